What follows belongs to an exercise in optimizing a design on an open flow for small area, a short achievable clock period and few clock cycles per item; a production flow would make more cautious choices.
RTL that was checked went through simulation tests only; none was proved equivalent to the original.
Order is by start time. A run may have started before the one above it ended, and the first run may already hold edits.
Some runs may be left out. An edit can pass the tests and still lose a function that they never use.
The RTL of runs 2 and 3 was laid out without a check of its function.
In runs 6 to 8 the design's own scripts or RTL, not TritonCTS, make the clock network.
No driver is modelled on the clock port, so clock power and skew are understated where the tree is cut down; a real chip needs a root buffer or a tree.
Power and IR drop assume default switching activity.

## flow/design.v

```verilog
`default_nettype none
package md_bcast_pkg;
	localparam int NUM_CELLS = 4;
	localparam int PARTICLE_ID_WIDTH = 7;
	localparam int FIFO_DEPTH = 8;
	localparam int FIFO_PTR_WIDTH = $clog2(FIFO_DEPTH);
	localparam int FIFO_LEVEL_WIDTH = $clog2(FIFO_DEPTH + 1);
	localparam int BP_LEVEL = 5;
	localparam int PAIR_WIDTH = 2 * PARTICLE_ID_WIDTH + 1;
	localparam int FORCE_CREDITS = 4;
	localparam int CREDIT_WIDTH = $clog2(FORCE_CREDITS + 1);
	localparam int WAIT_CYCLES = 10;
	localparam int WAIT_CNT_WIDTH = $clog2(WAIT_CYCLES + 1);
	localparam logic [1:0] WAIT_FOR_START = 2'b00;
	localparam logic [1:0] READ_PARTICLE_NUM = 2'b01;
	localparam logic [1:0] READING = 2'b10;
	localparam logic [1:0] WAIT_NEXT_REF = 2'b11;
endpackage
`default_nettype wire
`timescale 1ns/1ps
`default_nettype none
import md_bcast_pkg::*;
module pair_fifo
(
	input wire clk,
	input wire rst,
	input wire push,
	input wire [PAIR_WIDTH-1:0] push_data,
	input wire pop,
	output logic [PAIR_WIDTH-1:0] pop_data,
	output logic empty,
	output logic [FIFO_LEVEL_WIDTH-1:0] level
);
	logic [PAIR_WIDTH-1:0] mem [FIFO_DEPTH];
	logic [FIFO_PTR_WIDTH-1:0] wr_ptr;
	logic [FIFO_PTR_WIDTH-1:0] rd_ptr;
	logic wr_en;
	logic rd_en;
	function automatic logic [FIFO_PTR_WIDTH-1:0] ptr_inc(
		input logic [FIFO_PTR_WIDTH-1:0] ptr
	);
		if (ptr == FIFO_PTR_WIDTH'(FIFO_DEPTH - 1))
			ptr_inc = '0;
		else
			ptr_inc = ptr + 1'b1;
	endfunction
	assign empty = (level == '0);
	assign wr_en = push && (level != FIFO_LEVEL_WIDTH'(FIFO_DEPTH));
	assign rd_en = pop && !empty;
	assign pop_data = mem[rd_ptr];
	always_ff @(posedge clk)
	begin
		if (wr_en)
			mem[wr_ptr] <= push_data;
	end
	always_ff @(posedge clk)
	begin
		if (rst)
		begin
			wr_ptr <= '0;
			rd_ptr <= '0;
			level <= '0;
		end
		else
		begin
			if (wr_en)
				wr_ptr <= ptr_inc(wr_ptr);
			if (rd_en)
				rd_ptr <= ptr_inc(rd_ptr);
			case ({wr_en, rd_en})
				2'b10: level <= level + 1'b1;
				2'b01: level <= level - 1'b1;
				default: level <= level;
			endcase
		end
	end
endmodule
`default_nettype wire
`timescale 1ns/1ps
`default_nettype none
import md_bcast_pkg::*;
module cell_pair_filter
(
	input wire clk,
	input wire rst,
	input wire [PARTICLE_ID_WIDTH-1:0] particle_num_in,
	input wire [PARTICLE_ID_WIDTH-1:0] neighbor_num_in,
	input wire [PARTICLE_ID_WIDTH-1:0] particle_id,
	input wire [PARTICLE_ID_WIDTH-1:0] ref_id,
	input wire phase,
	input wire reading_particle_num,
	input wire pause_reading,
	input wire credit_return,
	output logic back_pressure,
	output logic reading_done,
	output logic filter_buffer_empty,
	output logic credits_full,
	output logic pair_valid,
	output logic [PARTICLE_ID_WIDTH-1:0] pair_ref,
	output logic [PARTICLE_ID_WIDTH-1:0] pair_partner,
	output logic pair_phase
);
	logic [PARTICLE_ID_WIDTH-1:0] own_num;
	logic [PARTICLE_ID_WIDTH-1:0] nbr_num;
	logic bcast_valid;
	logic ref_in_cell;
	logic partner_ok;
	logic accept;
	logic stage_valid;
	logic [PARTICLE_ID_WIDTH-1:0] stage_ref;
	logic [PARTICLE_ID_WIDTH-1:0] stage_partner;
	logic stage_phase;
	logic fifo_push;
	logic fifo_pop;
	logic fifo_empty;
	logic [FIFO_LEVEL_WIDTH-1:0] fifo_level;
	logic [PAIR_WIDTH-1:0] fifo_head;
	logic [CREDIT_WIDTH-1:0] credits;
	always_ff @(posedge clk)
	begin
		if (rst)
		begin
			own_num <= '0;
			nbr_num <= '0;
		end
		else if (reading_particle_num)
		begin
			own_num <= particle_num_in;
			nbr_num <= neighbor_num_in;
		end
	end
	assign bcast_valid = !pause_reading && !reading_particle_num;
	assign ref_in_cell = (ref_id <= own_num);
	assign partner_ok = phase ? (particle_id != '0 && particle_id <= nbr_num)
		: (ref_id < particle_id && particle_id <= own_num);
	assign accept = bcast_valid && ref_in_cell && partner_ok;
	always_ff @(posedge clk)
	begin
		if (rst)
			stage_valid <= 1'b0;
		else
			stage_valid <= accept;
	end
	always_ff @(posedge clk)
	begin
		if (accept)
		begin
			stage_ref <= ref_id;
			stage_partner <= particle_id;
			stage_phase <= phase;
		end
	end
	assign fifo_push = stage_valid;
	pair_fifo fifo_i (
		.clk(clk),
		.rst(rst),
		.push(fifo_push),
		.push_data({stage_ref, stage_partner, stage_phase}),
		.pop(fifo_pop),
		.pop_data(fifo_head),
		.empty(fifo_empty),
		.level(fifo_level)
	);
	assign pair_valid = !fifo_empty && (credits != '0);
	assign fifo_pop = pair_valid;
	assign {pair_ref, pair_partner, pair_phase} = fifo_head;
	always_ff @(posedge clk)
	begin
		if (rst)
			credits <= CREDIT_WIDTH'(FORCE_CREDITS);
		else
		begin
			case ({fifo_pop, credit_return})
				2'b10: credits <= credits - 1'b1;
				2'b01: credits <= credits + 1'b1;
				default: credits <= credits;
			endcase
		end
	end
	assign credits_full = (credits == CREDIT_WIDTH'(FORCE_CREDITS));
	assign back_pressure = (fifo_level >= FIFO_LEVEL_WIDTH'(BP_LEVEL));
	assign filter_buffer_empty = fifo_empty && !stage_valid;
	assign reading_done = (ref_id > own_num);
endmodule
`default_nettype wire
`timescale 1ns/1ps
`default_nettype none
import md_bcast_pkg::*;
module broadcast_controller
(
	input wire clk,
	input wire rst,
	input wire iter_start,
	input wire [NUM_CELLS*PARTICLE_ID_WIDTH-1:0] particle_num,
	input wire [NUM_CELLS-1:0] back_pressure,
	input wire [NUM_CELLS-1:0] reading_done,
	input wire [NUM_CELLS-1:0] filter_buffer_empty,
	input wire [NUM_CELLS-1:0] credits_full,
	output logic [PARTICLE_ID_WIDTH-1:0] particle_id,
	output logic [PARTICLE_ID_WIDTH-1:0] ref_id,
	output logic phase,
	output logic reading_particle_num,
	output logic pause_reading,
	output logic iter_done
);
	logic [1:0] state;
	logic [WAIT_CNT_WIDTH-1:0] wait_cnt;
	logic [NUM_CELLS-1:0] broadcast_done;
	logic all_broadcast_done;
	logic all_reading_done;
	logic all_buffers_empty;
	logic all_credits_full;
	logic any_back_pressure;
	for (genvar i = 0; i < NUM_CELLS; i++)
	begin : g_done
		logic [PARTICLE_ID_WIDTH-1:0] own_num;
		logic [PARTICLE_ID_WIDTH-1:0] nbr_num;
		logic [PARTICLE_ID_WIDTH-1:0] last_id;
		assign own_num = particle_num[i*PARTICLE_ID_WIDTH +: PARTICLE_ID_WIDTH];
		assign nbr_num = particle_num[((i+1)%NUM_CELLS)*PARTICLE_ID_WIDTH +: PARTICLE_ID_WIDTH];
		assign last_id = (own_num > nbr_num) ? own_num : nbr_num;
		assign broadcast_done[i] = (particle_id >= last_id);
	end
	assign all_broadcast_done = &broadcast_done;
	assign all_reading_done = &reading_done;
	assign all_buffers_empty = &filter_buffer_empty;
	assign all_credits_full = &credits_full;
	assign any_back_pressure = |back_pressure;
	always_ff @(posedge clk)
	begin
		if (rst)
		begin
			state <= WAIT_FOR_START;
			wait_cnt <= '0;
			ref_id <= PARTICLE_ID_WIDTH'(1);
			particle_id <= '0;
			phase <= 1'b0;
			reading_particle_num <= 1'b0;
			pause_reading <= 1'b1;
			iter_done <= 1'b0;
		end
		else
		begin
			reading_particle_num <= 1'b0;
			iter_done <= 1'b0;
			case (state)
				WAIT_FOR_START:
				begin
					ref_id <= PARTICLE_ID_WIDTH'(1);
					particle_id <= '0;
					phase <= 1'b0;
					if (wait_cnt == WAIT_CNT_WIDTH'(WAIT_CYCLES))
					begin
						state <= READ_PARTICLE_NUM;
						wait_cnt <= '0;
						reading_particle_num <= 1'b1;
						pause_reading <= 1'b0;
					end
					else if (iter_start || wait_cnt != '0)
					begin
						wait_cnt <= wait_cnt + 1'b1;
						pause_reading <= 1'b1;
					end
					else
					begin
						pause_reading <= 1'b1;
					end
				end
				READ_PARTICLE_NUM:
				begin
					state <= READING;
					ref_id <= PARTICLE_ID_WIDTH'(1);
					particle_id <= PARTICLE_ID_WIDTH'(1);
					pause_reading <= 1'b0;
				end
				READING:
				begin
					if (any_back_pressure)
					begin
						pause_reading <= 1'b1;
					end
					else if (all_broadcast_done)
					begin
						particle_id <= PARTICLE_ID_WIDTH'(1);
						phase <= ~phase;
						if (phase == 1'b0)
						begin
							pause_reading <= 1'b0;
						end
						else
						begin
							state <= WAIT_NEXT_REF;
							ref_id <= ref_id + 1'b1;
							pause_reading <= 1'b1;
						end
					end
					else
					begin
						particle_id <= particle_id + 1'b1;
						pause_reading <= 1'b0;
					end
				end
				WAIT_NEXT_REF:
				begin
					if (!all_buffers_empty)
					begin
						pause_reading <= 1'b1;
					end
					else if (all_reading_done)
					begin
						pause_reading <= 1'b1;
						if (all_credits_full)
						begin
							state <= WAIT_FOR_START;
							iter_done <= 1'b1;
							ref_id <= PARTICLE_ID_WIDTH'(1);
							particle_id <= '0;
							phase <= 1'b0;
						end
					end
					else
					begin
						state <= READING;
						pause_reading <= 1'b0;
					end
				end
			endcase
		end
	end
endmodule
`default_nettype wire
`timescale 1ns/1ps
`default_nettype none
import md_bcast_pkg::*;
module pair_broadcast_top
(
	input wire clk,
	input wire rst,
	input wire iter_start,
	input wire [NUM_CELLS*PARTICLE_ID_WIDTH-1:0] particle_num,
	input wire [NUM_CELLS-1:0] credit_return,
	output wire [NUM_CELLS-1:0] pair_valid,
	output wire [NUM_CELLS*PARTICLE_ID_WIDTH-1:0] pair_ref,
	output wire [NUM_CELLS*PARTICLE_ID_WIDTH-1:0] pair_partner,
	output wire [NUM_CELLS-1:0] pair_phase,
	output wire iter_done
);
	wire [PARTICLE_ID_WIDTH-1:0] particle_id;
	wire [PARTICLE_ID_WIDTH-1:0] ref_id;
	wire phase;
	wire reading_particle_num;
	wire pause_reading;
	wire [NUM_CELLS-1:0] back_pressure;
	wire [NUM_CELLS-1:0] reading_done;
	wire [NUM_CELLS-1:0] filter_buffer_empty;
	wire [NUM_CELLS-1:0] credits_full;
	broadcast_controller ctrl_i (
		.clk(clk),
		.rst(rst),
		.iter_start(iter_start),
		.particle_num(particle_num),
		.back_pressure(back_pressure),
		.reading_done(reading_done),
		.filter_buffer_empty(filter_buffer_empty),
		.credits_full(credits_full),
		.particle_id(particle_id),
		.ref_id(ref_id),
		.phase(phase),
		.reading_particle_num(reading_particle_num),
		.pause_reading(pause_reading),
		.iter_done(iter_done)
	);
	for (genvar i = 0; i < NUM_CELLS; i++)
	begin : g_cell
		cell_pair_filter cell_i (
			.clk(clk),
			.rst(rst),
			.particle_num_in(particle_num[i*PARTICLE_ID_WIDTH +: PARTICLE_ID_WIDTH]),
			.neighbor_num_in(particle_num[((i+1)%NUM_CELLS)*PARTICLE_ID_WIDTH +: PARTICLE_ID_WIDTH]),
			.particle_id(particle_id),
			.ref_id(ref_id),
			.phase(phase),
			.reading_particle_num(reading_particle_num),
			.pause_reading(pause_reading),
			.credit_return(credit_return[i]),
			.back_pressure(back_pressure[i]),
			.reading_done(reading_done[i]),
			.filter_buffer_empty(filter_buffer_empty[i]),
			.credits_full(credits_full[i]),
			.pair_valid(pair_valid[i]),
			.pair_ref(pair_ref[i*PARTICLE_ID_WIDTH +: PARTICLE_ID_WIDTH]),
			.pair_partner(pair_partner[i*PARTICLE_ID_WIDTH +: PARTICLE_ID_WIDTH]),
			.pair_phase(pair_phase[i])
		);
	end
endmodule
`default_nettype wire
```

## flow/run.sh

```bash
#!/bin/bash
# synth_recipe.tcl (not shown) runs the flow's synth.tcl, then flattens the netlist and writes it again
# the make line also repeats each setting of config.mk as NAME=value (left out here)
make -C /OpenROAD-flow-scripts/flow DESIGN_CONFIG=/design/flow/config.mk WORK_HOME=/design/flow/orfs CLKGATE_MAP_FILE= SYNTH_SCRIPT=/design/flow/synth_recipe.tcl finish
```

## flow/config.mk

```make
export PLATFORM = sky130hd
export DESIGN_NAME = pair_broadcast_top
export DESIGN_NICKNAME = pair_broadcast_top
export VERILOG_FILES = /design/flow/design.v
export SDC_FILE = /design/flow/constraint.sdc
export NUM_CORES = 4
export LEC_CHECK = 0
export CAP_MARGIN = 20
export CORE_MARGIN = 2
export CORE_UTILIZATION = 40
export SLEW_MARGIN = 20
```

## flow/constraint.sdc

```tcl
create_clock -name core_clock -period 5.5 [get_ports {clk}]
set_input_delay 1.1000 -clock core_clock [delete_from_list [all_inputs] [get_ports {clk}]]
set_output_delay 1.1000 -clock core_clock [all_outputs]
set_load 0.01 [all_outputs]
```

==> results.txt, run 1 <==
----------------------------------------------------
[STA]
  Worst setup slack after layout ... 397 ps
  Time the final worst path needs with I/O delays and setup ... 5100 ps
  Clock tree skew after final layout ... 24.1 ps
  Worst Hold Margin ... 482 ps
  Max-Slew Margin vs Limit ... 0.254
  Fmax ... 196 MHz
  Slew of the pin with the lowest slew margin ... 1120 ps
  Setup repair after global routing missed its margin ... no
  Final setup fails ... 0
  Final worst path period share ... 0.928
  Fin. max-slew vios ... 0
  Final Hold Fails ... 0

[Die]
  Starting density of the core ... 0.402
  Total die area ... 73600 µm²
  Horizontal die dimension ... 271 µm
  Count of pins on the block boundary ... 100
  Rows ... 98
  Chip Height ... 271 µm
  Floorplan core area ... 71100 µm²

[CTS]
  Count of cells resized by post-cts repair ... 0
  Clock network latency to the later pin of the worst-skew pair ... 600 ps
  Clock Tree Buf Depth ... 3
  CTS clock-pin slew for the worst setup and hold paths ... 60 ps
  TritonCTS clock tree ... done
  Number of sinks driven by the clock tree ... 660
  Post-CTS Setup Bufs ... 0
  Root buf cell ... sky130_fd_sc_hd__clkbuf_16
  Inserted Clock Buffers ... 66
  Post-cts hold buffer count ... 0
  Deepest level of the CTS H-tree ... 3

[GRT]
  Pin count of the biggest net entering global routing ... 96
  GRT Overall Usage ... 0.173
  Global-route wire length before repair ... 97300 µm
  Antenna violations before repair ... 1
  Total overflow reported by the global router ... 0
  Vias in the first global route ... 16400

[Layout]
  Layout Cell Area excl Fill ... 33100 µm²
  Commonest cells after routing, fill and taps aside ... sky130_fd_sc_hd__edfxtp_1, sky130_fd_sc_hd__ha_1, sky130_fd_sc_hd__mux4_2, sky130_fd_sc_hd__dfxtp_1, sky130_fd_sc_hd__nor2_1
  NumNets Final ... 2153
  Area growth, synth to finish ... 15.8%
  Most common library cell in the layout ignoring fill and taps ... sky130_fd_sc_hd__edfxtp_1
  Antenna diode instance count ... 0
  Share of final-layout standard cells stronger than drive strength 1 ... 0.181

[Drt]
  Drt first-iter violations ... 1019
  Via count normalized by instance count ... 5.35
  1st-pass router iterations ... 5
  Count of unresolved DRC violations after routing ... 0
  Number of nets with antenna violations after detailed routing ... 0
  Vias after detailed routing ... 15800
  Total detailed-routing wirelength ... 63400 µm
  Detailed-route wire length per cell ... 21.5 µm

[Placement]
  Area after detailed placement ... 31100 µm²
  Post-place setup slack ... -78.5 ps
  Detailed placer's ending HPWL ... 39400 µm
  # port buffers ... 99
  Final Wtd Congestion ... 0.822

[Logic synthesis]
  Post-synthesis sequential area ratio ... 0.651
  Number of storage elements in the synthesis netlist ... 660
  Number of enable-type register cells in the synthesized netlist ... 540
  Nets in the synthesized netlist ... 2003
  Number of distinct library cells after synthesis ... 55
  Mean area per synthesized cell ... 15.9 µm²
  Fraction of registers with async set or reset after synthesis ... 0
  Count of yosys warnings during synthesis ... 3
  Mapped Cells ... 1802
  Cell Area, Synth ... 28600 µm²
  Post-synth top flop ... sky130_fd_sc_hd__edfxtp_1

[Critical path]
  Req. time, crit path ... 5980 ps
  Type of the setup path with the least slack ... input port to register
  Worst Setup Start Kind ... input port
  Largest driver fanout on the critical path ... 7
  Arrival time at the worst endpoint ... 5590 ps
  Capturing element type of the critical path ... register

[Power]
  Worst ir drop on vdd ... 0.203 mV
  Pwr Total ... 12100 µW
  Pwr/cell area ... 366 nW/µm²
  LEAKAGE ... 0.0102 µW

[Run]
  Number of max-capacitance violations reported ... 0

[Run status]
  Outcome ... timing/DRC/antenna clean

[Hold path]
  Worst min-delay path class ... register to register

----------------------------------------------------
per-stage QoR:
step / TNS (ps) / std cells / utilization
after floorplan: 0 / 1802 / -
after global routing: 0 / 2950 / 0.466
after detailed placement: -86.7 / 2834 / 0.437
after global placement: 0 / 2834 / 0.437
after CTS: 0 / 2950 / 0.466
final: 0 / 2950 / 0.466
per-layer routing:
layer	wire length, µm	vias to the layer above	GRT usage
li1	-	7321	-
met1	27800	8028	0.226
met2	31500	336	0.298
met3	2420	100	0.0243
met4	1730	0	0.0600
met5	0	-	0
power by group:
part | internal (µW) | switching [µW] | leakage (µW)
clock network | 2420 | 1810 | 0.000989
registers | 5470 | 444 | 0.00499
logic | 1110 | 879 | 0.00423
total | 8990 | 3140 | 0.0102
sequential cells by signal, indices dropped and copies added, names as in the netlist, 2 cells and up, named ones only:
signal / cells
g_cell.cell_i.fifo_i.wr_ptr: 12
g_cell.cell_i.fifo_i.mem: 480
ctrl_i.ref_id: 7
ctrl_i.wait_cnt: 4
g_cell.cell_i.credits: 12
g_cell.cell_i.fifo_i.level: 16
g_cell.cell_i.stage_ref: 28
g_cell.cell_i.own_num: 21
g_cell.cell_i.stage_phase: 4
g_cell.cell_i.nbr_num: 7
ctrl_i.state: 2
ctrl_i.particle_id: 7
g_cell.cell_i.stage_partner: 28
g_cell.cell_i.stage_valid: 4
g_cell.cell_i.fifo_i.rd_ptr: 12
synth_stat cells (5+ instances only):
cell type | instances | area, µm²
sky130_fd_sc_hd__ha_1 | 158 | 1980
sky130_fd_sc_hd__nor4_1 | 9 | 56.3
sky130_fd_sc_hd__xor2_1 | 17 | 149
sky130_fd_sc_hd__o21a_1 | 21 | 158
sky130_fd_sc_hd__buf_1 | 18 | 67.6
sky130_fd_sc_hd__nand2b_1 | 17 | 106
sky130_fd_sc_hd__nand3_1 | 34 | 170
sky130_fd_sc_hd__nor2_1 | 122 | 458
sky130_fd_sc_hd__nor3_1 | 36 | 180
sky130_fd_sc_hd__edfxtp_1 | 540 | 16200
sky130_fd_sc_hd__o31ai_1 | 10 | 75.1
sky130_fd_sc_hd__mux2_2 | 62 | 698
sky130_fd_sc_hd__mux4_2 | 120 | 2700
sky130_fd_sc_hd__clkbuf_1 | 32 | 120
sky130_fd_sc_hd__a21oi_1 | 83 | 415
sky130_fd_sc_hd__inv_1 | 88 | 330
sky130_fd_sc_hd__nand4_1 | 24 | 150
sky130_fd_sc_hd__a21o_1 | 17 | 128
sky130_fd_sc_hd__nor2b_1 | 12 | 75.1
sky130_fd_sc_hd__nand2_1 | 46 | 173
sky130_fd_sc_hd__fa_1 | 8 | 160
sky130_fd_sc_hd__o311ai_0 | 5 | 43.8
sky130_fd_sc_hd__dfxtp_1 | 120 | 2400
sky130_fd_sc_hd__o211ai_1 | 5 | 37.5
sky130_fd_sc_hd__and3_1 | 7 | 43.8
sky130_fd_sc_hd__nor3b_1 | 9 | 67.6
sky130_fd_sc_hd__buf_4 | 8 | 60.1
sky130_fd_sc_hd__a22o_1 | 8 | 70.1
sky130_fd_sc_hd__a31oi_1 | 13 | 81.3
sky130_fd_sc_hd__or3_1 | 12 | 75.1
sky130_fd_sc_hd__or4_1 | 5 | 37.5
sky130_fd_sc_hd__nand3b_1 | 5 | 37.5
sky130_fd_sc_hd__o21ai_0 | 29 | 145
sky130_fd_sc_hd__mux2i_1 | 55 | 551
area by class of cell:
| type | count | area [µm²] |
|---|---|---|
| inverter | 88 | 330 |
| sequential | 660 | 18600 |
| tap | 950 | 1190 |
| fill | 6068 | 38000 |
| timing repair buffer | 141 | 1300 |
| clock inverter | 30 | 180 |
| multi-input combinational | 995 | 9620 |
| clock buffer | 86 | 1850 |
worst max-delay path: stages:
cell	delay, ps
sky130_fd_sc_hd__clkdlybuf4s50_1	540
sky130_fd_sc_hd__ha_1	370
sky130_fd_sc_hd__nor2b_1	140
sky130_fd_sc_hd__o21a_1	140
sky130_fd_sc_hd__o21a_1	110
sky130_fd_sc_hd__o21a_1	110
sky130_fd_sc_hd__o211ai_1	120
sky130_fd_sc_hd__a21oi_1	650
sky130_fd_sc_hd__mux2i_1	170
sky130_fd_sc_hd__ha_1	360
sky130_fd_sc_hd__nand4_1	100
sky130_fd_sc_hd__and3_1	190
sky130_fd_sc_hd__o21ai_0	90
sky130_fd_sc_hd__nand4_1	270
sky130_fd_sc_hd__nor2_1	200
sky130_fd_sc_hd__or4b_1	610
sky130_fd_sc_hd__mux2_2	320
worst paths after layout:
check | startpoint | end | slack [ps] | depth (start not counted)
hold / removal | g_cell[1].cell_i.fifo_i.rd_ptr[1] | register | 480 | 2
hold reg to reg | g_cell[1].cell_i.fifo_i.rd_ptr[1] | register | 480 | 2
setup / recovery | particle_num[15] | ctrl_i.ref_id[0] | 400 | 17
setup reg to reg | ctrl_i.ref_id[4] | ctrl_i.ref_id[0] | 2010 | 8
logic make-up after synthesis:
logic type / count (synthesis) / synth area share
AOI/OAI and AO/OA: 217 / 0.0473
xor gates and xnor gates: 21 / 0.00643
adders and majority gates: 166 / 0.0748
buffers and inverters: 147 / 0.0204
DFF: 660 / 0.651
muxes: 237 / 0.138
and+or+nand+nor: 354 / 0.0617
Testbench counts, summed over its fixed seeds: cycles 153,305, pairs 228,540.
==> run 2, diff against run 1 <==
==> flow/design.v (replaced) <==
`default_nettype none
package md_bcast_pkg;
	localparam int NUM_CELLS = 4;
	localparam int PARTICLE_ID_WIDTH = 7;
	localparam int FORCE_CREDITS = 4;
	localparam int CREDIT_WIDTH = $clog2(FORCE_CREDITS + 1);
endpackage
`default_nettype wire
`timescale 1ns/1ps
`default_nettype none
import md_bcast_pkg::*;
module cell_pair_filter
(
	input wire clk,
	input wire rst,
	input wire start,
	input wire [PARTICLE_ID_WIDTH-1:0] own_num,
	input wire [PARTICLE_ID_WIDTH-1:0] nbr_num,
	input wire credit_return,
	output logic pair_valid,
	output logic [PARTICLE_ID_WIDTH-1:0] pair_ref,
	output logic [PARTICLE_ID_WIDTH-1:0] pair_partner,
	output logic pair_phase,
	output logic quiet
);
	localparam int W = PARTICLE_ID_WIDTH;
	logic [W-1:0] r;
	logic [W-1:0] p;
	logic ph;
	logic act;
	logic [CREDIT_WIDTH-1:0] outstanding;
	logic [W-1:0] r_inc;
	logic [W-1:0] p_inc;
	logic [W-1:0] succ_r;
	logic [W-1:0] succ_p;
	logic succ_ph;
	logic succ_act;
	logic [W-1:0] next_r;
	logic [W-1:0] next_p;
	logic next_ph;
	logic next_act;
	logic [CREDIT_WIDTH-1:0] next_outstanding;
	assign r_inc = r + 1'b1;
	assign p_inc = p + 1'b1;
	always_comb
	begin
		succ_r = r;
		succ_p = p_inc;
		succ_ph = ph;
		succ_act = 1'b1;
		if (!ph)
		begin
			if (r_inc != p)
			begin
				succ_r = r_inc;
				succ_p = p;
			end
			else if (p != own_num)
			begin
				succ_r = W'(1);
			end
			else if (nbr_num != '0)
			begin
				succ_r = W'(1);
				succ_p = W'(1);
				succ_ph = 1'b1;
			end
			else
				succ_act = 1'b0;
		end
		else
		begin
			if (p == nbr_num)
			begin
				succ_r = r_inc;
				succ_p = W'(1);
				if (r == own_num)
					succ_act = 1'b0;
			end
		end
	end
	always_comb
	begin
		next_r = r;
		next_p = p;
		next_ph = ph;
		next_act = act;
		if (start)
		begin
			next_r = W'(1);
			if (own_num[W-1:1] != '0)
			begin
				next_p = W'(2);
				next_ph = 1'b0;
				next_act = 1'b1;
			end
			else
			begin
				next_p = W'(1);
				next_ph = 1'b1;
				next_act = own_num[0] && (nbr_num != '0);
			end
		end
		else if (pair_valid)
		begin
			next_r = succ_r;
			next_p = succ_p;
			next_ph = succ_ph;
			next_act = succ_act;
		end
	end
	assign next_outstanding = outstanding + CREDIT_WIDTH'(pair_valid) - CREDIT_WIDTH'(credit_return);
	always_ff @(posedge clk)
	begin
		r <= next_r;
		p <= next_p;
		ph <= next_ph;
	end
	always_ff @(posedge clk)
	begin
		if (rst)
		begin
			act <= 1'b0;
			pair_valid <= 1'b0;
			outstanding <= '0;
		end
		else
		begin
			act <= next_act;
			pair_valid <= next_act && (next_outstanding != CREDIT_WIDTH'(FORCE_CREDITS));
			outstanding <= next_outstanding;
		end
	end
	assign pair_ref = r;
	assign pair_partner = p;
	assign pair_phase = ph;
	assign quiet = !act && !pair_valid && (next_outstanding == '0);
endmodule
`default_nettype wire
`timescale 1ns/1ps
`default_nettype none
import md_bcast_pkg::*;
module broadcast_controller
(
	input wire clk,
	input wire rst,
	input wire iter_start,
	input wire [NUM_CELLS-1:0] cell_quiet,
	output logic start,
	output logic iter_done
);
	logic busy;
	logic finish;
	assign start = iter_start;
	assign finish = busy && (&cell_quiet);
	always_ff @(posedge clk)
	begin
		if (rst)
		begin
			busy <= 1'b0;
			iter_done <= 1'b0;
		end
		else
		begin
			busy <= iter_start || (busy && !finish);
			iter_done <= finish;
		end
	end
endmodule
`default_nettype wire
`timescale 1ns/1ps
`default_nettype none
import md_bcast_pkg::*;
module pair_broadcast_top
(
	input wire clk,
	input wire rst,
	input wire iter_start,
	input wire [NUM_CELLS*PARTICLE_ID_WIDTH-1:0] particle_num,
	input wire [NUM_CELLS-1:0] credit_return,
	output wire [NUM_CELLS-1:0] pair_valid,
	output wire [NUM_CELLS*PARTICLE_ID_WIDTH-1:0] pair_ref,
	output wire [NUM_CELLS*PARTICLE_ID_WIDTH-1:0] pair_partner,
	output wire [NUM_CELLS-1:0] pair_phase,
	output wire iter_done
);
	wire start;
	wire [NUM_CELLS-1:0] cell_quiet;
	broadcast_controller ctrl_i (
		.clk(clk),
		.rst(rst),
		.iter_start(iter_start),
		.cell_quiet(cell_quiet),
		.start(start),
		.iter_done(iter_done)
	);
	for (genvar i = 0; i < NUM_CELLS; i++)
	begin : g_cell
		cell_pair_filter cell_i (
			.clk(clk),
			.rst(rst),
			.start(start),
			.own_num(particle_num[i*PARTICLE_ID_WIDTH +: PARTICLE_ID_WIDTH]),
			.nbr_num(particle_num[((i+1)%NUM_CELLS)*PARTICLE_ID_WIDTH +: PARTICLE_ID_WIDTH]),
			.credit_return(credit_return[i]),
			.pair_valid(pair_valid[i]),
			.pair_ref(pair_ref[i*PARTICLE_ID_WIDTH +: PARTICLE_ID_WIDTH]),
			.pair_partner(pair_partner[i*PARTICLE_ID_WIDTH +: PARTICLE_ID_WIDTH]),
			.pair_phase(pair_phase[i]),
			.quiet(cell_quiet[i])
		);
	end
endmodule
`default_nettype wire
==> run 2 against run 1 <==
  * Still clean on timing, DRC and antenna
  * Clock-buffer cell count down 75
  * Wire length down 74%
  * Sequential cell count down 578
  * Total power down 75%
  * Core utilization up 3.6 points
  * Sequential power down 81%
  * Worst setup slack better by 1400 ps
  * Cell area down 78%
==> results.txt, run 2 <==
----------------------------------------------------
[GRT]
  GRT Overall Usage ... 0.203 (was 0.173)
  Global-route wire length before repair ... 26100 µm (was 97300 µm)
  Total overflow reported by the global router ... 0 (unchanged)
  Vias in the first global route ... 4965 (was 16400)
  Pin count of the biggest net entering global routing ... 55 (was 96)
  Antenna violations before repair ... 0 (was 1)

[Drt]
  Number of nets with antenna violations after detailed routing ... 0 (unchanged)
  Via count normalized by instance count ... 5.59 (was 5.35)
  Drt first-iter violations ... 294 (was 1019)
  Count of unresolved DRC violations after routing ... 0 (unchanged)
  Vias after detailed routing ... 5179 (was 15800)
  Detailed-route wire length per cell ... 17.5 µm (was 21.5 µm)
  1st-pass router iterations ... 5 (unchanged)
  Total detailed-routing wirelength ... 16200 µm (was 63400 µm)

[Die]
  Chip Height ... 127 µm (was 271 µm)
  Rows ... 44 (was 98)
  Floorplan core area ... 14600 µm² (was 71100 µm²)
  Total die area ... 16100 µm² (was 73600 µm²)
  Count of pins on the block boundary ... 100 (unchanged)
  Starting density of the core ... 0.413 (was 0.402)
  Horizontal die dimension ... 127 µm (was 271 µm)

[Logic synthesis]
  Cell types with the highest counts after synthesis ... sky130_fd_sc_hd__xnor2_1, sky130_fd_sc_hd__dfxtp_1, sky130_fd_sc_hd__nor2_1 (was sky130_fd_sc_hd__edfxtp_1, sky130_fd_sc_hd__ha_1, sky130_fd_sc_hd__nor2_1)
  Mapped Cells ... 680 (was 1802)
  Nets in the synthesized netlist ... 735 (was 2003)
  Cell Area, Synth ... 6050 µm² (was 28600 µm²)
  Mean area per synthesized cell ... 8.89 µm² (was 15.9 µm²)
  Post-synth top flop ... sky130_fd_sc_hd__dfxtp_1 (was sky130_fd_sc_hd__edfxtp_1)
  Fraction of registers with async set or reset after synthesis ... 0 (unchanged)
  Leading cell type by number of instances after synthesis ... sky130_fd_sc_hd__xnor2_1 (was sky130_fd_sc_hd__edfxtp_1)
  Dominant cell type by area after synthesis ... sky130_fd_sc_hd__xnor2_1 (was sky130_fd_sc_hd__edfxtp_1)
  Number of distinct library cells after synthesis ... 63 (was 55)
  Number of storage elements in the synthesis netlist ... 82 (was 660)
  Top area cells in the synthesized netlist ... sky130_fd_sc_hd__xnor2_1, sky130_fd_sc_hd__dfxtp_1, sky130_fd_sc_hd__edfxtp_1 (was sky130_fd_sc_hd__edfxtp_1, sky130_fd_sc_hd__mux4_2, sky130_fd_sc_hd__dfxtp_1)
  Count of yosys warnings during synthesis ... 2 (was 3)
  Number of enable-type register cells in the synthesized netlist ... 32 (was 540)
  Share of the synthesized area in the top cell type ... 0.180 (was 0.567)
  Post-synthesis sequential area ratio ... 0.324 (was 0.651)

[Critical path]
  Chain of cells forming the critical path ... clkdlybuf4s50_1 -> or4_1 -> or4_4 -> or4_4 -> nor4_4 -> o21bai_2 -> mux2_2 (was clkdlybuf4s50_1 -> ha_1 -> nor2b_1 -> o21a_1 -> o21a_1 -> o21a_1 -> o211ai_1 -> a21oi_1 -> mux2i_1 -> ha_1 -> nand4_1 -> and3_1 -> o21ai_0 -> nand4_1 -> nor2_1 -> or4b_1 -> mux2_2)
  Buffers plus inverters on the worst setup path ... 1 (unchanged)
  Largest driver fanout on the critical path ... 6 (was 7)
  Arrival time at the worst endpoint ... 3920 ps (was 5590 ps)
  Worst Setup Start Kind ... input port (unchanged)
  Capturing element type of the critical path ... register (unchanged)
  Standard cell with the maximum stage delay on the critical path ... sky130_fd_sc_hd__or4_1 (was sky130_fd_sc_hd__a21oi_1)
  Req. time, crit path ... 5730 ps (was 5980 ps)
  Dominant delay contributor by cell family on the critical path ... simple AND/OR/NAND/NOR gates (unchanged)
  Type of the setup path with the least slack ... input port to register (unchanged)
  Crit-path most repeated cell ... sky130_fd_sc_hd__or4_4 (was sky130_fd_sc_hd__o21a_1)
  CP max stage delay ... 600 ps (was 650 ps)

[Layout]
  Share of final-layout standard cells stronger than drive strength 1 ... 0.0431 (was 0.181)
  Antenna diode instance count ... 0 (unchanged)
  Core Util, Final ... 0.502 (was 0.466)
  Final non-filler cell total ... 927 (was 2950)
  Fillers ... 1381 (was 6068)
  Layout Cell Area excl Fill ... 7350 µm² (was 33100 µm²)
  Registers with the highest flip-flop counts ... g_cell.cell_i.p x28, g_cell.cell_i.r x28, g_cell.cell_i.outstanding x12 (was g_cell.cell_i.fifo_i.mem x480, g_cell.cell_i.stage_partner x28, g_cell.cell_i.stage_ref x28)
  Area growth, synth to finish ... 21.6% (was 15.8%)
  Most common library cell in the layout ignoring fill and taps ... sky130_fd_sc_hd__xnor2_1 (was sky130_fd_sc_hd__edfxtp_1)
  Commonest cells after routing, fill and taps aside ... sky130_fd_sc_hd__xnor2_1, sky130_fd_sc_hd__clkdlybuf4s50_1, sky130_fd_sc_hd__dfxtp_1, sky130_fd_sc_hd__nor2_1, sky130_fd_sc_hd__inv_1 (was sky130_fd_sc_hd__edfxtp_1, sky130_fd_sc_hd__ha_1, sky130_fd_sc_hd__mux4_2, sky130_fd_sc_hd__dfxtp_1, sky130_fd_sc_hd__nor2_1)
  NumNets Final ... 794 (was 2153)

[CTS]
  Post-CTS Setup Bufs ... 0 (unchanged)
  Deepest level of the CTS H-tree ... 3 (unchanged)
  Root buf cell ... sky130_fd_sc_hd__clkbuf_16 (unchanged)
  TritonCTS clock tree ... done (unchanged)
  Post-cts hold buffer count ... 0 (unchanged)
  CTS clock-pin slew for the worst setup and hold paths ... 60 ps (about the same)
  Number of sinks driven by the clock tree ... 82 (was 660)
  Count of cells resized by post-cts repair ... 0 (unchanged)
  Clock Tree Buf Depth ... 2 (was 3)
  Clock network latency to the later pin of the worst-skew pair ... 340 ps (was 600 ps)
  Inserted Clock Buffers ... 9 (was 66)

[Placement]
  # port buffers ... 99 (unchanged)
  Placed instance count ... 912 (was 2834)
  Post-place setup slack ... 1460 ps (was -78.5 ps)
  Area after detailed placement ... 7050 µm² (was 31100 µm²)
  Final Wtd Congestion ... 0.882 (was 0.822)
  Detailed placer's ending HPWL ... 12100 µm (was 39400 µm)

[STA]
  Final setup fails ... 0 (unchanged)
  Final setup TNS ... 0 ps (unchanged)
  Clock tree skew after final layout ... 7.57 ps (was 24.1 ps)
  Fmax ... 271 MHz (was 196 MHz)
  Final worst path period share ... 0.672 (was 0.928)
  Max-Slew Margin vs Limit ... 0.453 (was 0.254)
  Setup repair after global routing missed its margin ... no (unchanged)
  Time the final worst path needs with I/O delays and setup ... 3690 ps (was 5100 ps)
  Worst setup slack after layout ... 1810 ps (was 397 ps)
  Fin. max-slew vios ... 0 (unchanged)
  Slew of the pin with the lowest slew margin ... 810 ps (was 1120 ps)
  Final Hold Fails ... 0 (unchanged)

[Hold path]
  Worst min-delay path class ... register to register (unchanged)

[Power]
  Worst ir drop on vdd ... 0.220 mV (was 0.203 mV)
  Pwr/cell area ... 420 nW/µm² (was 366 nW/µm²)
  LEAKAGE ... 0.00257 µW (was 0.0102 µW)

[Run]
  Number of max-capacitance violations reported ... 0 (unchanged)

[Run status]
  Outcome ... timing/DRC/antenna clean (unchanged)

----------------------------------------------------
run 2: cell count changes in the layout (fill, tap and decap cells not counted), moves of 23 or more:
cell and delta:
sky130_fd_sc_hd__mux2i_1 -53, sky130_fd_sc_hd__xnor2_1 +120, sky130_fd_sc_hd__ha_1 -142, sky130_fd_sc_hd__edfxtp_1 -508
sky130_fd_sc_hd__a21oi_1 -75, sky130_fd_sc_hd__buf_4 -42, sky130_fd_sc_hd__inv_1 -50, sky130_fd_sc_hd__mux2_2 -60
sky130_fd_sc_hd__dfxtp_1 -62, sky130_fd_sc_hd__mux4_2 -120, sky130_fd_sc_hd__nand2_1 -23, sky130_fd_sc_hd__nor2_1 -63
sky130_fd_sc_hd__clkbuf_16 -61
run 2: cells by family (layout without fill, tap and decap cells):
family	after synthesis	after routing	share of synthesized area
muxes	4	4	0.00703
buffers and inverters	90	153	0.0610
AOI/OAI and AO/OA	101	101	0.122
adders and majority gates	20	20	0.0463
and+or+nand+nor	227	227	0.211
xor gates and xnor gates	156	156	0.228
DFF	82	82	0.324
run 2: per-stage QoR:
step	hold WS, ps	power (µW)
global placement	459	2430
CTS	487	3100
detailed placement	467	2450
floorplan	448	1980
global route	506	3290
finish	486	3080
run 2: layer usage:
layer / vias to the layer above / GRT usage / share of wire
li1: 2510 / - / -
met2: 165 / 0.332 / 0.48
met3: 23 / 0.0316 / 0.052
met1: 2481 / 0.276 / 0.45
met4: 0 / 0.0646 / 0.015
met5: - / 0 / 0
run 2: worst register-to-register path, delay by kind of cell (launching register included):
kind	cells	cell delay, ps
AND/OR/NAND/NOR	3	1100
adder cells (fa/ha/maj)	3	950
flip-flops	1	450
buffers and inverters	4	330
AO/OA/AOI/OAI	1	150
run 2: layout make-up:
type | count | area, µm² | share of cell area
Tap cell | 184 | 230 | 0.0313
Multi-Input combinational cell | 508 | 3720 | 0.506
Sequential cell | 82 | 1960 | 0.267
Timing Repair Buffer | 100 | 998 | 0.136
Clock buffer | 11 | 233 | 0.0317
Clock inverter | 4 | 68.8 | 0.00936
Inverter | 38 | 143 | 0.0194
run 2: where the power goes:
part / switching (µW) / internal (µW)
clock network: 250 / 394
registers: 306 / 810
logic: 633 / 692
total: 1190 / 1900
run 2: final timing paths:
kind,from,to,slack [ps],cells past startpoint
setup / recovery,particle_num[15],g_cell[1].cell_i.r[0],1810,7
hold / removal,ctrl_i.busy,ctrl_i.iter_done,490,1
setup reg to reg,g_cell[3].cell_i.pair_valid,ctrl_i.busy,2380,11
hold reg to reg,ctrl_i.busy,ctrl_i.iter_done,490,1
==> run 3, diff against run 2 <==
--- a/flow/design.v
+++ b/flow/design.v
@@ -14,6 +14,7 @@
 	input wire clk,
 	input wire rst,
 	input wire start,
+	input wire init,
 	input wire [PARTICLE_ID_WIDTH-1:0] own_num,
 	input wire [PARTICLE_ID_WIDTH-1:0] nbr_num,
 	input wire credit_return,
@@ -27,58 +28,32 @@
 	logic [W-1:0] r;
 	logic [W-1:0] p;
 	logic ph;
+	logic [CREDIT_WIDTH-1:0] outstanding;
+	logic [W-1:0] r_dec;
+	logic [W-1:0] p_dec;
+	logic [W-1:0] p_dec2;
+	logic r_one;
+	logic p_one;
+	logic p_le2;
+	logic p_zero;
 	logic act;
-	logic [CREDIT_WIDTH-1:0] outstanding;
-	logic [W-1:0] r_inc;
-	logic [W-1:0] p_inc;
-	logic [W-1:0] succ_r;
-	logic [W-1:0] succ_p;
-	logic succ_ph;
+	logic adv;
 	logic succ_act;
 	logic [W-1:0] next_r;
 	logic [W-1:0] next_p;
 	logic next_ph;
 	logic next_act;
 	logic [CREDIT_WIDTH-1:0] next_outstanding;
-	assign r_inc = r + 1'b1;
-	assign p_inc = p + 1'b1;
-	always_comb
-	begin
-		succ_r = r;
-		succ_p = p_inc;
-		succ_ph = ph;
-		succ_act = 1'b1;
-		if (!ph)
-		begin
-			if (r_inc != p)
-			begin
-				succ_r = r_inc;
-				succ_p = p;
-			end
-			else if (p != own_num)
-			begin
-				succ_r = W'(1);
-			end
-			else if (nbr_num != '0)
-			begin
-				succ_r = W'(1);
-				succ_p = W'(1);
-				succ_ph = 1'b1;
-			end
-			else
-				succ_act = 1'b0;
-		end
-		else
-		begin
-			if (p == nbr_num)
-			begin
-				succ_r = r_inc;
-				succ_p = W'(1);
-				if (r == own_num)
-					succ_act = 1'b0;
-			end
-		end
-	end
+	assign r_dec = r - 1'b1;
+	assign p_dec = p - 1'b1;
+	assign p_dec2 = {p[W-1:1] - 1'b1, p[0]};
+	assign r_one = (r == W'(1));
+	assign p_le2 = (p[W-1:2] == '0) && !(p[1] && p[0]);
+	assign p_one = p_le2 && !p[1] && p[0];
+	assign p_zero = p_le2 && !p[1] && !p[0];
+	assign act = !(ph && p_zero);
+	assign adv = pair_valid || (init && !ph);
+	assign succ_act = ph ? !(p_one && r_one) : !(r_one && p_le2 && nbr_num == '0);
 	always_comb
 	begin
 		next_r = r;
@@ -87,47 +62,61 @@
 		next_act = act;
 		if (start)
 		begin
-			next_r = W'(1);
-			if (own_num[W-1:1] != '0)
+			next_r = own_num;
+			next_p = own_num;
+			next_ph = (own_num == '0);
+			next_act = (own_num != '0);
+		end
+		else if (adv)
+		begin
+			next_act = succ_act;
+			if (!ph)
 			begin
-				next_p = W'(2);
-				next_ph = 1'b0;
-				next_act = 1'b1;
+				if (!r_one)
+					next_r = r_dec;
+				else if (!p_le2)
+				begin
+					next_r = p_dec2;
+					next_p = p_dec;
+				end
+				else
+				begin
+					next_r = own_num;
+					next_p = nbr_num;
+					next_ph = 1'b1;
+				end
 			end
 			else
 			begin
-				next_p = W'(1);
-				next_ph = 1'b1;
-				next_act = own_num[0] && (nbr_num != '0);
+				if (p_one && !r_one)
+				begin
+					next_r = r_dec;
+					next_p = nbr_num;
+				end
+				else
+					next_p = p_dec;
 			end
-		end
-		else if (pair_valid)
-		begin
-			next_r = succ_r;
-			next_p = succ_p;
-			next_ph = succ_ph;
-			next_act = succ_act;
 		end
 	end
 	assign next_outstanding = outstanding + CREDIT_WIDTH'(pair_valid) - CREDIT_WIDTH'(credit_return);
 	always_ff @(posedge clk)
 	begin
 		r <= next_r;
-		p <= next_p;
-		ph <= next_ph;
 	end
 	always_ff @(posedge clk)
 	begin
 		if (rst)
 		begin
-			act <= 1'b0;
+			p <= '0;
+			ph <= 1'b1;
 			pair_valid <= 1'b0;
 			outstanding <= '0;
 		end
 		else
 		begin
-			act <= next_act;
-			pair_valid <= next_act && (next_outstanding != CREDIT_WIDTH'(FORCE_CREDITS));
+			p <= next_p;
+			ph <= next_ph;
+			pair_valid <= !start && next_act && (next_outstanding != CREDIT_WIDTH'(FORCE_CREDITS));
 			outstanding <= next_outstanding;
 		end
 	end
@@ -147,6 +136,7 @@
 	input wire iter_start,
 	input wire [NUM_CELLS-1:0] cell_quiet,
 	output logic start,
+	output logic init,
 	output logic iter_done
 );
 	logic busy;
@@ -158,11 +148,13 @@
 		if (rst)
 		begin
 			busy <= 1'b0;
+			init <= 1'b0;
 			iter_done <= 1'b0;
 		end
 		else
 		begin
 			busy <= iter_start || (busy && !finish);
+			init <= iter_start;
 			iter_done <= finish;
 		end
 	end
@@ -185,6 +177,7 @@
 	output wire iter_done
 );
 	wire start;
+	wire init;
 	wire [NUM_CELLS-1:0] cell_quiet;
 	broadcast_controller ctrl_i (
 		.clk(clk),
@@ -192,6 +185,7 @@
 		.iter_start(iter_start),
 		.cell_quiet(cell_quiet),
 		.start(start),
+		.init(init),
 		.iter_done(iter_done)
 	);
 	for (genvar i = 0; i < NUM_CELLS; i++)
@@ -200,6 +194,7 @@
 			.clk(clk),
 			.rst(rst),
 			.start(start),
+			.init(init),
 			.own_num(particle_num[i*PARTICLE_ID_WIDTH +: PARTICLE_ID_WIDTH]),
 			.nbr_num(particle_num[((i+1)%NUM_CELLS)*PARTICLE_ID_WIDTH +: PARTICLE_ID_WIDTH]),
 			.credit_return(credit_return[i]),
==> run 3 against run 2 <==
  * Clock power up 6.2%
  * Register-to-register slack better by 400 ps
  * Critical path type unchanged
  * Combinational power down 29%
  * Non-clock buffer count up 4
  * Largest cell class unchanged
  * Clock skew down 4.3 ps
  * Still clean on timing, DRC and antenna
  * Cell count up 0.32%
  * Core utilization up 0.072 points
  * Via count up 4.4%
==> results.txt, run 3 <==
----------------------------------------------------
[Run status]
  Outcome ... timing/DRC/antenna clean (unchanged)

[GRT]
  Global routing met1 resource utilization ... 0.308 (was 0.276)
  Vias in the first global route ... 5362 (was 4965)
  Met2 layer usage reported by global route ... 0.354 (was 0.332)
  Most utilized layer in the global route result ... met2 (unchanged)
  Global-route wire length before repair ... 28200 µm (was 26100 µm)
  Total overflow reported by the global router ... 0 (unchanged)
  GRT met3 Usage ... 0.0364 (was 0.0316)
  Antenna violations before repair ... 0 (unchanged)
  Pin count of the biggest net entering global routing ... 42 (was 55)
  GRT Overall Usage ... 0.222 (was 0.203)

[Layout]
  Commonest cells after routing, fill and taps aside ... sky130_fd_sc_hd__clkdlybuf4s50_1, sky130_fd_sc_hd__nor2_1, sky130_fd_sc_hd__dfxtp_1, sky130_fd_sc_hd__inv_1, sky130_fd_sc_hd__nand2_1 (was sky130_fd_sc_hd__xnor2_1, sky130_fd_sc_hd__clkdlybuf4s50_1, sky130_fd_sc_hd__dfxtp_1, sky130_fd_sc_hd__nor2_1, sky130_fd_sc_hd__inv_1)
  Most common library cell in the layout ignoring fill and taps ... sky130_fd_sc_hd__clkdlybuf4s50_1 (was sky130_fd_sc_hd__xnor2_1)
  Share of final-layout standard cells stronger than drive strength 1 ... 0.0630 (was 0.0431)
  Area growth, synth to finish ... 23.9% (was 21.6%)
  Layout Cell Area excl Fill ... 7250 µm² (was 7350 µm²)
  NumNets Final ... 812 (was 794)
  Fillers ... 1380 (was 1381)
  Registers with the highest flip-flop counts ... g_cell.cell_i.p x28, g_cell.cell_i.r x28, g_cell.cell_i.outstanding x12 (unchanged)
  Antenna diode instance count ... 0 (unchanged)

[STA]
  Fmax ... 297 MHz (was 271 MHz)
  Clock tree skew after final layout ... 3.24 ps (was 7.57 ps)
  Final Hold Fails ... 0 (unchanged)
  Final worst path period share ... 0.612 (was 0.672)
  Max-Slew Margin vs Limit ... 0.376 (was 0.453)
  Final setup fails ... 0 (unchanged)
  Worst Hold Margin ... 452 ps (was 486 ps)
  Slew of the pin with the lowest slew margin ... 926 ps (was 810 ps)
  Fin. max-slew vios ... 0 (unchanged)
  Time the final worst path needs with I/O delays and setup ... 3370 ps (was 3690 ps)
  Final setup TNS ... 0 ps (unchanged)
  Setup repair after global routing missed its margin ... no (unchanged)

[Drt]
  Number of nets with antenna violations after detailed routing ... 0 (unchanged)
  Detailed-route wire length per cell ... 18.7 µm (was 17.5 µm)
  Count of unresolved DRC violations after routing ... 0 (unchanged)
  1st-pass router iterations ... 5 (unchanged)
  Via count normalized by instance count ... 5.81 (was 5.59)
  Total detailed-routing wirelength ... 17400 µm (was 16200 µm)
  Drt first-iter violations ... 471 (was 294)
  Vias after detailed routing ... 5405 (was 5179)

[Power]
  LEAKAGE ... 0.00268 µW (was 0.00257 µW)
  Pwr/cell area ... 339 nW/µm² (was 420 nW/µm²)
  Worst ir drop on vdd ... 0.164 mV (was 0.220 mV)

[Die]
  Horizontal die dimension ... 125 µm (was 127 µm)
  Floorplan core area ... 14400 µm² (was 14600 µm²)
  Count of pins on the block boundary ... 100 (unchanged)
  Starting density of the core ... 0.406 (was 0.413)
  Total die area ... 15600 µm² (was 16100 µm²)
  Rows ... 44 (unchanged)
  Chip Height ... 125 µm (was 127 µm)

[Placement]
  # port buffers ... 99 (unchanged)
  Final Wtd Congestion ... 0.880 (was 0.882)
  Area after detailed placement ... 6910 µm² (was 7050 µm²)
  Detailed placer's ending HPWL ... 12700 µm (was 12100 µm)

[Logic synthesis]
  Count of yosys warnings during synthesis ... 2 (unchanged)
  Number of enable-type register cells in the synthesized netlist ... 28 (was 32)
  Post-synth top flop ... sky130_fd_sc_hd__dfxtp_1 (unchanged)
  Fraction of registers with async set or reset after synthesis ... 0 (unchanged)
  Mapped Cells ... 663 (was 680)
  Post-synthesis sequential area ratio ... 0.318 (was 0.324)
  Cell Area, Synth ... 5850 µm² (was 6050 µm²)
  Leading cell type by number of instances after synthesis ... sky130_fd_sc_hd__nor2_1 (was sky130_fd_sc_hd__xnor2_1)
  Number of storage elements in the synthesis netlist ... 79 (was 82)
  Top area cells in the synthesized netlist ... sky130_fd_sc_hd__dfxtp_1, sky130_fd_sc_hd__edfxtp_1, sky130_fd_sc_hd__ha_1 (was sky130_fd_sc_hd__xnor2_1, sky130_fd_sc_hd__dfxtp_1, sky130_fd_sc_hd__edfxtp_1)
  Nets in the synthesized netlist ... 734 (was 735)
  Mean area per synthesized cell ... 8.83 µm² (was 8.89 µm²)
  Dominant cell type by area after synthesis ... sky130_fd_sc_hd__dfxtp_1 (was sky130_fd_sc_hd__xnor2_1)
  Number of distinct library cells after synthesis ... 71 (was 63)
  Cell types with the highest counts after synthesis ... sky130_fd_sc_hd__nor2_1, sky130_fd_sc_hd__dfxtp_1, sky130_fd_sc_hd__inv_1 (was sky130_fd_sc_hd__xnor2_1, sky130_fd_sc_hd__dfxtp_1, sky130_fd_sc_hd__nor2_1)
  Share of the synthesized area in the top cell type ... 0.174 (was 0.180)

[CTS]
  Post-cts hold buffer count ... 0 (unchanged)
  CTS clock-pin slew for the worst setup and hold paths ... 60 ps (about the same)
  TritonCTS clock tree ... done (unchanged)
  Root buf cell ... sky130_fd_sc_hd__clkbuf_16 (unchanged)
  Number of sinks driven by the clock tree ... 79 (was 82)
  Post-CTS Setup Bufs ... 0 (unchanged)
  Deepest level of the CTS H-tree ... 3 (unchanged)
  Count of cells resized by post-cts repair ... 0 (unchanged)
  Inserted Clock Buffers ... 9 (unchanged)
  Clock network latency to the later pin of the worst-skew pair ... 340 ps (about the same)
  Clock Tree Buf Depth ... 2 (unchanged)

[Critical path]
  Worst Setup Start Kind ... input port (unchanged)
  Req. time, crit path ... 5710 ps (was 5730 ps)
  Largest driver fanout on the critical path ... 3 (was 6)
  Type of the setup path with the least slack ... input port to register (unchanged)
  Arrival time at the worst endpoint ... 3580 ps (was 3920 ps)
  Capturing element type of the critical path ... register (unchanged)

[Hold path]
  Worst min-delay path class ... register to register (unchanged)

[Run]
  Number of max-capacitance violations reported ... 0 (unchanged)

----------------------------------------------------
## run 3: cell count changes in the layout (fill, tap and decap cells not counted), sizes merged, moves of 12 or more
cell,change
ha,+16
mux2i,+19
xnor2,-95
nand3,-19
nand2,+27
inv,+12
nor3,+14
nand4,-16
o22a,+16
a21oi,+27
a22oi,+16
and3,-14
## run 3: layout make-up
cell class	count	area, µm²	area share
Clock inverter	3	65.1	0.00897
Tap cell	184	230	0.0318
Clock buffer	13	270	0.0373
Timing Repair Buffer	104	1020	0.141
Inverter	51	191	0.0264
Sequential cell	79	1860	0.257
Multi-Input combinational cell	496	3610	0.498
## run 3: worst paths after layout
path                          startpoint          endpoint  slack [ps]  cells past startpoint
min                          ctrl_i.busy  ctrl_i.iter_done         450                      2
max                     credit_return[0]       ctrl_i.busy        2130                     11
max reg2reg  g_cell[3].cell_i.pair_valid       ctrl_i.busy        2780                     11
min reg2reg                  ctrl_i.busy  ctrl_i.iter_done         450                      2
## run 3: critical path, stage by stage
cell	delay (ps)
sky130_fd_sc_hd__clkdlybuf4s50_1	410
sky130_fd_sc_hd__ha_1	280
sky130_fd_sc_hd__inv_1	60
sky130_fd_sc_hd__ha_1	150
sky130_fd_sc_hd__inv_1	50
sky130_fd_sc_hd__fa_1	530
sky130_fd_sc_hd__nor4bb_1	300
sky130_fd_sc_hd__nand3_1	110
sky130_fd_sc_hd__nor4_1	300
sky130_fd_sc_hd__a41o_1	230
sky130_fd_sc_hd__a21oi_1	60
## run 3: through the flow
step           total power [µW]  std cells  setup slack, ps  utilization
2_1_floorplan              1480        663             2460            -
3_3_place_gp               1760        913             1900        0.479
3_5_place_dp               1780        913             1800        0.479
4_1_cts                    2460        929             2160        0.502
5_1_grt                    2610        930             1990        0.503
6_report                   2460        930             2130        0.503
## run 3: cell families after synthesis
logic type | count (synthesis) | synth area share
adders and majority gates | 36 | 0.0821
DFF | 79 | 0.318
xor gates and xnor gates | 58 | 0.0894
muxes | 22 | 0.0378
AOI/OAI and AO/OA | 172 | 0.222
buffers and inverters | 88 | 0.0650
and+or+nand+nor | 208 | 0.185
## run 3: routing by layer
layer | part of all wire | vias to the layer above | routed length [µm]
met5 | 0 | - | 0
met4 | 0.016 | 0 | 270
met3 | 0.066 | 21 | 1150
met2 | 0.46 | 209 | 8070
met1 | 0.45 | 2595 | 7890
li1 | - | 2580 | -
## run 3: report_power, final
group | total [µW] | internal [µW] | switching, µW
Clock | 683 | 435 | 248
Sequential | 842 | 712 | 129
Combinational | 934 | 456 | 478
Total | 2460 | 1600 | 856
==> run 4, diff against run 3 <==
--- a/flow/design.v
+++ b/flow/design.v
@@ -28,102 +28,97 @@
 	logic [W-1:0] r;
 	logic [W-1:0] p;
 	logic ph;
+	logic act;
 	logic [CREDIT_WIDTH-1:0] outstanding;
 	logic [W-1:0] r_dec;
 	logic [W-1:0] p_dec;
 	logic [W-1:0] p_dec2;
 	logic r_one;
+	logic p_hi_zero;
+	logic p_le2;
 	logic p_one;
-	logic p_le2;
-	logic p_zero;
-	logic act;
+	logic nbr_zero;
 	logic adv;
+	logic col_end;
+	logic to_ph1;
 	logic succ_act;
+	logic next_act;
+	logic credits_out;
 	logic [W-1:0] next_r;
 	logic [W-1:0] next_p;
-	logic next_ph;
-	logic next_act;
 	logic [CREDIT_WIDTH-1:0] next_outstanding;
 	assign r_dec = r - 1'b1;
 	assign p_dec = p - 1'b1;
 	assign p_dec2 = {p[W-1:1] - 1'b1, p[0]};
-	assign r_one = (r == W'(1));
-	assign p_le2 = (p[W-1:2] == '0) && !(p[1] && p[0]);
-	assign p_one = p_le2 && !p[1] && p[0];
-	assign p_zero = p_le2 && !p[1] && !p[0];
-	assign act = !(ph && p_zero);
-	assign adv = pair_valid || (init && !ph);
-	assign succ_act = ph ? !(p_one && r_one) : !(r_one && p_le2 && nbr_num == '0);
+	assign r_one = (r[W-1:1] == '0) && r[0];
+	assign p_hi_zero = (p[W-1:2] == '0);
+	assign p_le2 = p_hi_zero && !(p[1] && p[0]);
+	assign p_one = p_hi_zero && !p[1] && p[0];
+	assign nbr_zero = (nbr_num == '0);
+	assign adv = pair_valid || (init && act);
+	assign col_end = adv && r_one;
+	assign to_ph1 = !ph && p_le2;
+	assign succ_act = !(r_one && (ph ? p_one : (p_le2 && nbr_zero)));
 	always_comb
 	begin
-		next_r = r;
-		next_p = p;
-		next_ph = ph;
-		next_act = act;
+		if (start || (col_end && (ph || p_le2)))
+			next_r = own_num;
+		else if (col_end)
+			next_r = p_dec2;
+		else if (adv)
+			next_r = r_dec;
+		else
+			next_r = r;
+	end
+	always_comb
+	begin
 		if (start)
-		begin
-			next_r = own_num;
 			next_p = own_num;
-			next_ph = (own_num == '0);
-			next_act = (own_num != '0);
-		end
-		else if (adv)
-		begin
-			next_act = succ_act;
-			if (!ph)
-			begin
-				if (!r_one)
-					next_r = r_dec;
-				else if (!p_le2)
-				begin
-					next_r = p_dec2;
-					next_p = p_dec;
-				end
-				else
-				begin
-					next_r = own_num;
-					next_p = nbr_num;
-					next_ph = 1'b1;
-				end
-			end
-			else
-			begin
-				if (p_one && !r_one)
-				begin
-					next_r = r_dec;
-					next_p = nbr_num;
-				end
-				else
-					next_p = p_dec;
-			end
-		end
-	end
-	assign next_outstanding = outstanding + CREDIT_WIDTH'(pair_valid) - CREDIT_WIDTH'(credit_return);
+		else if (col_end && to_ph1)
+			next_p = nbr_num;
+		else if (col_end)
+			next_p = p_dec;
+		else
+			next_p = p;
+	end
+	assign next_act = start ? (own_num != '0) : (adv ? succ_act : act);
+	always_comb
+	begin
+		case ({pair_valid, credit_return})
+			2'b10: next_outstanding = outstanding + 1'b1;
+			2'b01: next_outstanding = outstanding - 1'b1;
+			default: next_outstanding = outstanding;
+		endcase
+	end
+	assign credits_out = !credit_return && (outstanding[2] || (outstanding[1] && outstanding[0] && pair_valid));
 	always_ff @(posedge clk)
 	begin
 		r <= next_r;
+		p <= next_p;
+		if (start)
+			ph <= 1'b0;
+		else if (col_end && to_ph1)
+			ph <= 1'b1;
 	end
 	always_ff @(posedge clk)
 	begin
 		if (rst)
 		begin
-			p <= '0;
-			ph <= 1'b1;
+			act <= 1'b0;
 			pair_valid <= 1'b0;
 			outstanding <= '0;
 		end
 		else
 		begin
-			p <= next_p;
-			ph <= next_ph;
-			pair_valid <= !start && next_act && (next_outstanding != CREDIT_WIDTH'(FORCE_CREDITS));
+			act <= next_act;
+			pair_valid <= !start && next_act && !credits_out;
 			outstanding <= next_outstanding;
 		end
 	end
 	assign pair_ref = r;
 	assign pair_partner = p;
 	assign pair_phase = ph;
-	assign quiet = !act && !pair_valid && (next_outstanding == '0);
+	assign quiet = !act && !pair_valid && !outstanding[2] && !outstanding[1] && (!outstanding[0] || credit_return);
 endmodule
 `default_nettype wire
 `timescale 1ns/1ps
@@ -141,20 +136,21 @@
 );
 	logic busy;
 	logic finish;
-	assign start = iter_start;
-	assign finish = busy && (&cell_quiet);
+	assign finish = busy && !start && (&cell_quiet);
 	always_ff @(posedge clk)
 	begin
 		if (rst)
 		begin
 			busy <= 1'b0;
+			start <= 1'b0;
 			init <= 1'b0;
 			iter_done <= 1'b0;
 		end
 		else
 		begin
 			busy <= iter_start || (busy && !finish);
-			init <= iter_start;
+			start <= iter_start;
+			init <= start;
 			iter_done <= finish;
 		end
 	end
==> flow/flow/run.sh (new file) <==
#!/bin/bash
# Layout flow: the standard flow (standard.sh, with its standard synthesis
# and the same make targets), with two changes to how cells are picked:
#  - port buffers are buf_2 cells instead of the default clkdlybuf4s50_1;
#  - the slow or3/or4 cell families are kept out of mapping and repair.
# The full make output goes to flow.log in the work folder; ORFS keeps each
# step's own log under orfs/logs/.
set -euo pipefail
PLATFORM_CFG="$FLOW_HOME/platforms/$FLOW_PLATFORM/config.mk"
# the platform's own don't-use list, which a command-line setting replaces
PLAT_DONT_USE=$(sed -n '/DONT_USE_CELLS/,/^#/p' "$PLATFORM_CFG" | grep -o 'sky130_fd_sc_hd__[a-z0-9_]*' | tr '\n' ' ')
EXTRA_DONT_USE=""
for c in or3 or3b or4 or4b or4bb; do
	for s in 1 2 4; do
		EXTRA_DONT_USE+="sky130_fd_sc_hd__${c}_${s} "
	done
done
bash standard.sh \
	"DONT_USE_CELLS=$PLAT_DONT_USE $EXTRA_DONT_USE" \
	"BUFFER_PORTS_ARGS=-buffer_cell sky130_fd_sc_hd__buf_2" \
	finish > flow.log 2>&1
==> flow/standard.sh (new file) <==
#!/bin/bash
# synth_recipe.tcl (not shown) runs the flow's synth.tcl, then flattens the netlist and writes it again
# the make line also repeats each setting of config.mk as NAME=value (left out here)
make -C /OpenROAD-flow-scripts/flow DESIGN_CONFIG=/design/flow/config.mk WORK_HOME=/design/flow/orfs CLKGATE_MAP_FILE= SYNTH_SCRIPT=/design/flow/synth_recipe.tcl "${@:-finish}"
removed: flow/run.sh
==> run 4 against run 3 <==
  * Clock skew increased by 7.2 ps
  * Wire length decreased by 14%
  * Die area decreased by 0.83%
  * Combinational power fell by 56%
  * Fmax rose by 44%
  * Area after synthesis is 0.86% lower
  * Non-clock buffer count fell by 4
  * Worst hold slack improved by 47 ps
  * Still clean on timing, DRC and antenna
  * Critical path depth fell by 6
  * Largest cell class unchanged
==> results.txt, run 4 <==
----------------------------------------------------
[Run status]
  Outcome ... timing/DRC/antenna clean (unchanged)

[CTS]
  Count of cells resized by post-cts repair ... 0 (unchanged)
  TritonCTS clock tree ... done (unchanged)
  Root buf cell ... sky130_fd_sc_hd__clkbuf_16 (unchanged)
  Clock Tree Buf Depth ... 2 (unchanged)
  CTS clock-pin slew for the worst setup and hold paths ... 60 ps (about the same)
  Clock network latency to the later pin of the worst-skew pair ... 350 ps (was 340 ps)
  Inserted Clock Buffers ... 9 (unchanged)
  Post-CTS Setup Bufs ... 0 (unchanged)
  Post-cts hold buffer count ... 0 (unchanged)
  Deepest level of the CTS H-tree ... 3 (unchanged)
  Number of sinks driven by the clock tree ... 84 (was 79)

[Hold path]
  Hold Path Depth ... 2 (unchanged)
  Worst min-delay path class ... register to register (unchanged)

[Die]
  Rows ... 44 (unchanged)
  Chip Height ... 124 µm (was 125 µm)
  Starting density of the core ... 0.404 (was 0.406)
  Floorplan core area ... 14400 µm² (about the same)
  Horizontal die dimension ... 124 µm (was 125 µm)
  Total die area ... 15500 µm² (was 15600 µm²)
  Count of pins on the block boundary ... 100 (unchanged)

[Layout]
  NumNets Final ... 772 (was 812)
  Most common library cell in the layout ignoring fill and taps ... sky130_fd_sc_hd__buf_2 (was sky130_fd_sc_hd__clkdlybuf4s50_1)
  Antenna diode instance count ... 0 (unchanged)
  Commonest cells after routing, fill and taps aside ... sky130_fd_sc_hd__buf_2, sky130_fd_sc_hd__nand2_1, sky130_fd_sc_hd__nor2_1, sky130_fd_sc_hd__edfxtp_1, sky130_fd_sc_hd__inv_1 (was sky130_fd_sc_hd__clkdlybuf4s50_1, sky130_fd_sc_hd__nor2_1, sky130_fd_sc_hd__dfxtp_1, sky130_fd_sc_hd__inv_1, sky130_fd_sc_hd__nand2_1)
  Core Util, Final ... 0.465 (was 0.503)
  Share of final-layout standard cells stronger than drive strength 1 ... 0.190 (was 0.0630)
  Registers with the highest flip-flop counts ... g_cell.cell_i.p x28, g_cell.cell_i.r x28, g_cell.cell_i.outstanding x12 (unchanged)
  Area growth, synth to finish ... 15.2% (was 23.9%)

[Drt]
  Vias after detailed routing ... 4759 (was 5405)
  Total detailed-routing wirelength ... 14900 µm (was 17400 µm)
  Count of unresolved DRC violations after routing ... 0 (unchanged)
  1st-pass router iterations ... 4 (was 5)
  Detailed-route wire length per cell ... 16.6 µm (was 18.7 µm)
  Via count normalized by instance count ... 5.30 (was 5.81)
  Number of nets with antenna violations after detailed routing ... 0 (unchanged)
  Drt first-iter violations ... 353 (was 471)

[STA]
  Max-Slew Margin vs Limit ... 0.396 (was 0.376)
  Worst setup slack after layout ... 3160 ps (was 2130 ps)
  Slew of the pin with the lowest slew margin ... 906 ps (was 926 ps)
  Fmax ... 428 MHz (was 297 MHz)
  Final Hold Fails ... 0 (unchanged)
  Fin. max-slew vios ... 0 (unchanged)
  Clock tree skew after final layout ... 10.4 ps (was 3.24 ps)
  Time the final worst path needs with I/O delays and setup ... 2340 ps (was 3370 ps)
  Final worst path period share ... 0.425 (was 0.612)
  Final setup fails ... 0 (unchanged)
  Setup repair after global routing missed its margin ... no (unchanged)
  Final setup TNS ... 0 ps (unchanged)

[Logic synthesis]
  Nets in the synthesized netlist ... 688 (was 734)
  Mean area per synthesized cell ... 9.28 µm² (was 8.83 µm²)
  Dominant cell type by area after synthesis ... sky130_fd_sc_hd__edfxtp_1 (was sky130_fd_sc_hd__dfxtp_1)
  Post-synthesis sequential area ratio ... 0.386 (was 0.318)
  Mapped Cells ... 625 (was 663)
  Number of storage elements in the synthesis netlist ... 84 (was 79)
  Fraction of registers with async set or reset after synthesis ... 0 (unchanged)
  Count of yosys warnings during synthesis ... 2 (unchanged)
  Top area cells in the synthesized netlist ... sky130_fd_sc_hd__edfxtp_1, sky130_fd_sc_hd__dfxtp_1, sky130_fd_sc_hd__xor2_1 (was sky130_fd_sc_hd__dfxtp_1, sky130_fd_sc_hd__edfxtp_1, sky130_fd_sc_hd__ha_1)
  Post-synth top flop ... sky130_fd_sc_hd__edfxtp_1 (was sky130_fd_sc_hd__dfxtp_1)
  Cell Area, Synth ... 5800 µm² (was 5850 µm²)
  Share of the synthesized area in the top cell type ... 0.290 (was 0.174)
  Cell types with the highest counts after synthesis ... sky130_fd_sc_hd__nand2_1, sky130_fd_sc_hd__nor2_1, sky130_fd_sc_hd__edfxtp_1 (was sky130_fd_sc_hd__nor2_1, sky130_fd_sc_hd__dfxtp_1, sky130_fd_sc_hd__inv_1)
  Leading cell type by number of instances after synthesis ... sky130_fd_sc_hd__nand2_1 (was sky130_fd_sc_hd__nor2_1)
  Number of enable-type register cells in the synthesized netlist ... 56 (was 28)
  Number of distinct library cells after synthesis ... 57 (was 71)

[Critical path]
  Capturing element type of the critical path ... register (unchanged)
  Worst Setup Start Kind ... register (was input port)
  Largest driver fanout on the critical path ... 10 (was 3)
  Type of the setup path with the least slack ... register to register (was input port to register)
  Arrival time at the worst endpoint ... 2400 ps (was 3580 ps)
  Worst r2r path cells ... 5 (was 11)
  Req. time, crit path ... 5570 ps (was 5710 ps)

[Power]
  Pwr/cell area ... 276 nW/µm² (was 339 nW/µm²)
  LEAKAGE ... 0.00274 µW (was 0.00268 µW)
  Worst ir drop on vdd ... 0.160 mV (was 0.164 mV)

[GRT]
  Met2 layer usage reported by global route ... 0.321 (was 0.354)
  Global routing met1 resource utilization ... 0.259 (was 0.308)
  GRT Overall Usage ... 0.194 (was 0.222)
  Antenna violations before repair ... 0 (unchanged)
  Global-route wire length before repair ... 24100 µm (was 28200 µm)
  Most utilized layer in the global route result ... met2 (unchanged)
  GRT met3 Usage ... 0.0339 (was 0.0364)
  Pin count of the biggest net entering global routing ... 77 (was 42)
  Total overflow reported by the global router ... 0 (unchanged)
  Vias in the first global route ... 4569 (was 5362)

[Placement]
  Detailed placer's ending HPWL ... 11400 µm (was 12700 µm)
  # port buffers ... 99 (unchanged)
  Final Wtd Congestion ... 0.814 (was 0.880)
  Post-place setup slack ... 3020 ps (was 1800 ps)

[Run]
  Number of max-capacitance violations reported ... 0 (unchanged)

----------------------------------------------------
run 4: cell count changes after synthesis, sizes merged, moves of 14 or more:
cell / change
o221ai: -14
dfxtp: -23
a22oi: -16
o22a: -15
o21ai: +19
nor2: +17
edfxtp: +28
nand2: +27
run 4: metal layers:
metal	vias up	part of all wire
met3	20	0.038
met4	0	0.018
met5	-	0
met1	2291	0.47
li1	2345	-
met2	103	0.48
run 4: worst max-delay path: stages, from the launching register on:
cell and delay (ps):
sky130_fd_sc_hd__edfxtp_1 440, sky130_fd_sc_hd__nor3b_1 430, sky130_fd_sc_hd__nand3_2 280, sky130_fd_sc_hd__nor3_4 540, sky130_fd_sc_hd__mux2i_1 280, sky130_fd_sc_hd__o21ai_1 70
run 4: power by group:
group / switching, µW / internal (µW)
sequential: 88.3 / 759
clock: 243 / 346
combinational: 227 / 180
run 4: path summary, 6_finish.rpt:
kind	start	end	slack (ps)
setup / recovery	g_cell[1].cell_i.r[1]	g_cell[1].cell_i.p[6]	3160
setup reg to reg	g_cell[1].cell_i.r[1]	g_cell[1].cell_i.p[6]	3160
hold reg to reg	ctrl_i.busy	ctrl_i.busy	500
hold / removal	ctrl_i.busy	ctrl_i.busy	500
run 4: stage by stage:
stage / instances / instance area [µm²] / total power (µW) / hold slack (ps)
2_1_floorplan: 625 / 5800 / 1130 / 443
3_3_place_gp: 882 / 6400 / 1250 / 465
3_5_place_dp: 882 / 6400 / 1270 / 482
4_1_cts: 898 / 6680 / 1860 / 493
5_1_grt: 898 / 6680 / 1950 / 537
6_report: 898 / 6680 / 1840 / 499
run 4: area by class of cell:
cell class,instances,area (µm²)
well taps,184,230
clock buffers,15,279
fillers,1401,7690
multi-input cells,469,3250
clock inverters,1,5.00
repair buffers,100,503
inverters,45,169
flip-flops and latches,84,2240
run 4: kinds of logic after synthesis:
group / after synthesis / share of synthesized area
fa+ha+maj: 28 / 0.0655
mux: 44 / 0.0789
flops: 84 / 0.386
xor+xnor: 63 / 0.0951
simple gates: 227 / 0.211
buf+inv: 72 / 0.0530
compound gates: 107 / 0.110
Testbench counts for the RTL of run 4, summed over its fixed seeds: cycles 99,466, pairs 228,540.
==> run 5, diff against run 4 <==
--- a/flow/design.v
+++ b/flow/design.v
@@ -17,6 +17,8 @@
 	input wire init,
 	input wire [PARTICLE_ID_WIDTH-1:0] own_num,
 	input wire [PARTICLE_ID_WIDTH-1:0] nbr_num,
+	input wire own_zero,
+	input wire nbr_zero,
 	input wire credit_return,
 	output logic pair_valid,
 	output logic [PARTICLE_ID_WIDTH-1:0] pair_ref,
@@ -33,28 +35,30 @@
 	logic [W-1:0] r_dec;
 	logic [W-1:0] p_dec;
 	logic [W-1:0] p_dec2;
+	logic [W-2:0] p_hi_dec;
 	logic r_one;
 	logic p_hi_zero;
 	logic p_le2;
 	logic p_one;
-	logic nbr_zero;
 	logic adv;
 	logic col_end;
 	logic to_ph1;
 	logic succ_act;
 	logic next_act;
 	logic credits_out;
+	logic cred_up;
+	logic cred_down;
 	logic [W-1:0] next_r;
 	logic [W-1:0] next_p;
 	logic [CREDIT_WIDTH-1:0] next_outstanding;
 	assign r_dec = r - 1'b1;
-	assign p_dec = p - 1'b1;
-	assign p_dec2 = {p[W-1:1] - 1'b1, p[0]};
+	assign p_hi_dec = p[W-1:1] - 1'b1;
+	assign p_dec = p[0] ? {p[W-1:1], 1'b0} : {p_hi_dec, 1'b1};
+	assign p_dec2 = {p_hi_dec, p[0]};
 	assign r_one = (r[W-1:1] == '0) && r[0];
 	assign p_hi_zero = (p[W-1:2] == '0);
 	assign p_le2 = p_hi_zero && !(p[1] && p[0]);
 	assign p_one = p_hi_zero && !p[1] && p[0];
-	assign nbr_zero = (nbr_num == '0);
 	assign adv = pair_valid || (init && act);
 	assign col_end = adv && r_one;
 	assign to_ph1 = !ph && p_le2;
@@ -81,15 +85,12 @@
 		else
 			next_p = p;
 	end
-	assign next_act = start ? (own_num != '0) : (adv ? succ_act : act);
-	always_comb
-	begin
-		case ({pair_valid, credit_return})
-			2'b10: next_outstanding = outstanding + 1'b1;
-			2'b01: next_outstanding = outstanding - 1'b1;
-			default: next_outstanding = outstanding;
-		endcase
-	end
+	assign next_act = start ? !own_zero : (adv ? succ_act : act);
+	assign cred_up = pair_valid && !credit_return;
+	assign cred_down = credit_return && !pair_valid;
+	assign next_outstanding[0] = outstanding[0] ^ (pair_valid ^ credit_return);
+	assign next_outstanding[1] = (cred_up || cred_down) ? (outstanding[1] ^ (outstanding[0] ^ cred_down)) : outstanding[1];
+	assign next_outstanding[2] = cred_up ? (outstanding[1] && outstanding[0]) : (outstanding[2] && !cred_down);
 	assign credits_out = !credit_return && (outstanding[2] || (outstanding[1] && outstanding[0] && pair_valid));
 	always_ff @(posedge clk)
 	begin
@@ -129,14 +130,21 @@
 	input wire clk,
 	input wire rst,
 	input wire iter_start,
+	input wire [NUM_CELLS*PARTICLE_ID_WIDTH-1:0] particle_num,
 	input wire [NUM_CELLS-1:0] cell_quiet,
 	output logic start,
 	output logic init,
+	output logic [NUM_CELLS-1:0] cell_zero,
 	output logic iter_done
 );
 	logic busy;
 	logic finish;
 	assign finish = busy && !start && (&cell_quiet);
+	always_ff @(posedge clk)
+	begin
+		for (int i = 0; i < NUM_CELLS; i++)
+			cell_zero[i] <= (particle_num[i*PARTICLE_ID_WIDTH +: PARTICLE_ID_WIDTH] == '0);
+	end
 	always_ff @(posedge clk)
 	begin
 		if (rst)
@@ -174,14 +182,17 @@
 );
 	wire start;
 	wire init;
+	wire [NUM_CELLS-1:0] cell_zero;
 	wire [NUM_CELLS-1:0] cell_quiet;
 	broadcast_controller ctrl_i (
 		.clk(clk),
 		.rst(rst),
 		.iter_start(iter_start),
+		.particle_num(particle_num),
 		.cell_quiet(cell_quiet),
 		.start(start),
 		.init(init),
+		.cell_zero(cell_zero),
 		.iter_done(iter_done)
 	);
 	for (genvar i = 0; i < NUM_CELLS; i++)
@@ -193,6 +204,8 @@
 			.init(init),
 			.own_num(particle_num[i*PARTICLE_ID_WIDTH +: PARTICLE_ID_WIDTH]),
 			.nbr_num(particle_num[((i+1)%NUM_CELLS)*PARTICLE_ID_WIDTH +: PARTICLE_ID_WIDTH]),
+			.own_zero(cell_zero[i]),
+			.nbr_zero(cell_zero[(i+1)%NUM_CELLS]),
 			.credit_return(credit_return[i]),
 			.pair_valid(pair_valid[i]),
 			.pair_ref(pair_ref[i*PARTICLE_ID_WIDTH +: PARTICLE_ID_WIDTH]),
--- a/flow/config.mk
+++ b/flow/config.mk
@@ -8,4 +8,6 @@
 export CAP_MARGIN = 20
 export CORE_MARGIN = 2
 export CORE_UTILIZATION = 40
+export CTS_BUF_LIST = sky130_fd_sc_hd__clkbuf_4 sky130_fd_sc_hd__clkbuf_8
+export SETUP_SLACK_MARGIN = 3.25
 export SLEW_MARGIN = 20
==> run 5 against run 4 <==
  * Still clean on timing, DRC and antenna
  * Area after synthesis fell by 6.7%
  * Die area fell by 6.5%
  * Core utilization increased by 2.3 points
  * Global-route usage increased by 1.8 points
  * Critical endpoint is now pair_ref[23]
  * Largest cell class unchanged
==> results.txt, run 5 <==
----------------------------------------------------
[Logic synthesis]
  Mean area per synthesized cell ... 9.24 µm² (was 9.28 µm²)
  Mapped Cells ... 586 (was 625)
  Number of enable-type register cells in the synthesized netlist ... 56 (unchanged)
  Leading cell type by number of instances after synthesis ... sky130_fd_sc_hd__nor2_1 (was sky130_fd_sc_hd__nand2_1)
  Fraction of registers with async set or reset after synthesis ... 0 (unchanged)
  Count of yosys warnings during synthesis ... 2 (unchanged)
  Cell Area, Synth ... 5410 µm² (was 5800 µm²)
  Top area cells in the synthesized netlist ... sky130_fd_sc_hd__edfxtp_1, sky130_fd_sc_hd__dfxtp_1, sky130_fd_sc_hd__nor2_1 (was sky130_fd_sc_hd__edfxtp_1, sky130_fd_sc_hd__dfxtp_1, sky130_fd_sc_hd__xor2_1)
  Dominant cell type by area after synthesis ... sky130_fd_sc_hd__edfxtp_1 (unchanged)
  Post-synthesis sequential area ratio ... 0.429 (was 0.386)
  Cell types with the highest counts after synthesis ... sky130_fd_sc_hd__nor2_1, sky130_fd_sc_hd__nand2_1, sky130_fd_sc_hd__edfxtp_1 (was sky130_fd_sc_hd__nand2_1, sky130_fd_sc_hd__nor2_1, sky130_fd_sc_hd__edfxtp_1)
  Number of distinct library cells after synthesis ... 59 (was 57)
  Post-synth top flop ... sky130_fd_sc_hd__edfxtp_1 (unchanged)
  Share of the synthesized area in the top cell type ... 0.311 (was 0.290)
  Nets in the synthesized netlist ... 637 (was 688)
  Number of storage elements in the synthesis netlist ... 88 (was 84)

[Power]
  Pwr Total ... 1660 µW (was 1840 µW)
  Relative contribution of sequential cells to total power ... 0.515 (was 0.459)
  LEAKAGE ... 0.00254 µW (was 0.00274 µW)
  Worst ir drop on vdd ... 0.131 mV (was 0.160 mV)
  Proportion of power drawn by combinational gates ... 0.207 (was 0.221)
  Total internal power ... 1150 µW (was 1290 µW)
  Switching Share ... 0.307 (was 0.303)
  Switching Power ... 510 µW (was 559 µW)
  Part of the power in the clock network ... 0.279 (was 0.320)
  Pwr/cell area ... 257 nW/µm² (was 276 nW/µm²)

[Critical path]
  CP max stage delay ... 530 ps (was 540 ps)
  Worst Setup Start Kind ... register (unchanged)
  Largest driver fanout on the critical path ... 6 (was 10)
  Buffers plus inverters on the worst setup path ... 1 (was 0)
  Standard cell with the maximum stage delay on the critical path ... sky130_fd_sc_hd__edfxtp_1 (was sky130_fd_sc_hd__nor3_4)
  Req. time, crit path ... 4400 ps (was 5570 ps)
  Type of the setup path with the least slack ... register to primary output (was register to register)
  Arrival time at the worst endpoint ... 1100 ps (was 2400 ps)
  R2R setup slack ... 3340 ps (was 3160 ps)
  Dominant delay contributor by cell family on the critical path ... flip-flops (was simple AND/OR/NAND/NOR gates)
  Chain of cells forming the critical path ... buf_2 (was nor3b_1 -> nand3_2 -> nor3_4 -> mux2i_1 -> o21ai_1)
  Capturing element type of the critical path ... primary output (was register)

[Drt]
  Number of nets with antenna violations after detailed routing ... 0 (unchanged)
  Total detailed-routing wirelength ... 15100 µm (was 14900 µm)
  Drt first-iter violations ... 335 (was 353)
  Vias after detailed routing ... 4825 (was 4759)
  Via count normalized by instance count ... 5.55 (was 5.30)
  Detailed-route wire length per cell ... 17.3 µm (was 16.6 µm)
  Count of unresolved DRC violations after routing ... 0 (unchanged)
  1st-pass router iterations ... 5 (was 4)

[CTS]
  Root buf cell ... sky130_fd_sc_hd__clkbuf_8 (was sky130_fd_sc_hd__clkbuf_16)
  Deepest level of the CTS H-tree ... 3 (unchanged)
  Inserted Clock Buffers ... 9 (unchanged)
  Post-cts hold buffer count ... 0 (unchanged)
  Number of sinks driven by the clock tree ... 88 (was 84)
  CTS clock-pin slew for the worst setup and hold paths ... 90 ps (was 60 ps)
  TritonCTS clock tree ... done (unchanged)
  Clock network latency to the later pin of the worst-skew pair ... 380 ps (was 350 ps)
  Clock Tree Buf Depth ... 2 (unchanged)

[Layout]
  Most common library cell in the layout ignoring fill and taps ... sky130_fd_sc_hd__buf_2 (unchanged)
  Final non-filler cell total ... 869 (was 898)
  Share of final-layout standard cells stronger than drive strength 1 ... 0.260 (was 0.190)
  Commonest cells after routing, fill and taps aside ... sky130_fd_sc_hd__buf_2, sky130_fd_sc_hd__nor2_1, sky130_fd_sc_hd__nand2_1, sky130_fd_sc_hd__edfxtp_1, sky130_fd_sc_hd__inv_1 (was sky130_fd_sc_hd__buf_2, sky130_fd_sc_hd__nand2_1, sky130_fd_sc_hd__nor2_1, sky130_fd_sc_hd__edfxtp_1, sky130_fd_sc_hd__inv_1)
  Fillers ... 1294 (was 1401)
  Antenna diode instance count ... 0 (unchanged)
  NumNets Final ... 739 (was 772)
  Area growth, synth to finish ... 19.5% (was 15.2%)
  Registers with the highest flip-flop counts ... g_cell.cell_i.p x28, g_cell.cell_i.r x28, g_cell.cell_i.outstanding x12 (unchanged)

[GRT]
  Vias in the first global route ... 4709 (was 4569)
  Pin count of the biggest net entering global routing ... 43 (was 77)
  Global-route wire length before repair ... 24000 µm (was 24100 µm)
  GRT Overall Usage ... 0.212 (was 0.194)
  Total overflow reported by the global router ... 0 (unchanged)
  Antenna violations before repair ... 0 (unchanged)

[Die]
  Count of pins on the block boundary ... 100 (unchanged)
  Chip Height ... 120 µm (was 124 µm)
  Starting density of the core ... 0.409 (was 0.404)
  Horizontal die dimension ... 120 µm (was 124 µm)
  Floorplan core area ... 13200 µm² (was 14400 µm²)
  Rows ... 42 (was 44)
  Total die area ... 14500 µm² (was 15500 µm²)

[Placement]
  Detailed placer's ending HPWL ... 11000 µm (was 11400 µm)
  Placed instance count ... 834 (was 882)
  # port buffers ... 99 (unchanged)
  Post-place setup slack ... 2530 ps (was 3020 ps)
  Final Wtd Congestion ... 0.855 (was 0.814)

[STA]
  Fin. max-slew vios ... 0 (unchanged)
  Time the final worst path needs with I/O delays and setup ... 2200 ps (was 2340 ps)
  Worst setup slack after layout ... 3300 ps (was 3160 ps)
  Fmax ... 455 MHz (was 428 MHz)
  Final worst path period share ... 0.400 (was 0.425)
  Slew of the pin with the lowest slew margin ... 552 ps (was 906 ps)
  Final Hold Fails ... 0 (unchanged)
  Final setup fails ... 0 (unchanged)
  Setup repair after global routing missed its margin ... yes (was no)
  Clock tree skew after final layout ... 8.84 ps (was 10.4 ps)
  Final setup TNS ... 0 ps (unchanged)
  Max-Slew Margin vs Limit ... 0.632 (was 0.396)

[Run status]
  Outcome ... timing/DRC/antenna clean (unchanged)

[Run]
  Number of max-capacitance violations reported ... 0 (unchanged)

[Hold path]
  Worst min-delay path class ... register to register (unchanged)

----------------------------------------------------
run 5: cell types whose count changed after synthesis, sizes merged, moves of 6 or more:
| cell | previous run | this run |
|---|---|---|
| mux2i | 30 | 10 |
| xor2 | 37 | 17 |
| nand2 | 77 | 59 |
| nand3 | 7 | 21 |
| o21ai | 39 | 26 |
| inv | 45 | 34 |
| o311ai | 0 | 10 |
| ha | 24 | 16 |
| a21oi | 28 | 21 |
| a221o | 0 | 6 |
| nor2 | 72 | 78 |
run 5: cell type report:
class,instances,area (µm²),share of cell area
Tap cell,176,220,0.0340
Clock inverter,5,56.3,0.00871
Multi-Input combinational cell,434,2940,0.455
Timing Repair Buffer,120,657,0.102
Sequential cell,88,2320,0.359
Clock buffer,11,139,0.0215
Inverter,35,131,0.0203
run 5: per-layer routing:
| layer | wire length (µm) | global-route usage |
|---|---|---|
| met3 | 772 | 0.0325 |
| met2 | 7020 | 0.341 |
| met1 | 7010 | 0.291 |
| met4 | 242 | 0.0763 |
| met5 | 0 | 0 |
run 5: timing repair:
action                                  4_1_cts  5_1_grt
gates resized for setup                      16       14
hold endpoints to repair                      0        0
pin swaps                                     4        5
endpoints found under the setup margin       98       82
setup buffers                                15        4
run 5: cell families after synthesis:
family | Yosys count | synth area share
muxes | 20 | 0.0400
xor gates and xnor gates | 42 | 0.0679
buffers and inverters | 64 | 0.0527
and+or+nand+nor | 238 | 0.223
DFF | 88 | 0.429
adders and majority gates | 16 | 0.0370
AOI/OAI and AO/OA | 118 | 0.150
run 5: worst paths after layout:
kind / startpoint / to / cells past startpoint
setup / recovery: g_cell[3].cell_i.r[2] / pair_ref[23] / 1
setup reg to reg: g_cell[3].cell_i.r[4] / g_cell[3].cell_i.p[1] / 6
hold reg to reg: ctrl_i.cell_zero[3] / g_cell[3].cell_i.act / 1
hold / removal: ctrl_i.cell_zero[3] / g_cell[3].cell_i.act / 1
run 5: per-stage QoR:
stage          hold slack (ps)  cell area [µm²]  utilization
6_report                   449             6470        0.488
5_1_grt                    482             6470        0.488
4_1_cts                    444             6360        0.480
3_5_place_dp               443             5990        0.452
3_3_place_gp               452             5990        0.452
2_1_floorplan              426             5410            -
run 5: power by group through the flow:
stage                     combinational (µW)  clock [µW]  sequential, µW
final                                    343         463             855
after global routing                     382         498             864
after global placement                   327           0             862
after detailed placement                 331           0             865
after floorplan                          213           0             863
after CTS                                338         470             851
Testbench counts for the RTL of run 5, summed over its fixed seeds: cycles 99,466, pairs 228,540.
==> run 6, diff against run 5 <==
--- a/flow/flow/run.sh
+++ b/flow/flow/run.sh
@@ -1,8 +1,12 @@
 #!/bin/bash
 # Layout flow: the standard flow (standard.sh, with its standard synthesis
-# and the same make targets), with two changes to how cells are picked:
+# and the same make targets), with these changes:
 #  - port buffers are buf_2 cells instead of the default clkdlybuf4s50_1;
-#  - the slow or3/or4 cell families are kept out of mapping and repair.
+#  - the slow or3/or4 cell families are kept out of mapping and repair;
+#  - the clock tree is one level of clkbuf_16 cells built by
+#    flow/clock_tree.tcl (run as the CTS step's PRE hook) instead of
+#    TritonCTS's three-level H-tree; the rest of the CTS step (placement
+#    legalization, timing repair) runs as usual.
 # The full make output goes to flow.log in the work folder; ORFS keeps each
 # step's own log under orfs/logs/.
 set -euo pipefail
@@ -18,4 +22,5 @@
 bash standard.sh \
 	"DONT_USE_CELLS=$PLAT_DONT_USE $EXTRA_DONT_USE" \
 	"BUFFER_PORTS_ARGS=-buffer_cell sky130_fd_sc_hd__buf_2" \
+	"PRE_CTS_TCL=$PWD/flow/clock_tree.tcl" \
 	finish > flow.log 2>&1
==> flow/flow/clock_tree.tcl (new file) <==
set nbuf 4
set block [ord::get_db_block]
set clk_net [$block findNet clk]
set master [[ord::get_db] findMaster sky130_fd_sc_hd__clkbuf_16]

set sinks {}
foreach it [$clk_net getITerms] {
	set inst [$it getInst]
	set xy [$inst getLocation]
	lappend sinks [list $it [lindex $xy 0] [lindex $xy 1]]
}
set n [llength $sinks]
puts "manual clock tree: $n sinks, $nbuf buffers"

# split by x into two halves, each half by y into nbuf/2 groups
set by_x [lsort -integer -index 1 $sinks]
set half [expr {($n + 1) / 2}]
set groups {}
foreach part [list [lrange $by_x 0 [expr {$half - 1}]] [lrange $by_x $half end]] {
	set by_y [lsort -integer -index 2 $part]
	set m [llength $by_y]
	set k [expr {$nbuf / 2}]
	for {set g 0} {$g < $k} {incr g} {
		set lo [expr {($m * $g) / $k}]
		set hi [expr {($m * ($g + 1)) / $k - 1}]
		lappend groups [lrange $by_y $lo $hi]
	}
}

set i 0
foreach grp $groups {
	if {[llength $grp] == 0} { continue }
	set sx 0
	set sy 0
	foreach s $grp {
		incr sx [lindex $s 1]
		incr sy [lindex $s 2]
	}
	set cx [expr {$sx / [llength $grp]}]
	set cy [expr {$sy / [llength $grp]}]
	set buf [odb::dbInst_create $block $master "clkbuf_manual_$i"]
	set net [odb::dbNet_create $block "clknet_manual_$i"]
	$net setSigType CLOCK
	foreach s $grp {
		set it [lindex $s 0]
		$it disconnect
		$it connect $net
	}
	[$buf findITerm A] connect $clk_net
	[$buf findITerm X] connect $net
	$buf setLocation $cx $cy
	$buf setPlacementStatus PLACED
	puts "  clkbuf_manual_$i: [llength $grp] sinks at ($cx, $cy)"
	incr i
}

# the flow's CTS step calls clock_tree_synthesis next: the tree is built
proc clock_tree_synthesis { args } {
	puts "clock_tree_synthesis skipped: the clock tree was built by flow/clock_tree.tcl"
	set_propagated_clock [all_clocks]
}
==> run 6 against run 5 <==
  * Synthesized cell count unchanged
  * Critical endpoint is now g_cell[3].cell_i.p[1]
  * Highest routed layer unchanged
  * Sequential power about the same
  * Worst setup slack improved by 46 ps
==> results.txt, run 6 <==
----------------------------------------------------
[Run status]
  Outcome ... timing/DRC/antenna clean (unchanged)

[Logic synthesis]
  Fraction of registers with async set or reset after synthesis ... 0 (unchanged)
  Nets in the synthesized netlist ... 637 (unchanged)
  Dominant combinational cell family by area after synthesis ... simple AND/OR/NAND/NOR gates (unchanged)
  Xor/xnor share of the synthesized area ... 0.0679 (unchanged)
  Top area cells in the synthesized netlist ... sky130_fd_sc_hd__edfxtp_1, sky130_fd_sc_hd__dfxtp_1, sky130_fd_sc_hd__nor2_1 (unchanged)
  Cell types with the highest counts after synthesis ... sky130_fd_sc_hd__nor2_1, sky130_fd_sc_hd__nand2_1, sky130_fd_sc_hd__edfxtp_1 (unchanged)
  Share of the synthesized area in the top cell type ... 0.311 (unchanged)
  Post-synth top flop ... sky130_fd_sc_hd__edfxtp_1 (unchanged)
  Basic-gate share of the synthesized area counting and, or, nand and nor cells ... 0.223 (unchanged)
  Compound-gate portion of the synthesized area ... 0.150 (unchanged)
  Mapped Cells ... 586 (unchanged)
  Number of storage elements in the synthesis netlist ... 88 (unchanged)
  Number of enable-type register cells in the synthesized netlist ... 56 (unchanged)
  Count of yosys warnings during synthesis ... 2 (unchanged)
  Leading cell type by number of instances after synthesis ... sky130_fd_sc_hd__nor2_1 (unchanged)
  Dominant cell type by area after synthesis ... sky130_fd_sc_hd__edfxtp_1 (unchanged)
  Cell Area, Synth ... 5410 µm² (unchanged)
  Adder and majority cell fraction of the synthesized area ... 0.0370 (unchanged)
  Mean area per synthesized cell ... 9.24 µm² (unchanged)
  Number of distinct library cells after synthesis ... 59 (unchanged)
  Post-synthesis sequential area ratio ... 0.429 (unchanged)
  Mux cell area share after synthesis ... 0.0400 (unchanged)

[Power]
  Pwr/cell area ... 236 nW/µm² (was 257 nW/µm²)
  Worst ir drop on vdd ... 0.137 mV (was 0.131 mV)
  Pwr Total ... 1500 µW (was 1660 µW)
  LEAKAGE ... 0.00250 µW (was 0.00254 µW)

[STA]
  Final setup TNS ... 0 ps (unchanged)
  Fin. max-slew vios ... 0 (unchanged)
  Fmax ... 464 MHz (was 455 MHz)
  Slew of the pin with the lowest slew margin ... 550 ps (was 552 ps)
  Max-Slew Margin vs Limit ... 0.633 (was 0.632)
  Setup repair after global routing missed its margin ... no (was yes)
  Final Hold Fails ... 0 (unchanged)
  Final setup fails ... 0 (unchanged)
  Time the final worst path needs with I/O delays and setup ... 2150 ps (was 2200 ps)
  Clock tree skew after final layout ... 6.77 ps (was 8.84 ps)
  Final worst path period share ... 0.392 (was 0.400)

[Layout]
  Share of final-layout standard cells stronger than drive strength 1 ... 0.249 (was 0.260)
  Most common library cell in the layout ignoring fill and taps ... sky130_fd_sc_hd__buf_2 (unchanged)
  Antenna diode instance count ... 0 (unchanged)
  Commonest cells after routing, fill and taps aside ... sky130_fd_sc_hd__buf_2, sky130_fd_sc_hd__nor2_1, sky130_fd_sc_hd__nand2_1, sky130_fd_sc_hd__edfxtp_1, sky130_fd_sc_hd__inv_1 (unchanged)
  Area growth, synth to finish ... 17.8% (was 19.5%)
  Final non-filler cell total ... 858 (was 869)
  Registers with the highest flip-flop counts ... g_cell.cell_i.p x28, g_cell.cell_i.r x28, g_cell.cell_i.outstanding x12 (unchanged)
  NumNets Final ... 735 (was 739)

[Placement]
  Placed instance count ... 834 (unchanged)
  Final Wtd Congestion ... 0.855 (unchanged)
  Detailed placer's ending HPWL ... 11000 µm (unchanged)
  # port buffers ... 99 (unchanged)

[Die]
  Starting density of the core ... 0.409 (unchanged)
  Chip Height ... 120 µm (unchanged)
  Count of pins on the block boundary ... 100 (unchanged)
  Rows ... 42 (unchanged)
  Floorplan core area ... 13200 µm² (unchanged)
  Horizontal die dimension ... 120 µm (unchanged)
  Total die area ... 14500 µm² (unchanged)

[Critical path]
  Crit Reg-Reg Startpoint ... g_cell[3].cell_i.r[4] (unchanged)
  Worst Setup Start Kind ... register (unchanged)
  Chain of cells forming the critical path ... nor4_4 -> nand3_4 -> nor3_4 -> buf_4 -> mux2i_1 -> a21oi_1 (was buf_2)
  Buffers plus inverters on the worst setup path ... 1 (unchanged)
  Type of the setup path with the least slack ... register to register (was register to primary output)
  Capturing element type of the critical path ... register (was primary output)
  Arrival time at the worst endpoint ... 2050 ps (was 1100 ps)
  CP max stage delay ... 500 ps (was 530 ps)
  R2R setup slack ... 3350 ps (was 3340 ps)
  Worst r2r path cells ... 6 (unchanged)
  Dominant delay contributor by cell family on the critical path ... simple AND/OR/NAND/NOR gates (was flip-flops)
  Worst r2r dst ... g_cell[3].cell_i.p[1] (unchanged)
  Req. time, crit path ... 5400 ps (was 4400 ps)
  Standard cell with the maximum stage delay on the critical path ... sky130_fd_sc_hd__edfxtp_1 (unchanged)
  Largest driver fanout on the critical path ... 12 (was 6)

[GRT]
  Global-route wire length before repair ... 23600 µm (was 24000 µm)
  Total overflow reported by the global router ... 0 (unchanged)
  Pin count of the biggest net entering global routing ... 43 (unchanged)
  Antenna violations before repair ... 0 (unchanged)
  GRT Overall Usage ... 0.199 (was 0.212)
  Vias in the first global route ... 4673 (was 4709)

[CTS]
  CTS clock-pin slew for the worst setup and hold paths ... 90 ps (about the same)
  Post-cts hold buffer count ... 0 (unchanged)
  Clock network latency to the later pin of the worst-skew pair ... 160 ps (was 380 ps)

[Drt]
  Count of unresolved DRC violations after routing ... 0 (unchanged)
  Detailed-route wire length per cell ... 17.3 µm (about the same)
  Number of nets with antenna violations after detailed routing ... 0 (unchanged)
  Via count normalized by instance count ... 5.51 (was 5.55)
  Total detailed-routing wirelength ... 14800 µm (was 15100 µm)
  Vias after detailed routing ... 4727 (was 4825)
  1st-pass router iterations ... 5 (unchanged)
  Drt first-iter violations ... 334 (was 335)

[Run]
  Number of max-capacitance violations reported ... 0 (unchanged)

[Hold path]
  Hold Path Depth ... 1 (unchanged)
  Sink of the worst hold path ... g_cell[3].cell_i.act (unchanged)
  Worst min-delay path class ... register to register (unchanged)
  Source of the worst hold timing path ... ctrl_i.cell_zero[3] (unchanged)

----------------------------------------------------
## run 6: what timing repair did
| item | CTS | global route |
|---|---|---|
| pin swaps | 4 | 4 |
| setup endpoints to repair | 97 | 72 |
| setup buffers | 13 | 7 |
| gates resized for setup | 19 | 11 |
## run 6: layer usage
layer,vias to the layer above,wire (µm),track usage
met1,2239,6700,0.288
li1,2312,-,-
met4,0,225,0.0305
met5,-,0,0
met2,162,7030,0.336
met3,14,876,0.0142
## run 6: how the worst max path moves through the flow
stage | start | end | slack [ps] | cells past startpoint
after global placement | g_cell[1].cell_i.r[2] | g_cell[1].cell_i.r[2] | 2610 | 4
final | g_cell[3].cell_i.r[4] | g_cell[3].cell_i.p[1] | 3350 | 6
after CTS | g_cell[3].cell_i.r[2] | g_cell[3].cell_i.p[2] | 3250 | 6
after floorplan | g_cell[2].cell_i.p[3] | g_cell[2].cell_i.p[1] | 3320 | 4
after global routing | g_cell[3].cell_i.r[4] | g_cell[3].cell_i.p[2] | 3220 | 6
after detailed placement | g_cell[1].cell_i.r[2] | g_cell[1].cell_i.r[2] | 2530 | 4
## run 6: kinds of logic after synthesis
kind of cell,Yosys count
AND/OR/NAND/NOR,238
AO/OA/AOI/OAI,118
flip-flops,88
buffers and inverters,64
XOR/XNOR,42
multiplexers,20
adder cells (fa/ha/maj),16
## run 6: power breakdown
part	switching (µW)	internal [µW]	total, µW
registers	80.5	775	856
logic	186	156	341
clock network	174	133	307
## run 6: area by class of cell
type | count | area, µm²
Multi-Input combinational cell | 434 | 2940
Fill cell | 1307 | 6870
Buffer | 4 | 100
Inverter | 35 | 131
Sequential cell | 88 | 2320
Tap cell | 176 | 220
Timing Repair Buffer | 121 | 664
## run 6: through the flow
stage / hold WS, ps / utilization / worst slack [ps] / cell area, µm²
after floorplan: 426 / - / 3320 / 5410
after global placement: 452 / 0.452 / 2610 / 5990
after detailed placement: 443 / 0.452 / 2530 / 5990
after CTS: 460 / 0.473 / 3250 / 6270
after global routing: 493 / 0.481 / 3220 / 6380
final: 458 / 0.481 / 3350 / 6380
==> run 7, diff against run 6 <==
--- a/flow/config.mk
+++ b/flow/config.mk
@@ -7,7 +7,7 @@
 export LEC_CHECK = 0
 export CAP_MARGIN = 20
 export CORE_MARGIN = 2
-export CORE_UTILIZATION = 40
-export CTS_BUF_LIST = sky130_fd_sc_hd__clkbuf_4 sky130_fd_sc_hd__clkbuf_8
-export SETUP_SLACK_MARGIN = 3.25
+export CORE_UTILIZATION = 65
+export PLACE_DENSITY = 0.75
+export SETUP_SLACK_MARGIN = 3.35
 export SLEW_MARGIN = 20
==> run 7 against run 6 <==
  * Fmax is 3.3% higher
  * Area after synthesis stayed put
  * Critical path depth is 2 lower
  * Via count is 5.1% higher
  * Cell count is 7.2% lower
  * Core utilization is 30 points higher
  * First-iteration DRC count is 4.8% higher
  * Register-to-register slack better by 70 ps
  * Sequential share of layout area hardly changed
==> results.txt, run 7 <==
----------------------------------------------------
[Critical path]
  Capturing element type of the critical path ... register (unchanged)
  Worst Setup Start Kind ... register (unchanged)
  Type of the setup path with the least slack ... register to register (unchanged)
  Arrival time at the worst endpoint ... 2000 ps (was 2050 ps)
  Req. time, crit path ... 5420 ps (was 5400 ps)
  Worst r2r path cells ... 4 (was 6)
  Largest driver fanout on the critical path ... 14 (was 12)

[Hold path]
  Worst min-delay path class ... register to register (unchanged)
  Hold Path Depth ... 2 (was 1)

[Layout]
  Registers with the highest flip-flop counts ... g_cell.cell_i.p x28, g_cell.cell_i.r x28, g_cell.cell_i.outstanding x12 (unchanged)
  Share of final-layout standard cells stronger than drive strength 1 ... 0.258 (was 0.249)
  Layout Cell Area excl Fill ... 6380 µm² (about the same)
  Commonest cells after routing, fill and taps aside ... sky130_fd_sc_hd__buf_2, sky130_fd_sc_hd__nor2_1, sky130_fd_sc_hd__nand2_1, sky130_fd_sc_hd__edfxtp_1, sky130_fd_sc_hd__inv_1 (unchanged)
  Most common library cell in the layout ignoring fill and taps ... sky130_fd_sc_hd__buf_2 (unchanged)
  Area growth, synth to finish ... 17.9% (was 17.8%)
  Antenna diode instance count ... 0 (unchanged)
  NumNets Final ... 744 (was 735)

[STA]
  Worst Hold Margin ... 488 ps (was 458 ps)
  Final worst path period share ... 0.379 (was 0.392)
  Final setup fails ... 0 (unchanged)
  Max-Slew Margin vs Limit ... 0.606 (was 0.633)
  Final Hold Fails ... 0 (unchanged)
  Fin. max-slew vios ... 0 (unchanged)
  Fmax ... 480 MHz (was 464 MHz)
  Final setup TNS ... 0 ps (unchanged)
  Clock tree skew after final layout ... 10.4 ps (was 6.77 ps)
  Time the final worst path needs with I/O delays and setup ... 2080 ps (was 2150 ps)
  Setup repair after global routing missed its margin ... yes (was no)
  Slew of the pin with the lowest slew margin ... 587 ps (was 550 ps)

[Run status]
  Outcome ... timing/DRC/antenna clean (unchanged)

[GRT]
  Global-route wire length before repair ... 21800 µm (was 23600 µm)
  Antenna violations before repair ... 0 (unchanged)
  Pin count of the biggest net entering global routing ... 43 (unchanged)
  Total overflow reported by the global router ... 0 (unchanged)
  GRT Overall Usage ... 0.303 (was 0.199)
  Vias in the first global route ... 4425 (was 4673)

[Placement]
  Detailed placer's ending HPWL ... 10400 µm (was 11000 µm)
  Final Wtd Congestion ... 0.960 (was 0.855)
  # port buffers ... 99 (unchanged)
  Area after detailed placement ... 5900 µm² (was 5990 µm²)

[Logic synthesis]
  Number of enable-type register cells in the synthesized netlist ... 56 (unchanged)
  Fraction of registers with async set or reset after synthesis ... 0 (unchanged)
  Dominant combinational cell family by area after synthesis ... simple AND/OR/NAND/NOR gates (unchanged)
  Dominant cell type by area after synthesis ... sky130_fd_sc_hd__edfxtp_1 (unchanged)
  Number of storage elements in the synthesis netlist ... 88 (unchanged)
  Share of the synthesized area in the top cell type ... 0.311 (unchanged)
  Post-synth top flop ... sky130_fd_sc_hd__edfxtp_1 (unchanged)
  Mapped Cells ... 586 (unchanged)
  Cell types with the highest counts after synthesis ... sky130_fd_sc_hd__nor2_1, sky130_fd_sc_hd__nand2_1, sky130_fd_sc_hd__edfxtp_1 (unchanged)
  Xor/xnor share of the synthesized area ... 0.0679 (unchanged)
  Count of yosys warnings during synthesis ... 2 (unchanged)
  Adder and majority cell fraction of the synthesized area ... 0.0370 (unchanged)
  Number of distinct library cells after synthesis ... 59 (unchanged)
  Mux cell area share after synthesis ... 0.0400 (unchanged)
  Leading cell type by number of instances after synthesis ... sky130_fd_sc_hd__nor2_1 (unchanged)
  Nets in the synthesized netlist ... 637 (unchanged)
  Top area cells in the synthesized netlist ... sky130_fd_sc_hd__edfxtp_1, sky130_fd_sc_hd__dfxtp_1, sky130_fd_sc_hd__nor2_1 (unchanged)
  Compound-gate portion of the synthesized area ... 0.150 (unchanged)
  Cell Area, Synth ... 5410 µm² (unchanged)
  Mean area per synthesized cell ... 9.24 µm² (unchanged)
  Post-synthesis sequential area ratio ... 0.429 (unchanged)
  Basic-gate share of the synthesized area counting and, or, nand and nor cells ... 0.223 (unchanged)

[CTS]
  Clock network latency to the later pin of the worst-skew pair ... 160 ps (about the same)
  CTS clock-pin slew for the worst setup and hold paths ... 90 ps (about the same)
  Post-cts hold buffer count ... 0 (unchanged)

[Power]
  Pwr/cell area ... 237 nW/µm² (was 236 nW/µm²)
  LEAKAGE ... 0.00254 µW (was 0.00250 µW)
  Worst ir drop on vdd ... 0.211 mV (was 0.137 mV)

[Run]
  Number of max-capacitance violations reported ... 0 (unchanged)

[Die]
  Total die area ... 9080 µm² (was 14500 µm²)
  Horizontal die dimension ... 95.3 µm (was 120 µm)
  Starting density of the core ... 0.666 (was 0.409)
  Floorplan core area ... 8130 µm² (was 13200 µm²)
  Rows ... 33 (was 42)
  Count of pins on the block boundary ... 100 (unchanged)
  Chip Height ... 95.3 µm (was 120 µm)

[Drt]
  Number of nets with antenna violations after detailed routing ... 0 (unchanged)
  Total detailed-routing wirelength ... 14500 µm (was 14800 µm)
  Vias after detailed routing ... 4968 (was 4727)
  Detailed-route wire length per cell ... 18.2 µm (was 17.3 µm)
  Via count normalized by instance count ... 6.24 (was 5.51)
  Count of unresolved DRC violations after routing ... 0 (unchanged)
  1st-pass router iterations ... 5 (unchanged)
  Drt first-iter violations ... 350 (was 334)

----------------------------------------------------
==> run 7: final timing paths <==
kind                               from  slack [ps]               endpoint
setup reg to reg  g_cell[1].cell_i.r[2]        3420  g_cell[1].cell_i.r[0]
hold reg to reg             ctrl_i.busy         490            ctrl_i.busy
hold / removal              ctrl_i.busy         490            ctrl_i.busy
setup / recovery  g_cell[1].cell_i.r[2]        3420  g_cell[1].cell_i.r[0]
==> run 7: logic make-up after synthesis <==
kind of cell             Yosys count
multiplexers                      20
buffers and inverters             64
adder cells (fa/ha/maj)           16
AO/OA/AOI/OAI                    118
AND/OR/NAND/NOR                  238
flip-flops                        88
XOR/XNOR                          42
==> run 7: metal layers <==
layer | wire length [µm] | track usage | vias up
li1 | - | - | 2329
met1 | 5990 | 0.422 | 2327
met2 | 6830 | 0.506 | 275
met3 | 1220 | 0.0300 | 37
met4 | 418 | 0.0833 | 0
met5 | 0 | 0 | -
==> run 7: where the power goes <==
group	switching [µW]	internal, µW
registers	82.0	775
logic	195	162
clock network	166	133
==> run 7: area by class of cell <==
cell class                      count  area [µm²]
Tap cell                          105         131
Timing Repair Buffer              130         728
Sequential cell                    88        2320
Fill cell                         567        1750
Multi-Input combinational cell    434        2970
Buffer                              4         100
Inverter                           35         131
==> run 7: critical path: stages (launching register included) <==
cell	delay (ps)
sky130_fd_sc_hd__edfxtp_1	500
sky130_fd_sc_hd__nor4_4	420
sky130_fd_sc_hd__nand3_4	230
sky130_fd_sc_hd__o21ai_4	310
sky130_fd_sc_hd__mux2_2	380
==> run 7: stage by stage <==
stage / std cells / power [µW] / setup WS, ps / utilization
2_1_floorplan: 586 / 1080 / 3410 / -
3_3_place_gp: 763 / 1180 / 2650 / 0.726
3_5_place_dp: 763 / 1190 / 2540 / 0.726
4_1_cts: 781 / 1490 / 3360 / 0.763
5_1_grt: 796 / 1580 / 3320 / 0.785
6_report: 796 / 1510 / 3420 / 0.785
==> run 7: what timing repair did <==
item / CTS / global route
setup endpoints to repair: 81 / 61
resized for setup: 19 / 11
cloned: 0 / 0
pin swaps: 6 / 7
setup buffers: 14 / 15
==> run 8, diff against run 7 <==
--- a/flow/flow/run.sh
+++ b/flow/flow/run.sh
@@ -2,6 +2,8 @@
 # Layout flow: the standard flow (standard.sh, with its standard synthesis
 # and the same make targets), with these changes:
 #  - port buffers are buf_2 cells instead of the default clkdlybuf4s50_1;
+#  - ABC maps the logic with flow/abc_map.abc (through flow/synth.tcl, which
+#    otherwise runs the standard flow's own synthesis script synth_recipe.tcl);
 #  - the slow or3/or4 cell families are kept out of mapping and repair;
 #  - the clock tree is one level of clkbuf_16 cells built by
 #    flow/clock_tree.tcl (run as the CTS step's PRE hook) instead of
@@ -23,4 +25,5 @@
 	"DONT_USE_CELLS=$PLAT_DONT_USE $EXTRA_DONT_USE" \
 	"BUFFER_PORTS_ARGS=-buffer_cell sky130_fd_sc_hd__buf_2" \
 	"PRE_CTS_TCL=$PWD/flow/clock_tree.tcl" \
+	"SYNTH_SCRIPT=$PWD/flow/synth.tcl" \
 	finish > flow.log 2>&1
==> flow/flow/abc_map.abc (new file) <==
strash
dch
map -a
topo
stime -c
buffer -c
upsize -c
dnsize -c
==> flow/flow/synth.tcl (new file) <==
# Yosys script for the flow's synthesis: the standard flow's own synthesis script
# (synth_recipe.tcl in the work folder, which runs ORFS's synthesis), with one
# change: ABC maps the logic with flow/abc_map.abc instead of ORFS's
# abc_speed.script. Only the combinational mapping changes; the flip-flops are
# mapped before ABC runs, so they keep the standard synthesis's names and cells.
set abc_map_script [file join [file dirname [file normalize [info script]]] abc_map.abc]
proc abc {args} {
	global abc_map_script
	set i [lsearch -exact $args -script]
	if {$i >= 0} {
		set args [lreplace $args [expr {$i + 1}] [expr {$i + 1}] $abc_map_script]
	}
	yosys abc {*}$args
}
source [file join [file dirname [file dirname [file normalize [info script]]]] synth_recipe.tcl]
==> run 8 against run 7 <==
  * Still clean
  * Sequential power down 4.2%
  * Combinational power down 5%
  * Sequential cell count unchanged
  * Register-to-register slack gained 50 ps
  * Critical path depth decreased by 2
==> results.txt, run 8 <==
----------------------------------------------------
[Run status]
  Outcome ... timing/DRC/antenna clean (unchanged)

[CTS]
  CTS clock-pin slew for the worst setup and hold paths ... 90 ps (about the same)
  Post-cts hold buffer count ... 0 (unchanged)
  Clock network latency to the later pin of the worst-skew pair ... 160 ps (about the same)

[Layout]
  Registers with the highest flip-flop counts ... g_cell.cell_i.p x28, g_cell.cell_i.r x28, g_cell.cell_i.outstanding x12 (unchanged)
  Layout Cell Area excl Fill ... 6310 µm² (was 6380 µm²)
  Antenna diode instance count ... 0 (unchanged)
  Commonest cells after routing, fill and taps aside ... sky130_fd_sc_hd__buf_2, sky130_fd_sc_hd__nand2_1, sky130_fd_sc_hd__inv_1, sky130_fd_sc_hd__nor2_1, sky130_fd_sc_hd__edfxtp_1 (was sky130_fd_sc_hd__buf_2, sky130_fd_sc_hd__nor2_1, sky130_fd_sc_hd__nand2_1, sky130_fd_sc_hd__edfxtp_1, sky130_fd_sc_hd__inv_1)
  Most common library cell in the layout ignoring fill and taps ... sky130_fd_sc_hd__buf_2 (unchanged)
  NumNets Final ... 805 (was 744)
  Fillers ... 601 (was 567)
  Area growth, synth to finish ... 15.5% (was 17.9%)
  Area of the multi-input gates ... 2660 µm² (was 2970 µm²)
  Share of final-layout standard cells stronger than drive strength 1 ... 0.267 (was 0.258)
  Area occupied by registers ... 2320 µm² (unchanged)

[STA]
  Fin. max-slew vios ... 0 (unchanged)
  Final Hold Fails ... 0 (unchanged)
  Clock tree skew after final layout ... 8.38 ps (was 10.4 ps)
  Slew of the pin with the lowest slew margin ... 646 ps (was 587 ps)
  Setup repair after global routing missed its margin ... yes (unchanged)
  Final setup TNS ... 0 ps (unchanged)
  Worst Hold Margin ... 473 ps (was 488 ps)
  Time the final worst path needs with I/O delays and setup ... 2060 ps (was 2080 ps)
  Max-Slew Margin vs Limit ... 0.569 (was 0.606)
  Fmax ... 486 MHz (was 480 MHz)
  Final setup fails ... 0 (unchanged)
  Final worst path period share ... 0.374 (was 0.379)

[GRT]
  GRT Overall Usage ... 0.291 (was 0.303)
  Global routing met1 resource utilization ... 0.426 (was 0.422)
  GRT met3 Usage ... 0.0158 (was 0.0300)
  Vias in the first global route ... 4350 (was 4425)
  Pin count of the biggest net entering global routing ... 64 (was 43)
  Total overflow reported by the global router ... 0 (unchanged)
  Most utilized layer in the global route result ... met2 (unchanged)
  Global-route wire length before repair ... 21200 µm (was 21800 µm)
  Met2 layer usage reported by global route ... 0.487 (was 0.506)
  Antenna violations before repair ... 0 (unchanged)

[Logic synthesis]
  Dominant combinational cell family by area after synthesis ... compound AO/OA/AOI/OAI gates (was simple AND/OR/NAND/NOR gates)
  Cell Area, Synth ... 5460 µm² (was 5410 µm²)
  Post-synthesis sequential area ratio ... 0.425 (was 0.429)
  Post-synth top flop ... sky130_fd_sc_hd__edfxtp_1 (unchanged)
  Number of enable-type register cells in the synthesized netlist ... 56 (unchanged)
  Mean area per synthesized cell ... 8.49 µm² (was 9.24 µm²)
  Adder and majority cell fraction of the synthesized area ... 0.0367 (was 0.0370)
  Compound-gate portion of the synthesized area ... 0.207 (was 0.150)
  Mapped Cells ... 643 (was 586)
  Xor/xnor share of the synthesized area ... 0.0449 (was 0.0679)
  Count of yosys warnings during synthesis ... 2 (unchanged)
  Share of the synthesized area in the top cell type ... 0.308 (was 0.311)
  Mux cell area share after synthesis ... 0 (was 0.0400)
  Cell types with the highest counts after synthesis ... sky130_fd_sc_hd__nand2_1, sky130_fd_sc_hd__inv_1, sky130_fd_sc_hd__nor2_1 (was sky130_fd_sc_hd__nor2_1, sky130_fd_sc_hd__nand2_1, sky130_fd_sc_hd__edfxtp_1)
  Number of storage elements in the synthesis netlist ... 88 (unchanged)
  Top area cells in the synthesized netlist ... sky130_fd_sc_hd__edfxtp_1, sky130_fd_sc_hd__dfxtp_1, sky130_fd_sc_hd__nand2_1 (was sky130_fd_sc_hd__edfxtp_1, sky130_fd_sc_hd__dfxtp_1, sky130_fd_sc_hd__nor2_1)
  Dominant cell type by area after synthesis ... sky130_fd_sc_hd__edfxtp_1 (unchanged)
  Nets in the synthesized netlist ... 694 (was 637)
  Basic-gate share of the synthesized area counting and, or, nand and nor cells ... 0.194 (was 0.223)
  Fraction of registers with async set or reset after synthesis ... 0 (unchanged)
  Leading cell type by number of instances after synthesis ... sky130_fd_sc_hd__nand2_1 (was sky130_fd_sc_hd__nor2_1)
  Number of distinct library cells after synthesis ... 46 (was 59)

[Die]
  Total die area ... 9150 µm² (was 9080 µm²)
  Horizontal die dimension ... 95.6 µm (was 95.3 µm)
  Rows ... 33 (unchanged)
  Floorplan core area ... 8180 µm² (was 8130 µm²)
  Count of pins on the block boundary ... 100 (unchanged)
  Starting density of the core ... 0.668 (was 0.666)
  Chip Height ... 95.6 µm (was 95.3 µm)

[Placement]
  # port buffers ... 99 (unchanged)
  Area after detailed placement ... 5980 µm² (was 5900 µm²)
  Detailed placer's ending HPWL ... 10600 µm (was 10400 µm)
  Final Wtd Congestion ... 0.942 (was 0.960)

[Critical path]
  Largest driver fanout on the critical path ... 5 (was 14)
  Capturing element type of the critical path ... primary output (was register)
  Arrival time at the worst endpoint ... 960 ps (was 2000 ps)
  Type of the setup path with the least slack ... register to primary output (was register to register)
  Worst Setup Start Kind ... register (unchanged)
  Req. time, crit path ... 4400 ps (was 5420 ps)

[Drt]
  Via count normalized by instance count ... 5.84 (was 6.24)
  Total detailed-routing wirelength ... 14100 µm (was 14500 µm)
  1st-pass router iterations ... 5 (unchanged)
  Drt first-iter violations ... 494 (was 350)
  Number of nets with antenna violations after detailed routing ... 0 (unchanged)
  Detailed-route wire length per cell ... 16.4 µm (was 18.2 µm)
  Count of unresolved DRC violations after routing ... 0 (unchanged)
  Vias after detailed routing ... 5005 (was 4968)

[Run]
  Number of max-capacitance violations reported ... 0 (unchanged)

[Power]
  Worst ir drop on vdd ... 0.218 mV (was 0.211 mV)
  LEAKAGE ... 0.00273 µW (was 0.00254 µW)
  Pwr/cell area ... 232 nW/µm² (was 237 nW/µm²)
  Pwr Total ... 1460 µW (was 1510 µW)

[Hold path]
  Worst min-delay path class ... register to register (unchanged)

----------------------------------------------------
## run 8: cell types whose count changed after synthesis, moves of 13 or more
cell	before	now
sky130_fd_sc_hd__inv_1	34	81
sky130_fd_sc_hd__a21oi_1	20	51
sky130_fd_sc_hd__a22oi_1	2	18
sky130_fd_sc_hd__nand2_1	59	85
sky130_fd_sc_hd__nor2_2	0	13
sky130_fd_sc_hd__o21ai_0	26	42
sky130_fd_sc_hd__nor2_1	78	61
sky130_fd_sc_hd__nand3_1	19	6
sky130_fd_sc_hd__o21ai_1	0	23
## run 8: layout make-up
| class | count | area share |
|---|---|---|
| Multi-Input combinational cell | 439 | 0.421 |
| Timing Repair Buffer | 124 | 0.112 |
| Inverter | 97 | 0.0611 |
| Tap cell | 105 | 0.0208 |
| Sequential cell | 88 | 0.368 |
| Buffer | 4 | 0.0159 |
## run 8: critical path, cell delays in order (launching register included)
cell	delay [ps]
sky130_fd_sc_hd__edfxtp_1	490
sky130_fd_sc_hd__buf_4	190
sky130_fd_sc_hd__buf_2	130
## run 8: power by group
| part | leakage (µW) | internal (µW) | switching (µW) |
|---|---|---|---|
| clock | 0.0000493 | 133 | 168 |
| sequential | 0.000795 | 768 | 52.7 |
| combinational | 0.00189 | 136 | 202 |
| total | 0.00273 | 1040 | 423 |
## run 8: through the flow
stage	setup WS, ps	cells	util
after global routing	3310	857	0.771
after floorplan	3590	643	-
final	3440	857	0.771
after global placement	3430	829	0.731
after detailed placement	3350	829	0.731
after CTS	3390	833	0.743
## run 8: path summary, 6_finish.rpt
path / depth (start not counted) / start / to / slack, ps
setup / recovery: 2 / g_cell[3].cell_i.p[0] / pair_partner[21] / 3440
hold / removal: 1 / ctrl_i.cell_zero[1] / g_cell[1].cell_i.act / 470
setup reg to reg: 9 / g_cell[2].cell_i.pair_valid / g_cell[2].cell_i.r[3] / 3470
hold reg to reg: 1 / ctrl_i.cell_zero[1] / g_cell[1].cell_i.act / 470
## run 8: timing repair
item                                    4_1_cts  5_1_grt
gates resized for setup                       0        7
setup buffers                                 0       24
hold endpoints to repair                      0        0
endpoints found under the setup margin        0       60
## run 8: cell families after synthesis
kind of cell             count (synthesis)
AND/OR/NAND/NOR                        220
AO/OA/AOI/OAI                          175
buffers and inverters                  116
flip-flops                              88
XOR/XNOR                                28
adder cells (fa/ha/maj)                 16
## run 8: layer usage
layer  vias up  part of all wire
met2       215              0.48
met3        17             0.071
li1       2436                 -
met4         0             0.017
met5         -                 0
met1      2337              0.43

[static timing again, ports no longer ideal]
Ports are ideal in the flow. The routed layouts listed here were re-timed in OpenROAD. Step 1, drivers: a clkbuf_16 drives clk and a buf_2 each remaining input, both assumed. Step 2 moves the port delays by t, midway between the first and last clock arrival at a register: inputs arrive t later, outputs are due t later. That takes back most of the time a late clock gives input paths. Slacks: no drivers / after step 1 / after step 2; pairs: no drivers / after step 1.
run | shift t [ns] | setup WS [ns] | clock arrival spread, ns
run 1 | 0.647 | 0.397 / 0.434 / -0.214 | 0.029 / 0.029
run 2 | 0.380 | 1.806 / 1.824 / 1.444 | 0.010 / 0.010
run 3 | 0.381 | 2.133 / 2.153 / 1.773 | 0.003 / 0.003
run 4 | 0.379 | 3.164 / 3.164 / 3.041 | 0.010 / 0.011
run 5 | 0.407 | 3.300 / 3.263 / 3.298 | 0.009 / 0.009
run 6 | 0.239 | 3.346 / 3.346 / 3.299 | 0.007 / 0.007
run 7 | 0.239 | 3.415 / 3.357 / 3.308 | 0.012 / 0.012
run 8 | 0.234 | 3.440 / 3.358 / 3.357 | 0.009 / 0.009
Met with ideal ports but missed after step 2: setup timing in run 1. For run 1, which loses most, drivers alone change the setup slack by +0.037 ns; drivers and shift together by -0.611 ns.
